From an optimization exercise on the open Yosys and OpenROAD flow, aimed at a short achievable clock period and few clock cycles; shortcuts taken in it are not production practice. At most, simulation tests tie the RTL to the original design; equivalence was not proved. Order is by start time. A run may have started before the one above it ended, and the first run may already hold edits. Some runs may be left out. An edit can pass the tests and still lose a function that they never use. The RTL of runs 3, 5 and 6 was laid out without a check of its function. No activity file was given, so power comes from the tool's default toggle rates.

==> flow/design.v <==
package cpu_pkg;
	typedef logic [31:0] word_t;
	typedef logic [4:0] reg_addr_t;
	typedef enum logic [6:0] {
		opc_op     = 7'b0110011,
		opc_op_imm = 7'b0010011,
		opc_load   = 7'b0000011,
		opc_store  = 7'b0100011,
		opc_branch = 7'b1100011,
		opc_jal    = 7'b1101111
	} opcode_e;
	typedef enum logic [2:0] {
		alu_add,
		alu_sub,
		alu_and,
		alu_or,
		alu_xor,
		alu_slt
	} alu_op_e;
	typedef struct packed {
		logic [6:0] funct7;
		reg_addr_t rs2;
		reg_addr_t rs1;
		logic [2:0] funct3;
		reg_addr_t rd;
		opcode_e opcode;
	} r_format_t;
	typedef struct packed {
		logic [11:0] imm;
		reg_addr_t rs1;
		logic [2:0] funct3;
		reg_addr_t rd;
		opcode_e opcode;
	} i_format_t;
	typedef struct packed {
		logic [6:0] imm_hi;
		reg_addr_t rs2;
		reg_addr_t rs1;
		logic [2:0] funct3;
		logic [4:0] imm_lo;
		opcode_e opcode;
	} s_format_t;
	typedef struct packed {
		logic imm_12;
		logic [5:0] imm_10_5;
		reg_addr_t rs2;
		reg_addr_t rs1;
		logic [2:0] funct3;
		logic [3:0] imm_4_1;
		logic imm_11;
		opcode_e opcode;
	} b_format_t;
	typedef struct packed {
		logic imm_20;
		logic [9:0] imm_10_1;
		logic imm_11;
		logic [7:0] imm_19_12;
		reg_addr_t rd;
		opcode_e opcode;
	} j_format_t;
	typedef union packed {
		r_format_t r_format;
		i_format_t i_format;
		s_format_t s_format;
		b_format_t b_format;
		j_format_t j_format;
	} instr_u;
	localparam word_t nop_instr = 32'h0000_0013;
	typedef struct packed {
		logic reg_write;
		logic mem_read;
		logic mem_write;
		logic branch;
		logic link;
		logic alu_src_imm;
		alu_op_e alu_op;
	} ctrl_t;
	typedef struct packed {
		logic valid;
		word_t pc;
		instr_u instr;
	} ifid_t;
	typedef struct packed {
		logic valid;
		word_t pc;
		ctrl_t ctrl;
		reg_addr_t rs1;
		reg_addr_t rs2;
		reg_addr_t rd;
		word_t rs1_data;
		word_t rs2_data;
		word_t imm;
	} idex_t;
	typedef struct packed {
		logic valid;
		ctrl_t ctrl;
		reg_addr_t rd;
		word_t result;
		word_t store_data;
	} exmem_t;
	typedef struct packed {
		logic valid;
		logic reg_write;
		reg_addr_t rd;
		word_t wb_data;
	} memwb_t;
	typedef struct packed {
		logic valid;
		word_t target;
	} redirect_t;
endpackage
`timescale 1ns/1ps
module fetch_stage #(
	parameter cpu_pkg::word_t reset_pc = 32'h0000_0000
) (
	input logic clock,
	input logic reset,
	input logic stall,
	input cpu_pkg::redirect_t id_redirect,
	input cpu_pkg::redirect_t ex_redirect,
	output cpu_pkg::word_t instr_addr,
	input cpu_pkg::word_t instr_data,
	output cpu_pkg::ifid_t ifid
);
	cpu_pkg::word_t pc;
	cpu_pkg::word_t pc_next;
	logic bubble;
	assign instr_addr = pc;
	always_comb begin
		pc_next = pc + 32'd4;
		bubble = 1'b0;
		if (ex_redirect.valid) begin
			pc_next = ex_redirect.target;
			bubble = 1'b1;
		end else if (stall) begin
			pc_next = pc;
		end else if (id_redirect.valid) begin
			pc_next = id_redirect.target;
			bubble = 1'b1;
		end
	end
	always_ff @(posedge clock or negedge reset) begin
		if (!reset) begin
			pc <= reset_pc;
			ifid.valid <= 1'b0;
			ifid.pc <= '0;
			ifid.instr <= cpu_pkg::nop_instr;
		end else begin
			pc <= pc_next;
			if (bubble) begin
				ifid.valid <= 1'b0;
				ifid.instr <= cpu_pkg::nop_instr;
			end else if (!stall) begin
				ifid.valid <= 1'b1;
				ifid.pc <= pc;
				ifid.instr <= instr_data;
			end
		end
	end
endmodule
`timescale 1ns/1ps
module decode_stage (
	input logic clock,
	input logic reset,
	input cpu_pkg::ifid_t ifid,
	input cpu_pkg::redirect_t ex_redirect,
	input cpu_pkg::memwb_t memwb,
	output cpu_pkg::idex_t idex,
	output logic stall,
	output cpu_pkg::redirect_t id_redirect
);
	cpu_pkg::ctrl_t ctrl;
	cpu_pkg::word_t imm;
	cpu_pkg::reg_addr_t rs1;
	cpu_pkg::reg_addr_t rs2;
	cpu_pkg::reg_addr_t rd;
	logic uses_rs1;
	logic uses_rs2;
	logic wb_en;
	cpu_pkg::word_t rs1_data;
	cpu_pkg::word_t rs2_data;
	cpu_pkg::word_t register_file [32];
	assign rs1 = ifid.instr.r_format.rs1;
	assign rs2 = ifid.instr.r_format.rs2;
	assign rd = ifid.instr.r_format.rd;
	always_comb begin
		ctrl = '0;
		imm = '0;
		uses_rs1 = 1'b0;
		uses_rs2 = 1'b0;
		if (ifid.valid) begin
			case (ifid.instr.r_format.opcode)
				cpu_pkg::opc_op: begin
					ctrl.reg_write = 1'b1;
					uses_rs1 = 1'b1;
					uses_rs2 = 1'b1;
					case (ifid.instr.r_format.funct3)
						3'b000: begin
							if (ifid.instr.r_format.funct7[5]) begin
								ctrl.alu_op = cpu_pkg::alu_sub;
							end else begin
								ctrl.alu_op = cpu_pkg::alu_add;
							end
						end
						3'b010: ctrl.alu_op = cpu_pkg::alu_slt;
						3'b100: ctrl.alu_op = cpu_pkg::alu_xor;
						3'b110: ctrl.alu_op = cpu_pkg::alu_or;
						3'b111: ctrl.alu_op = cpu_pkg::alu_and;
						default: ctrl.alu_op = cpu_pkg::alu_add;
					endcase
				end
				cpu_pkg::opc_op_imm, cpu_pkg::opc_load: begin
					ctrl.reg_write = 1'b1;
					ctrl.mem_read = (ifid.instr.r_format.opcode == cpu_pkg::opc_load);
					ctrl.alu_src_imm = 1'b1;
					uses_rs1 = 1'b1;
					imm = {{20{ifid.instr.i_format.imm[11]}}, ifid.instr.i_format.imm};
				end
				cpu_pkg::opc_store: begin
					ctrl.mem_write = 1'b1;
					ctrl.alu_src_imm = 1'b1;
					uses_rs1 = 1'b1;
					uses_rs2 = 1'b1;
					imm = {{20{ifid.instr.s_format.imm_hi[6]}}, ifid.instr.s_format.imm_hi,
						ifid.instr.s_format.imm_lo};
				end
				cpu_pkg::opc_branch: begin
					ctrl.branch = 1'b1;
					ctrl.alu_op = cpu_pkg::alu_sub;
					uses_rs1 = 1'b1;
					uses_rs2 = 1'b1;
					imm = {{19{ifid.instr.b_format.imm_12}}, ifid.instr.b_format.imm_12,
						ifid.instr.b_format.imm_11, ifid.instr.b_format.imm_10_5,
						ifid.instr.b_format.imm_4_1, 1'b0};
				end
				cpu_pkg::opc_jal: begin
					ctrl.reg_write = 1'b1;
					ctrl.link = 1'b1;
					imm = {{11{ifid.instr.j_format.imm_20}}, ifid.instr.j_format.imm_20,
						ifid.instr.j_format.imm_19_12, ifid.instr.j_format.imm_11,
						ifid.instr.j_format.imm_10_1, 1'b0};
				end
				default: ctrl = '0;
			endcase
		end
	end
	assign stall = idex.valid && idex.ctrl.mem_read && idex.rd != '0 &&
		((uses_rs1 && rs1 == idex.rd) || (uses_rs2 && rs2 == idex.rd));
	assign id_redirect.valid = ctrl.link;
	assign id_redirect.target = ifid.pc + imm;
	assign wb_en = memwb.valid && memwb.reg_write && memwb.rd != '0;
	always_ff @(posedge clock) begin
		if (wb_en) begin
			register_file[memwb.rd] <= memwb.wb_data;
		end
	end
	function automatic cpu_pkg::word_t read_reg(input cpu_pkg::reg_addr_t addr);
		cpu_pkg::word_t value;
		if (addr == '0) begin
			value = '0;
		end else if (wb_en && memwb.rd == addr) begin
			value = memwb.wb_data;
		end else begin
			value = register_file[addr];
		end
		read_reg = value;
	endfunction
	always_comb begin
		rs1_data = read_reg(rs1);
		rs2_data = read_reg(rs2);
	end
	always_ff @(posedge clock or negedge reset) begin
		if (!reset) begin
			idex <= '0;
		end else if (ex_redirect.valid || stall) begin
			idex.valid <= 1'b0;
			idex.ctrl <= '0;
		end else begin
			idex.valid <= ifid.valid;
			idex.pc <= ifid.pc;
			idex.ctrl <= ctrl;
			idex.rs1 <= rs1;
			idex.rs2 <= rs2;
			idex.rd <= rd;
			idex.rs1_data <= rs1_data;
			idex.rs2_data <= rs2_data;
			idex.imm <= imm;
		end
	end
endmodule
`timescale 1ns/1ps
module execute_stage (
	input logic clock,
	input logic reset,
	input cpu_pkg::idex_t idex,
	output cpu_pkg::exmem_t exmem,
	input cpu_pkg::memwb_t memwb,
	output cpu_pkg::redirect_t ex_redirect
);
	logic exmem_writes;
	logic memwb_writes;
	cpu_pkg::word_t fwd_a;
	cpu_pkg::word_t fwd_b;
	cpu_pkg::word_t op_a;
	cpu_pkg::word_t op_b;
	cpu_pkg::word_t result;
	assign exmem_writes = exmem.valid && exmem.ctrl.reg_write && exmem.rd != '0;
	assign memwb_writes = memwb.valid && memwb.reg_write && memwb.rd != '0;
	function automatic cpu_pkg::word_t pick(input logic from_exmem, input logic from_memwb,
		input cpu_pkg::word_t exmem_value, input cpu_pkg::word_t memwb_value, input cpu_pkg::word_t reg_value);
		cpu_pkg::word_t value;
		if (from_exmem) begin
			value = exmem_value;
		end else if (from_memwb) begin
			value = memwb_value;
		end else begin
			value = reg_value;
		end
		pick = value;
	endfunction
	assign fwd_a = pick(exmem_writes && exmem.rd == idex.rs1,
		memwb_writes && memwb.rd == idex.rs1, exmem.result, memwb.wb_data, idex.rs1_data);
	assign fwd_b = pick(exmem_writes && exmem.rd == idex.rs2,
		memwb_writes && memwb.rd == idex.rs2, exmem.result, memwb.wb_data, idex.rs2_data);
	assign op_a = idex.ctrl.link ? idex.pc : fwd_a;
	assign op_b = idex.ctrl.link ? 32'd4 : (idex.ctrl.alu_src_imm ? idex.imm : fwd_b);
	always_comb begin
		case (idex.ctrl.alu_op)
			cpu_pkg::alu_add: result = op_a + op_b;
			cpu_pkg::alu_sub: result = op_a - op_b;
			cpu_pkg::alu_and: result = op_a & op_b;
			cpu_pkg::alu_or: result = op_a | op_b;
			cpu_pkg::alu_xor: result = op_a ^ op_b;
			cpu_pkg::alu_slt: result = {31'b0, $signed(op_a) < $signed(op_b)};
			default: result = op_a + op_b;
		endcase
	end
	assign ex_redirect.valid = idex.valid && idex.ctrl.branch && fwd_a == fwd_b;
	assign ex_redirect.target = idex.pc + idex.imm;
	always_ff @(posedge clock or negedge reset) begin
		if (!reset) begin
			exmem <= '0;
		end else begin
			exmem.valid <= idex.valid;
			exmem.ctrl <= idex.ctrl;
			exmem.rd <= idex.rd;
			exmem.result <= result;
			exmem.store_data <= fwd_b;
		end
	end
endmodule
`timescale 1ns/1ps
module memory_stage (
	input logic clock,
	input logic reset,
	input cpu_pkg::exmem_t exmem,
	output cpu_pkg::word_t data_addr,
	output cpu_pkg::word_t data_wdata,
	output logic data_wen,
	output logic data_ren,
	input cpu_pkg::word_t data_rdata,
	output cpu_pkg::memwb_t memwb
);
	assign data_addr = exmem.result;
	assign data_wdata = exmem.store_data;
	assign data_wen = exmem.valid && exmem.ctrl.mem_write;
	assign data_ren = exmem.valid && exmem.ctrl.mem_read;
	always_ff @(posedge clock or negedge reset) begin
		if (!reset) begin
			memwb <= '0;
		end else begin
			memwb.valid <= exmem.valid;
			memwb.reg_write <= exmem.ctrl.reg_write;
			memwb.rd <= exmem.rd;
			memwb.wb_data <= exmem.ctrl.mem_read ? data_rdata : exmem.result;
		end
	end
endmodule
`timescale 1ns/1ps
module cpu #(
	parameter cpu_pkg::word_t reset_pc = 32'h0000_0000
) (
	input logic clock,
	input logic reset,
	output cpu_pkg::word_t instr_addr,
	input cpu_pkg::word_t instr_data,
	output cpu_pkg::word_t data_addr,
	output cpu_pkg::word_t data_wdata,
	output logic data_wen,
	output logic data_ren,
	input cpu_pkg::word_t data_rdata
);
	cpu_pkg::ifid_t ifid;
	cpu_pkg::idex_t idex;
	cpu_pkg::exmem_t exmem;
	cpu_pkg::memwb_t memwb;
	logic stall;
	cpu_pkg::redirect_t id_redirect;
	cpu_pkg::redirect_t ex_redirect;
	fetch_stage #(
		.reset_pc(reset_pc)
	) u_fetch (
		.clock(clock),
		.reset(reset),
		.stall(stall),
		.id_redirect(id_redirect),
		.ex_redirect(ex_redirect),
		.instr_addr(instr_addr),
		.instr_data(instr_data),
		.ifid(ifid)
	);
	decode_stage u_decode (
		.clock(clock),
		.reset(reset),
		.ifid(ifid),
		.ex_redirect(ex_redirect),
		.memwb(memwb),
		.idex(idex),
		.stall(stall),
		.id_redirect(id_redirect)
	);
	execute_stage u_execute (
		.clock(clock),
		.reset(reset),
		.idex(idex),
		.exmem(exmem),
		.memwb(memwb),
		.ex_redirect(ex_redirect)
	);
	memory_stage u_memory (
		.clock(clock),
		.reset(reset),
		.exmem(exmem),
		.data_addr(data_addr),
		.data_wdata(data_wdata),
		.data_wen(data_wen),
		.data_ren(data_ren),
		.data_rdata(data_rdata),
		.memwb(memwb)
	);
endmodule
==> flow/run.sh <==
#!/bin/bash
# synth_recipe.tcl (not shown) runs the flow's synth.tcl, then flattens the netlist and writes it again
# the make line also repeats each setting of config.mk as NAME=value (left out here)
make -C /OpenROAD-flow-scripts/flow DESIGN_CONFIG=/design/flow/config.mk WORK_HOME=/design/flow/orfs CLKGATE_MAP_FILE= SYNTH_SCRIPT=/design/flow/synth_recipe.tcl finish
==> flow/config.mk <==
export PLATFORM = sky130hd
export DESIGN_NAME = cpu
export DESIGN_NICKNAME = cpu
export VERILOG_FILES = /design/flow/design.v
export SDC_FILE = /design/flow/constraint.sdc
export NUM_CORES = 4
export LEC_CHECK = 0
export CAP_MARGIN = 20
export CORE_MARGIN = 2
export CORE_UTILIZATION = 40
export PLACE_DENSITY = 0.6
export SLEW_MARGIN = 20
==> flow/constraint.sdc <==
create_clock -name core_clock -period 7.0 [get_ports {clock}]
set_input_delay 1.4000 -clock core_clock [delete_from_list [all_inputs] [get_ports {clock}]]
set_output_delay 1.4000 -clock core_clock [all_outputs]
set_load 0.01 [all_outputs]
==> results.cfg, run 1 <==
[status]
status = timing/DRC/antenna clean

[cells_and_area]
syn_to_final_growth_pct = 11.8
fin_area_um2 = 83900
nets = 5442
n_fill_cell = 16336
drive_above_1_share_pct = 23.8

[worst_hold_path]
hp-class = reg -> reg

[yosys]
synth_area_um2 = 75100
synth.area.top_cells = edfxtp_1 41%, mux4_2 19%, dfrtp_1 12%
yosys.area_share.simple_pct = 5.75
synth.most_common_cell = edfxtp_1
synth_commonest_cells = 1024 x edfxtp_1, 640 x mux4_2, 366 x nor2_1, 349 x a21oi_1, 348 x dfrtp_1
synth.area.mux_share_pct = 24.3
synthXorXnorAreaFrac_pct = 1.12
yosysSeqAreaShare_pct = 52.7
netlist_instances = 5175
ys_types = 93
synth_seq_cells = 1375
syn_area_per_cell_um2 = 14.5
synth_edf_count = 1024
synth-compound-area-share_pct = 9.82
ys.flop_type = edfxtp_1
synth_comb_area_leader = multiplexers
async_flop_share_pct = 25.5
synth_top_area_share_pct = 41.0
synthAdderAreaFrac_pct = 2.76
yosysWarnings = 4
yosysTopAreaCell = edfxtp_1

[detailed_routing]
vias = 49222
post-route-drc-count = 0
wirelength_um = 244000
dr.pass1.iters = 6
via_per_inst = 6.29
ant_nets = 0
drt-initial-drc-count = 5717
routedWlPerCell_um = 31.2

[worst_setup_path]
setup.worst_path.class = reg -> reg
required_ns = 7.63
crit_arrival_ns = 6.83
end_kind = flop
critical_path.max_fanout = 52
critPathLaunchType = flop

[place]
place_ws_ns = 1.04
hpwl_um = 153000
place_area_um2 = 79200
gp_congestion = 0.945
numPortBuffers = 163

[global_routing]
antenna_found_initial = 4
grt_pass1_vias = 48475
grtUsageTotal_pct = 25.2
overflow = 0
grt_pass1_wl_um = 351000
grt_max_degree = 130

[floorplan]
row_count = 159
die_area_um2 = 191000
initial_core_util_pct = 40.1
core_um2 = 187000
io_pins = 164
die_y_um = 437
die_width_um = 437

[clock_network]
cts_hold_buf = 0
clk_pin_slew_ns = 0.06
htree_levels = 4
cts_tree = built
cts-resized-gates = 0
post_cts_buffers = 0
cts-root-buf = clkbuf_16
cts.sinks = 1375
clk_path_buf_depth = 3
clk-insertion-delay-late_ns = 0.81
numCtsBuffers = 149

[sta]
fin_tns_setup_ns = 0
skew_ns = 0.0697
finalSetupViolations = 0
maxSlewHeadroom_pct = 22.6
worstMarginPinSlew_ns = 1.16
rsz0062_at_grt = false
period_needed_ns = 6.20
maxSlewViolCount = 0
worst_slack_ns = 0.801
max_freq_mhz = 161
min_period_over_period_pct = 88.6
hold_viol_final = 0

[pwr]
powerDensity_nw_per_um2 = 285
irDropWorstVdd_mv = 0.281
clockPowerShare_pct = 32.4
swShare_pct = 31.1
pwr-share-seq_pct = 47.5
p_int_mw = 16.5
p_leak_nw = 30.2
power_frac_comb_pct = 20.1
p_switching_mw = 7.43

[flow_run]
cap_violations = 0
worst paths after layout:
path	start	end	slack [ns]	cells past startpoint
worst max-delay path	u_memory.memwb[32]$_DFF_PN0_	u_execute.exmem[63]$_DFF_PN0_	0.80	19
worst min-delay path	u_decode.idex[117]$_DFF_PN0_	u_execute.exmem[75]$_DFF_PN0_	0.35	0
worst max register to register	u_memory.memwb[32]$_DFF_PN0_	u_execute.exmem[63]$_DFF_PN0_	0.80	19
worst min register to register	u_decode.idex[117]$_DFF_PN0_	u_execute.exmem[75]$_DFF_PN0_	0.35	0
max in group asynchronous	reset	u_memory.memwb[26]$_DFF_PN0_	4.97	2
min in group asynchronous	reset	u_fetch.pc[5]$_DFFE_PN0P_	0.61	1
critical path: stages (launching register included):
cell,delay [ns]
dfrtp_1,0.70
xnor2_1,0.21
and4_2,0.93
a21boi_1,0.26
nor2_1,0.24
a21oi_1,0.10
mux2_2,0.33
ha_1,0.46
a21oi_1,0.27
o221ai_1,0.19
a211oi_1,0.30
o21bai_1,0.12
a2111oi_0,0.38
buf_4,0.20
o31ai_1,0.14
a31oi_1,0.40
inv_1,0.14
a31oi_1,0.31
a221oi_1,0.14
o2bb2ai_1,0.14
kinds of logic (layout without fill, tap and decap cells):
family / after synthesis / in the layout
flip-flops: 1375 / 1375
AO/OA/AOI/OAI: 1116 / 1116
multiplexers: 949 / 949
AND/OR/NAND/NOR: 905 / 905
buffers and inverters: 570 / 697
adder cells (fa/ha/maj): 163 / 163
XOR/XNOR: 96 / 96
other: 1 / 34
power groups by stage:
stage / sequential, mW / combinational [mW] / clock [mW]
4_1_cts: 11.4 / 4.76 / 7.87
3_5_place_dp: 11.5 / 4.74 / 0
5_1_grt: 11.4 / 5.16 / 8.20
2_1_floorplan: 11.1 / 2.90 / 0
6_report: 11.4 / 4.80 / 7.76
3_3_place_gp: 11.5 / 4.70 / 0
sequential cells by signal (all words and copies together), names as in the netlist:
| signal | flops |
|---|---|
| u_fetch.pc | 32 |
| u_memory.memwb | 39 |
| u_fetch.ifid | 65 |
| u_decode.register_file | 1024 |
| u_execute.exmem | 73 |
| u_decode.idex | 142 |
layout make-up:
| cell class | instances | area (um^2) | area share [%] |
|---|---|---|---|
| inverter | 130 | 488 | 0.581 |
| antenna | 2 | 5.00 | 0.00596 |
| sequential | 1375 | 39600 | 47.2 |
| clock inverter | 62 | 603 | 0.718 |
| timing repair buffer | 296 | 2750 | 3.27 |
| multi-input combinational | 3261 | 33200 | 39.6 |
| clock buffer | 209 | 4140 | 4.93 |
| tap | 2495 | 3120 | 3.72 |
layout by cell type, fill, tap and decap left out, types with 65 or more instances in the layout:
cell type,Yosys,layout
mux2i_1,90,90
mux2_4,124,124
clkbuf_16,0,151
nor2_1,366,332
mux4_2,640,640
dfrtp_1,348,321
o21ai_0,142,141
buf_4,70,123
a211oi_1,123,123
inv_1,129,129
a21o_1,65,65
a21oi_1,349,349
edfxtp_1,1024,1024
and3_1,78,77
nand3_1,77,77
ha_1,159,159
clkdlybuf4s50_1,0,162
nand2_1,151,151
per-layer routing:
layer,global-route usage (%),up-vias,share of wire (%)
met5,0,-,0
met4,9.17,0,4.0
met3,4.61,464,8.1
met2,41.1,2333,48
met1,33.8,25714,40
li1,-,20711,-
metrics by stage:
step           instances  hold WS, ns  utilization (%)  total power [mW]
6_report            7830        0.347             44.8              23.9
4_1_cts             7827        0.348             44.8              24.0
2_1_floorplan       5206        0.331                -              14.0
3_5_place_dp        7556        0.336             42.3              16.2
3_3_place_gp        7556        0.343             42.3              16.2
5_1_grt             7828        0.369             44.8              24.8
Testbench counts, summed over its fixed seeds: cycles 169,846.
==> inputs of run 2 (changes only) <==
==> flow/design.v (replaced) <==
package cpu_pkg;
	typedef logic [31:0] word_t;
	typedef logic [4:0] reg_addr_t;
	localparam logic [6:0] opc_op     = 7'b0110011;
	localparam logic [6:0] opc_op_imm = 7'b0010011;
	localparam logic [6:0] opc_load   = 7'b0000011;
	localparam logic [6:0] opc_store  = 7'b0100011;
	localparam logic [6:0] opc_branch = 7'b1100011;
	localparam logic [6:0] opc_jal    = 7'b1101111;
	typedef struct packed {
		logic valid;
		logic pred_taken;   
		word_t instr;
		word_t pc4;         
		word_t btarget;     
	} ifid_t;
	typedef struct packed {
		logic valid;
		logic reg_write;    
		logic mem_read;
		logic mem_write;
		logic branch;
		logic pred_taken;
		logic op_add;
		logic op_sub;
		logic op_and;
		logic op_or;
		logic op_xor;
		logic op_slt;
		logic fwd_a;
		logic fwd_b;
		logic fwd_s;
		reg_addr_t rd;
		word_t a;
		word_t b;
		word_t s;           
		word_t alt_pc;      
	} idex_t;
	typedef struct packed {
		logic valid;
		logic reg_write;
		logic mem_read;
		logic mem_write;
		reg_addr_t rd;
		word_t result;
		word_t store_data;
	} exmem_t;
endpackage
`timescale 1ns/1ps
module fetch_stage #(
	parameter cpu_pkg::word_t reset_pc = 32'h0000_0000
) (
	input logic clock,
	input logic reset,
	input logic stall,
	input logic redirect,
	input cpu_pkg::word_t redirect_pc,
	output cpu_pkg::word_t instr_addr,
	input cpu_pkg::word_t instr_data,
	output cpu_pkg::ifid_t ifid
);
	cpu_pkg::word_t pc;
	cpu_pkg::word_t pc_next;
	cpu_pkg::word_t pc4;
	cpu_pkg::word_t jtarget;
	cpu_pkg::word_t btarget;
	cpu_pkg::word_t imm_j;
	cpu_pkg::word_t imm_b;
	logic is_jal;
	logic is_beq;
	logic pred_b;
	assign instr_addr = pc;
	assign imm_j = {{11{instr_data[31]}}, instr_data[31], instr_data[19:12], instr_data[20],
		instr_data[30:21], 1'b0};
	assign imm_b = {{19{instr_data[31]}}, instr_data[31], instr_data[7], instr_data[30:25],
		instr_data[11:8], 1'b0};
	assign is_jal = instr_data[6:0] == cpu_pkg::opc_jal;
	assign is_beq = instr_data[6:0] == cpu_pkg::opc_branch;
	assign pred_b = is_beq && (instr_data[31] || instr_data[19:15] == instr_data[24:20]);
	assign pc4 = pc + 32'd4;
	assign jtarget = pc + imm_j;
	assign btarget = pc + imm_b;
	always_comb begin
		if (redirect) begin
			pc_next = redirect_pc;
		end else if (stall) begin
			pc_next = pc;
		end else if (is_jal) begin
			pc_next = jtarget;
		end else if (pred_b) begin
			pc_next = btarget;
		end else begin
			pc_next = pc4;
		end
	end
	always_ff @(posedge clock or negedge reset) begin
		if (!reset) begin
			pc <= reset_pc;
			ifid.valid <= 1'b0;
		end else begin
			pc <= pc_next;
			if (redirect) begin
				ifid.valid <= 1'b0;
			end else if (!stall) begin
				ifid.valid <= 1'b1;
			end
		end
	end
	always_ff @(posedge clock) begin
		if (!stall) begin
			ifid.pred_taken <= pred_b;
			ifid.instr <= instr_data;
			ifid.pc4 <= pc4;
			ifid.btarget <= btarget;
		end
	end
endmodule
`timescale 1ns/1ps
module decode_stage (
	input logic clock,
	input logic reset,
	input cpu_pkg::ifid_t ifid,
	input logic redirect,
	input cpu_pkg::exmem_t exmem,
	input cpu_pkg::word_t data_rdata,
	output cpu_pkg::idex_t idex,
	output logic stall
);
	logic [6:0] opcode;
	logic [2:0] funct3;
	cpu_pkg::reg_addr_t rs1;
	cpu_pkg::reg_addr_t rs2;
	cpu_pkg::reg_addr_t rd;
	logic is_op;
	logic is_opimm;
	logic is_load;
	logic is_store;
	logic is_branch;
	logic is_jal;
	logic uses_rs1;
	logic uses_rs2;
	logic writes;
	cpu_pkg::word_t imm_i;
	cpu_pkg::word_t imm_s;
	cpu_pkg::word_t mem_value;
	logic mem_wen;
	cpu_pkg::word_t rs1_data;
	cpu_pkg::word_t rs2_data;
	cpu_pkg::word_t register_file [1:31];
	assign opcode = ifid.instr[6:0];
	assign funct3 = ifid.instr[14:12];
	assign rs1 = ifid.instr[19:15];
	assign rs2 = ifid.instr[24:20];
	assign rd = ifid.instr[11:7];
	assign is_op = opcode == cpu_pkg::opc_op;
	assign is_opimm = opcode == cpu_pkg::opc_op_imm;
	assign is_load = opcode == cpu_pkg::opc_load;
	assign is_store = opcode == cpu_pkg::opc_store;
	assign is_branch = opcode == cpu_pkg::opc_branch;
	assign is_jal = opcode == cpu_pkg::opc_jal;
	assign uses_rs1 = is_op || is_opimm || is_load || is_store || is_branch;
	assign uses_rs2 = is_op || is_store || is_branch;
	assign writes = (is_op || is_opimm || is_load || is_jal) && rd != 5'd0;
	assign imm_i = {{20{ifid.instr[31]}}, ifid.instr[31:20]};
	assign imm_s = {{20{ifid.instr[31]}}, ifid.instr[31:25], ifid.instr[11:7]};
	assign mem_wen = exmem.valid && exmem.reg_write;
	assign mem_value = exmem.mem_read ? data_rdata : exmem.result;
	always_ff @(posedge clock) begin
		if (mem_wen) begin
			register_file[exmem.rd] <= mem_value;
		end
	end
	function automatic cpu_pkg::word_t read_reg(input cpu_pkg::reg_addr_t addr);
		cpu_pkg::word_t value;
		if (addr == 5'd0) begin
			value = '0;
		end else if (mem_wen && exmem.rd == addr) begin
			value = mem_value;
		end else begin
			value = register_file[addr];
		end
		read_reg = value;
	endfunction
	assign rs1_data = read_reg(rs1);
	assign rs2_data = read_reg(rs2);
	assign stall = ifid.valid && idex.valid && idex.mem_read && idex.reg_write &&
		((uses_rs1 && rs1 == idex.rd) || (uses_rs2 && rs2 == idex.rd));
	logic ex_writes;
	assign ex_writes = idex.valid && idex.reg_write;
	always_ff @(posedge clock or negedge reset) begin
		if (!reset) begin
			idex.valid <= 1'b0;
		end else begin
			idex.valid <= ifid.valid && !redirect && !stall;
		end
	end
	always_ff @(posedge clock) begin
		idex.reg_write <= writes;
		idex.mem_read <= is_load;
		idex.mem_write <= is_store;
		idex.branch <= is_branch;
		idex.pred_taken <= ifid.pred_taken;
		idex.op_sub <= is_op && funct3 == 3'b000 && ifid.instr[30];
		idex.op_slt <= is_op && funct3 == 3'b010;
		idex.op_xor <= is_op && funct3 == 3'b100;
		idex.op_or <= is_op && funct3 == 3'b110;
		idex.op_and <= is_op && funct3 == 3'b111;
		idex.op_add <= !(is_op && (funct3 == 3'b010 || funct3 == 3'b100 || funct3 == 3'b110 ||
			funct3 == 3'b111 || (funct3 == 3'b000 && ifid.instr[30])));
		idex.fwd_a <= ex_writes && uses_rs1 && rs1 == idex.rd;
		idex.fwd_b <= ex_writes && (is_op || is_branch) && rs2 == idex.rd;
		idex.fwd_s <= ex_writes && uses_rs2 && rs2 == idex.rd;
		idex.rd <= rd;
		idex.a <= is_jal ? ifid.pc4 : rs1_data;
		idex.b <= is_jal ? 32'd0 : (is_store ? imm_s : ((is_opimm || is_load) ? imm_i : rs2_data));
		idex.s <= rs2_data;
		idex.alt_pc <= ifid.pred_taken ? ifid.pc4 : ifid.btarget;
	end
endmodule
`timescale 1ns/1ps
module execute_stage (
	input logic clock,
	input logic reset,
	input cpu_pkg::idex_t idex,
	output cpu_pkg::exmem_t exmem,
	output logic redirect,
	output cpu_pkg::word_t redirect_pc
);
	cpu_pkg::word_t a;
	cpu_pkg::word_t b;
	cpu_pkg::word_t s;
	cpu_pkg::word_t sum;
	cpu_pkg::word_t diff;
	cpu_pkg::word_t result;
	logic lt;
	logic eq;
	assign a = idex.fwd_a ? exmem.result : idex.a;
	assign b = idex.fwd_b ? exmem.result : idex.b;
	assign s = idex.fwd_s ? exmem.result : idex.s;
	assign sum = a + b;
	assign diff = a - b;
	assign lt = (a[31] ^ b[31]) ? a[31] : diff[31];
	assign eq = a == b;
	assign result = ({32{idex.op_add}} & sum) | ({32{idex.op_sub}} & diff) |
		({32{idex.op_and}} & (a & b)) | ({32{idex.op_or}} & (a | b)) |
		({32{idex.op_xor}} & (a ^ b)) | {31'd0, idex.op_slt & lt};
	assign redirect = idex.valid && idex.branch && (eq != idex.pred_taken);
	assign redirect_pc = idex.alt_pc;
	always_ff @(posedge clock or negedge reset) begin
		if (!reset) begin
			exmem.valid <= 1'b0;
		end else begin
			exmem.valid <= idex.valid;
		end
	end
	always_ff @(posedge clock) begin
		exmem.reg_write <= idex.reg_write;
		exmem.mem_read <= idex.mem_read;
		exmem.mem_write <= idex.mem_write;
		exmem.rd <= idex.rd;
		exmem.result <= result;
		exmem.store_data <= s;
	end
endmodule
`timescale 1ns/1ps
module memory_stage (
	input cpu_pkg::exmem_t exmem,
	output cpu_pkg::word_t data_addr,
	output cpu_pkg::word_t data_wdata,
	output logic data_wen,
	output logic data_ren
);
	assign data_addr = exmem.result;
	assign data_wdata = exmem.store_data;
	assign data_wen = exmem.valid && exmem.mem_write;
	assign data_ren = exmem.valid && exmem.mem_read;
endmodule
`timescale 1ns/1ps
module cpu #(
	parameter cpu_pkg::word_t reset_pc = 32'h0000_0000
) (
	input logic clock,
	input logic reset,
	output cpu_pkg::word_t instr_addr,
	input cpu_pkg::word_t instr_data,
	output cpu_pkg::word_t data_addr,
	output cpu_pkg::word_t data_wdata,
	output logic data_wen,
	output logic data_ren,
	input cpu_pkg::word_t data_rdata
);
	cpu_pkg::ifid_t ifid;
	cpu_pkg::idex_t idex;
	cpu_pkg::exmem_t exmem;
	logic stall;
	logic redirect;
	cpu_pkg::word_t redirect_pc;
	fetch_stage #(
		.reset_pc(reset_pc)
	) u_fetch (
		.clock(clock),
		.reset(reset),
		.stall(stall),
		.redirect(redirect),
		.redirect_pc(redirect_pc),
		.instr_addr(instr_addr),
		.instr_data(instr_data),
		.ifid(ifid)
	);
	decode_stage u_decode (
		.clock(clock),
		.reset(reset),
		.ifid(ifid),
		.redirect(redirect),
		.exmem(exmem),
		.data_rdata(data_rdata),
		.idex(idex),
		.stall(stall)
	);
	execute_stage u_execute (
		.clock(clock),
		.reset(reset),
		.idex(idex),
		.exmem(exmem),
		.redirect(redirect),
		.redirect_pc(redirect_pc)
	);
	memory_stage u_memory (
		.exmem(exmem),
		.data_addr(data_addr),
		.data_wdata(data_wdata),
		.data_wen(data_wen),
		.data_ren(data_ren)
	);
endmodule
--- a/flow/config.mk
+++ b/flow/config.mk
@@ -7,2 +7,3 @@
 export LEC_CHECK = 0
+export ABC_CLOCK_PERIOD_IN_PS = 4000
 export CAP_MARGIN = 20
@@ -11,2 +12,3 @@
 export PLACE_DENSITY = 0.6
+export SETUP_SLACK_MARGIN = 2.5
 export SLEW_MARGIN = 20
==> results.cfg, run 2 <==
[status]
status = timing/DRC/antenna clean

[detailed_routing]
dr.pass1.iters = 6
post-route-drc-count = 0
via_per_inst = 6.17
wirelength_um = 215000
ant_nets = 0
routedWlPerCell_um = 31.0
drt-initial-drc-count = 4989
vias = 42740

[yosys]
synth.most_common_cell = edfxtp_1
netlist_instances = 4557
async_flop_share_pct = 2.59
ys.flop_type = edfxtp_1
ys_types = 88
yosysWarnings = 3
synth.area.top_cells = edfxtp_1 48%, mux4_2 19%, dfxtp_1 6.8%
synth_seq_cells = 1352
synth_edf_count = 1088
syn_area_per_cell_um2 = 14.9
synth_area_um2 = 67800
synth_commonest_cells = 1088 x edfxtp_1, 563 x mux4_2, 294 x nor2_1, 249 x a21oi_1, 229 x dfxtp_1
yosysTopAreaCell = edfxtp_1
yosysSeqAreaShare_pct = 56.3
synth_top_area_share_pct = 48.2

[worst_setup_path]
crit_slowest_cell = dfxtp_1
end_kind = flop
cpPeakStageDelay_ns = 0.71
reg2reg_from = u_execute.exmem[33]$_DFF_P_
cp_num_buf_inv = 0
cp.depth = 14
reg2reg_to = u_execute.exmem[63]$_DFF_P_
required_ns = 7.65
critPathLaunchType = flop
worstRegToRegCells = 14
crit_path_cell_trace = mux2i_2 > ha_1 > o21bai_1 > a211oi_1 > nand2_1 > nand3b_1 > a31oi_4 > o21bai_1 > nand2_1 > a21oi_1 > o31ai_2 > fa_1 > a221oi_1 > nand3_1
critical_path.max_fanout = 5
critical-path-top-delay-family = compound AO/OA/AOI/OAI gates
startpoint = u_execute.exmem[33]$_DFF_P_
reg2reg_slack_ns = 2.49
setup.worst_path.class = reg -> reg
crit_arrival_ns = 5.16

[worst_hold_path]
hold_depth = 0
hp-class = reg -> reg
min_to = u_execute.exmem[69]$_DFF_P_
hp-start = u_decode.idex[144]$_DFF_P_

[global_routing]
antenna_found_initial = 4
grtUsageTotal_pct = 24.6
overflow = 0
grt_pass1_vias = 42137
grt_max_degree = 98
grt_pass1_wl_um = 307000

[cells_and_area]
fin_area_um2 = 76300
largest_reg_flops = 992
top_regs = u_decode.register_file: 992 flops, u_decode.idex: 148 flops, u_fetch.ifid: 97 flops
n_antenna_cell = 0
nets = 4808
drive_above_1_share_pct = 22.6
n_fill_cell = 14740
multiInputGateArea_um2 = 27700
syn_to_final_growth_pct = 12.6
top_register = u_decode.register_file
layout_commonest_cell = edfxtp_1
final_cell_mix = 1088 x edfxtp_1, 563 x mux4_2, 258 x nor2_1
register_area_um2 = 38200

[flow_run]
cap_violations = 0

[pwr]
p_switching_mw = 7.22
swShare_pct = 30.6
p_int_mw = 16.3
pwr-share-seq_pct = 46.3
power_frac_comb_pct = 21.8
clockPowerShare_pct = 32.0
powerDensity_nw_per_um2 = 309
irDropWorstVdd_mv = 0.193
p_leak_nw = 26.0

[floorplan]
die_width_um = 416
io_pins = 164
initial_core_util_pct = 40.1
die_y_um = 416
die_area_um2 = 173000
core_um2 = 169000
row_count = 151

[sta]
finalSetupViolations = 0
fin_tns_setup_ns = 0
min_period_over_period_pct = 64.5
period_needed_ns = 4.51
maxSlewViolCount = 0
hold_viol_final = 0
max_freq_mhz = 222
maxSlewHeadroom_pct = 33.4
rsz0062_at_grt = true
skew_ns = 0.0218
worstMarginPinSlew_ns = 0.996

[place]
numPortBuffers = 163
hpwl_um = 134000
place_area_um2 = 71600
gp_congestion = 0.919

[clock_network]
numCtsBuffers = 144
clk_path_buf_depth = 3
cts-root-buf = clkbuf_16
cts_tree = built
htree_levels = 4
clk_pin_slew_ns = 0.06
cts.sinks = 1352
clk-insertion-delay-late_ns = 0.78
[run 2: cell count changes after synthesis, moves of 64 or more]
cell / change
edfxtp_1: +64
mux2i_1: +121
a21oi_1: -100
mux2_4: -124
and3_1: -64
dfrtp_1: -313
nor2_1: -72
dfxtp_1: +229
nand2_1: +73
mux4_2: -77
clkbuf_1: -69
[run 2: how the worst max path moves through the flow]
stage	endpoint	slack, ns
detailed placement	u_fetch.pc[31]$_DFFE_PN0P_	1.77
global route	u_execute.exmem[63]$_DFF_P_	2.35
global placement	u_fetch.pc[31]$_DFFE_PN0P_	1.73
floorplan	u_execute.exmem[63]$_DFF_P_	2.50
CTS	u_fetch.pc[26]$_DFFE_PN0P_	2.50
finish	u_execute.exmem[63]$_DFF_P_	2.49
[run 2: final cells by class]
type                            instances  area share (%)
Clock inverter                         65           0.720
Sequential cell                      1352            50.0
Timing Repair Buffer                  263            3.32
Inverter                              145           0.723
Multi-Input combinational cell       2692            36.3
Clock buffer                          194            5.28
Tap cell                             2218            3.64
[run 2: logic make-up (layout without fill, tap and decap cells)]
logic type / count (synthesis) / after routing / synth area share [%]
AOI/OAI and AO/OA: 764 / 764 / 7.48
xor gates and xnor gates: 107 / 107 / 1.38
adders and majority gates: 144 / 144 / 2.71
buffers and inverters: 513 / 667 / 3.37
DFF: 1352 / 1352 / 56.3
muxes: 867 / 867 / 23.4
and+or+nand+nor: 810 / 810 / 5.44
[run 2: layer usage]
metal	track usage [%]	share of wire, %	wire, um	vias up
met1	31.9	39	84400	22315
li1	-	-	-	18127
met2	40.8	49	106000	1865
met4	12.0	5.2	11100	0
met3	3.30	6.3	13600	433
met5	0	0	0	-
[run 2: repair_timing]
item / in CTS / in global routing
resized for setup: 11 / 14
setup buffers: 4 / 0
cloned: 0 / 0
endpoints found under the setup margin: 19 / 11
hold buffers: 0 / 0
pin swaps: 0 / 0
[run 2: power by group through the flow]
stage          registers, mW  logic, mW  clock network (mW)
2_1_floorplan           10.5       3.44                   0
3_3_place_gp            11.1       5.00                   0
3_5_place_dp            11.1       5.05                   0
4_1_cts                 10.9       5.07                7.64
5_1_grt                 10.9       5.53                7.93
6_report                10.9       5.13                7.53
[run 2: per-stage QoR]
step	util, %	power, mW	hold WS, ns	cells	setup WS [ns]
6_report	45.2	23.6	0.338	6929	2.49
5_1_grt	45.2	24.4	0.347	6929	2.35
4_1_cts	45.2	23.6	0.339	6928	2.50
3_5_place_dp	42.4	16.1	0.321	6665	1.77
3_3_place_gp	42.4	16.1	0.311	6665	1.73
2_1_floorplan	-	14.0	0.310	4557	2.50
Testbench counts for the RTL of run 2, summed over its fixed seeds: cycles 145,360.
==> inputs of run 3 (changes only) <==
--- a/flow/design.v
+++ b/flow/design.v
@@ -12,5 +12,6 @@
 		logic pred_taken;   
+		logic far_jal;      
 		word_t instr;
+		word_t pc;
 		word_t pc4;         
-		word_t btarget;     
 	} ifid_t;
@@ -23,2 +24,4 @@
 		logic pred_taken;
+		logic force_jump;   
+		logic eq;           
 		logic op_add;
@@ -61,2 +64,3 @@
 );
+	localparam int lo = 10;
 	cpu_pkg::word_t pc;
@@ -64,20 +68,37 @@
 	cpu_pkg::word_t pc4;
-	cpu_pkg::word_t jtarget;
-	cpu_pkg::word_t btarget;
-	cpu_pkg::word_t imm_j;
-	cpu_pkg::word_t imm_b;
+	cpu_pkg::word_t target;
+	logic [31:lo] pc_hi_inc;
+	logic [31:lo] pc_hi_dec;
+	logic [31:lo] target_hi;
+	logic [lo:0] target_lo;
+	logic [lo-1:0] off_lo;
+	logic off_sign;
 	logic is_jal;
 	logic is_beq;
-	logic pred_b;
+	logic small_j;
+	logic small_b;
+	logic take_j;
+	logic take_b;
 	assign instr_addr = pc;
-	assign imm_j = {{11{instr_data[31]}}, instr_data[31], instr_data[19:12], instr_data[20],
-		instr_data[30:21], 1'b0};
-	assign imm_b = {{19{instr_data[31]}}, instr_data[31], instr_data[7], instr_data[30:25],
-		instr_data[11:8], 1'b0};
 	assign is_jal = instr_data[6:0] == cpu_pkg::opc_jal;
 	assign is_beq = instr_data[6:0] == cpu_pkg::opc_branch;
-	assign pred_b = is_beq && (instr_data[31] || instr_data[19:15] == instr_data[24:20]);
+	assign off_sign = instr_data[31];
+	assign small_j = instr_data[19:12] == {8{off_sign}} && instr_data[20] == off_sign &&
+		instr_data[30] == off_sign;
+	assign small_b = instr_data[7] == off_sign && instr_data[30] == off_sign;
+	assign off_lo = is_jal ? {instr_data[29:21], 1'b0} : {instr_data[29:25], instr_data[11:8], 1'b0};
+	assign take_j = is_jal && small_j;
+	assign take_b = is_beq && small_b && (off_sign || instr_data[19:15] == instr_data[24:20]);
 	assign pc4 = pc + 32'd4;
-	assign jtarget = pc + imm_j;
-	assign btarget = pc + imm_b;
+	assign pc_hi_inc = pc[31:lo] + 1'b1;
+	assign pc_hi_dec = pc[31:lo] - 1'b1;
+	assign target_lo = {1'b0, pc[lo-1:0]} + {1'b0, off_lo};
+	always_comb begin
+		case ({target_lo[lo], off_sign})
+			2'b10: target_hi = pc_hi_inc;
+			2'b01: target_hi = pc_hi_dec;
+			default: target_hi = pc[31:lo];
+		endcase
+	end
+	assign target = {target_hi, target_lo[lo-1:0]};
 	always_comb begin
@@ -87,6 +108,4 @@
 			pc_next = pc;
-		end else if (is_jal) begin
-			pc_next = jtarget;
-		end else if (pred_b) begin
-			pc_next = btarget;
+		end else if (take_j || take_b) begin
+			pc_next = target;
 		end else begin
@@ -110,6 +129,7 @@
 		if (!stall) begin
-			ifid.pred_taken <= pred_b;
+			ifid.pred_taken <= take_b;
+			ifid.far_jal <= is_jal && !small_j;
 			ifid.instr <= instr_data;
+			ifid.pc <= pc;
 			ifid.pc4 <= pc4;
-			ifid.btarget <= btarget;
 		end
@@ -144,2 +164,5 @@
 	cpu_pkg::word_t imm_s;
+	cpu_pkg::word_t imm_b;
+	cpu_pkg::word_t imm_j;
+	cpu_pkg::word_t target;
 	cpu_pkg::word_t mem_value;
@@ -165,2 +188,7 @@
 	assign imm_s = {{20{ifid.instr[31]}}, ifid.instr[31:25], ifid.instr[11:7]};
+	assign imm_b = {{19{ifid.instr[31]}}, ifid.instr[31], ifid.instr[7], ifid.instr[30:25],
+		ifid.instr[11:8], 1'b0};
+	assign imm_j = {{11{ifid.instr[31]}}, ifid.instr[31], ifid.instr[19:12], ifid.instr[20],
+		ifid.instr[30:21], 1'b0};
+	assign target = ifid.pc + (is_jal ? imm_j : imm_b);
 	assign mem_wen = exmem.valid && exmem.reg_write;
@@ -202,2 +230,4 @@
 		idex.pred_taken <= ifid.pred_taken;
+		idex.force_jump <= ifid.far_jal;
+		idex.eq <= rs1_data == rs2_data;
 		idex.op_sub <= is_op && funct3 == 3'b000 && ifid.instr[30];
@@ -216,3 +246,3 @@
 		idex.s <= rs2_data;
-		idex.alt_pc <= ifid.pred_taken ? ifid.pc4 : ifid.btarget;
+		idex.alt_pc <= ifid.pred_taken ? ifid.pc4 : target;
 	end
@@ -242,3 +272,10 @@
 	assign lt = (a[31] ^ b[31]) ? a[31] : diff[31];
-	assign eq = a == b;
+	always_comb begin
+		case ({idex.fwd_a, idex.fwd_b})
+			2'b00: eq = idex.eq;
+			2'b10: eq = exmem.result == idex.b;
+			2'b01: eq = idex.a == exmem.result;
+			default: eq = 1'b1;
+		endcase
+	end
 	assign result = ({32{idex.op_add}} & sum) | ({32{idex.op_sub}} & diff) |
@@ -246,3 +283,3 @@
 		({32{idex.op_xor}} & (a ^ b)) | {31'd0, idex.op_slt & lt};
-	assign redirect = idex.valid && idex.branch && (eq != idex.pred_taken);
+	assign redirect = idex.valid && ((idex.branch && (eq != idex.pred_taken)) || idex.force_jump);
 	assign redirect_pc = idex.alt_pc;
--- a/flow/config.mk
+++ b/flow/config.mk
@@ -7,3 +7,3 @@
 export LEC_CHECK = 0
-export ABC_CLOCK_PERIOD_IN_PS = 4000
+export ABC_CLOCK_PERIOD_IN_PS = 3000
 export CAP_MARGIN = 20
@@ -12,3 +12,3 @@
 export PLACE_DENSITY = 0.6
-export SETUP_SLACK_MARGIN = 2.5
+export SETUP_SLACK_MARGIN = 3.5
 export SLEW_MARGIN = 20
==> results.cfg, run 3 <==
[flow_run]
cap_violations = 0

[detailed_routing]
dr.pass1.iters = 8
routedWlPerCell_um = 31.9
wirelength_um = 243000
vias = 48063
ant_nets = 0
post-route-drc-count = 0
drt-initial-drc-count = 6288
via_per_inst = 6.31

[clock_network]
clk_pin_slew_ns = 0.06
cts-root-buf = clkbuf_16
cts_tree = built
numCtsBuffers = 147
clk-insertion-delay-late_ns = 0.82
cts_hold_buf = 0
htree_levels = 4
clk_path_buf_depth = 3
cts.sinks = 1354

[worst_setup_path]
cp_common_cell = a21o_1
startpoint = instr_data[1]
crit_slowest_cell = or3b_4
reg2reg_from = u_fetch.pc[2]$_DFFE_PN0P_
end_kind = flop
critical_path.max_fanout = 5
required_ns = 7.74
critPathLaunchType = input port
crit_arrival_ns = 6.18
reg2reg_slack_ns = 2.62
setup.worst_path.class = in -> reg
cpPeakStageDelay_ns = 0.39

[pwr]
clockPowerShare_pct = 30.2
p_leak_nw = 28.7
swShare_pct = 32.1
power_mw = 25.5
pwr-share-seq_pct = 42.7
power_frac_comb_pct = 27.2
powerDensity_nw_per_um2 = 305
irDropWorstVdd_mv = 0.278
p_switching_mw = 8.18
p_int_mw = 17.3

[global_routing]
grt_max_degree = 80
antenna_found_initial = 2
grt_pass1_vias = 46693
grt_pass1_wl_um = 339000
overflow = 0
grtUsageTotal_pct = 27.1

[floorplan]
core_um2 = 169000
row_count = 151
die_area_um2 = 174000
die_y_um = 417
die_width_um = 417
initial_core_util_pct = 40.3
io_pins = 164

[yosys]
synth_commonest_cells = 1088 x edfxtp_1, 448 x mux4_2, 312 x nor2_1, 270 x nand2_1, 231 x dfxtp_1
netlist_instances = 4894
syn_area_per_cell_um2 = 13.9
synth.most_common_cell = edfxtp_1
async_flop_share_pct = 2.58
ys_types = 80
yosysSeqAreaShare_pct = 56.0
synth_top_area_share_pct = 47.9
synth.area.top_cells = edfxtp_1 48%, mux4_2 15%, dfxtp_1 6.8%
yosysTopAreaCell = edfxtp_1
ys.flop_type = edfxtp_1
yosysWarnings = 3
synth_area_um2 = 68200
synth_seq_cells = 1354
synth_edf_count = 1088

[cells_and_area]
drive_above_1_share_pct = 31.4
n_fill_cell = 14154
largest_reg_flops = 992
syn_to_final_growth_pct = 22.5
final_cell_mix = 1088 x edfxtp_1, 448 x mux4_2, 303 x buf_4
layout_commonest_cell = edfxtp_1
top_register = u_decode.register_file
top_regs = u_decode.register_file: 992 flops, u_decode.idex: 150 flops, u_fetch.ifid: 97 flops
nets = 5511

[sta]
period_needed_ns = 5.44
hold_ws_ns = 0.328
rsz0062_at_grt = true
maxSlewHeadroom_pct = 26.4
max_freq_mhz = 184
finalSetupViolations = 0
skew_ns = 0.0511
fin_tns_setup_ns = 0
min_period_over_period_pct = 77.7
hold_viol_final = 0
maxSlewViolCount = 0
worstMarginPinSlew_ns = 1.10

[status]
status = timing/DRC/antenna clean

[place]
gp_congestion = 0.917
hpwl_um = 144000
numPortBuffers = 163

[worst_hold_path]
hp-class = reg -> reg
hp-start = u_decode.idex[146]$_DFF_P_
[run 3: cells by family after synthesis]
family,count (synthesis),share of synthesized area [%]
flip-flops,1354,56.0
AO/OA/AOI/OAI,1060,10.3
AND/OR/NAND/NOR,887,5.86
multiplexers,726,19.1
buffers and inverters,520,3.39
XOR/XNOR,182,2.34
adder cells (fa/ha/maj),165,3.09
[run 3: final timing paths]
| kind | end | cells after the start |
|---|---|---|
| setup / recovery | u_fetch.pc[27]$_DFFE_PN0P_ | 29 |
| setup reg to reg | u_fetch.pc[27]$_DFFE_PN0P_ | 23 |
| max in group asynchronous | u_fetch.pc[2]$_DFFE_PN0P_ | 1 |
| min in group asynchronous | u_fetch.pc[0]$_DFFE_PN0P_ | 1 |
| hold / removal | u_execute.exmem[69]$_DFF_P_ | 0 |
| hold reg to reg | u_execute.exmem[69]$_DFF_P_ | 0 |
[run 3: through the flow]
| stage | instances | setup slack, ns | utilization [%] | cell area [um^2] |
|---|---|---|---|---|
| after floorplan | 4894 | 1.22 | - | 68800 |
| after global placement | 7040 | 0.239 | 43.0 | 72900 |
| after detailed placement | 7040 | 0.206 | 43.0 | 72900 |
| after CTS | 7522 | 1.62 | 48.3 | 81700 |
| after global routing | 7614 | 1.36 | 49.4 | 83600 |
| final | 7615 | 1.56 | 49.4 | 83600 |
[run 3: metal layers]
metal / track usage, % / vias to the layer above / share of wire, %
li1: - / 20029 / -
met1: 34.2 / 24635 / 37
met2: 44.5 / 2771 / 48
met3: 5.61 / 628 / 9.0
met4: 13.7 / 0 / 6.0
met5: 0 / - / 0
[run 3: cell type report]
cell class / instances / area (um^2) / share of cell area, %
repair buffers: 625 / 6600 / 7.90
diodes: 3 / 7.51 / 0.00898
well taps: 2218 / 2780 / 3.32
clock buffers: 188 / 3880 / 4.65
inverters: 128 / 498 / 0.596
flip-flops and latches: 1354 / 38300 / 45.8
clock inverters: 75 / 818 / 0.979
multi-input cells: 3024 / 30700 / 36.8
[run 3: what timing repair did]
action	4_1_cts	5_1_grt
endpoints found under the setup margin	216	83
pin swaps	144	169
endpoints found under the hold margin	0	0
cloned	20	4
setup buffers	199	85
gates resized for setup	445	235
[run 3: power groups by stage]
stage / sequential [mW] / clock (mW) / combinational, mW
after floorplan: 10.5 / 0 / 3.62
after global placement: 11.0 / 0 / 5.33
after detailed placement: 11.0 / 0 / 5.41
after CTS: 10.8 / 7.77 / 6.25
after global routing: 10.9 / 8.05 / 7.34
final: 10.9 / 7.68 / 6.92
[run 3: critical path: cells and delay by family]
| family | cells | cell delay (ns) |
|---|---|---|
| multiplexers | 1 | 0.32 |
| AND/OR/NAND/NOR | 7 | 1.03 |
| adder cells (fa/ha/maj) | 3 | 0.60 |
| AO/OA/AOI/OAI | 13 | 2.11 |
| buffers and inverters | 5 | 0.69 |
==> inputs of run 4 (changes only) <==
==> flow/design.v: back to that of run 2 <==
==> results.cfg, run 4 <==
[cells_and_area]
final_util_pct = 47.3
top_register = u_decode.register_file
final_cell_mix = 1088 x edfxtp_1, 563 x mux4_2, 250 x nor2_1
top_regs = u_decode.register_file: 992 flops, u_decode.idex: 148 flops, u_fetch.ifid: 97 flops
syn_to_final_growth_pct = 17.9
largest_reg_flops = 992
layout_commonest_cell = edfxtp_1
drive_above_1_share_pct = 29.6
nets = 4945

[clock_network]
htree_levels = 4
clk_path_buf_depth = 3
numCtsBuffers = 146
clk-insertion-delay-late_ns = 0.80
cts_hold_buf = 0
cts.sinks = 1352
cts-root-buf = clkbuf_16
cts_tree = built
clk_pin_slew_ns = 0.06

[floorplan]
row_count = 151
die_width_um = 416
die_area_um2 = 173000
io_pins = 164
initial_core_util_pct = 40.1
core_um2 = 169000
die_y_um = 416

[worst_setup_path]
reg2reg_to = u_execute.exmem[61]$_DFF_P_
crit_arrival_ns = 4.62
critical_path.max_fanout = 5
cpPeakStageDelay_ns = 0.39
critPathLaunchType = flop
cp_num_buf_inv = 9
crit_slowest_cell = dfxtp_4
cp.depth = 20
crit_path_cell_trace = buf_12 > mux2i_2 > inv_1 > ha_1 > nor2b_2 > a211oi_2 > nand2_2 > nand3b_1 > a31oi_4 > o21bai_4 > nand2_2 > buf_4 > buf_4 > buf_4 > buf_4 > buf_4 > buf_4 > buf_4 > a311o_1 > o221ai_2
end_kind = flop
required_ns = 7.70
cp_common_cell = buf_4
critical-path-top-delay-family = buffers and inverters
reg2reg_slack_ns = 3.08
startpoint = u_decode.idex[135]$_DFF_P_
setup.worst_path.class = reg -> reg
worstRegToRegCells = 20
reg2reg_from = u_decode.idex[135]$_DFF_P_
endpoint = u_execute.exmem[61]$_DFF_P_

[yosys]
synth.most_common_cell = edfxtp_1
yosysSeqAreaShare_pct = 56.3
syn_area_per_cell_um2 = 14.9
yosysTopAreaCell = edfxtp_1
synth_seq_cells = 1352
synth_edf_count = 1088
synth_area_um2 = 67800
synth.area.top_cells = edfxtp_1 48%, mux4_2 19%, dfxtp_1 6.8%
synth_commonest_cells = 1088 x edfxtp_1, 563 x mux4_2, 294 x nor2_1, 249 x a21oi_1, 229 x dfxtp_1
ys.flop_type = edfxtp_1
yosysWarnings = 3
ys_types = 88
async_flop_share_pct = 2.59
synth_top_area_share_pct = 48.2
netlist_instances = 4557

[sta]
min_period_over_period_pct = 56.0
max_freq_mhz = 255
maxSlewHeadroom_pct = 24.1
rsz0062_at_grt = true
hold_ws_ns = 0.330
period_needed_ns = 3.92
fin_tns_setup_ns = 0
hold_viol_final = 0
maxSlewViolCount = 0
skew_ns = 0.0251
worstMarginPinSlew_ns = 1.11
finalSetupViolations = 0

[global_routing]
grt_max_degree = 114
antenna_found_initial = 8
grt.met1_usage_pct = 32.0
grtUsageMet2_pct = 42.2
grt_pass1_wl_um = 317000
overflow = 0
grtUsageTotal_pct = 25.4
grtUsageMet3_pct = 4.46
busiest_layer = met2
grt_pass1_vias = 43653

[detailed_routing]
post-route-drc-count = 0
ant_nets = 0
routedWlPerCell_um = 31.7
via_per_inst = 6.23
vias = 44061
drt-initial-drc-count = 4783
wirelength_um = 224000
dr.pass1.iters = 9

[place]
hpwl_um = 136000
gp_congestion = 0.903
numPortBuffers = 163

[flow_run]
cap_violations = 0

[worst_hold_path]
hp-class = reg -> reg
hp-start = u_decode.idex[144]$_DFF_P_

[pwr]
p_leak_nw = 27.3
powerDensity_nw_per_um2 = 305
irDropWorstVdd_mv = 0.268

[status]
status = timing/DRC/antenna clean
run 4: cell types whose count changed in the layout (fill, tap and decap cells not counted), sizes merged, moves of 22 or more:
cell    change
o21ai      -98
mux4      +115
a21o       -23
buf       -226
a211oi    -114
o22ai      -88
xor2       -22
a21oi      +65
xnor2      -53
a22oi      -99
nand2      -44
mux2i      +29
run 4: worst register-to-register path, stage by stage, from the launching register on:
cell and delay [ns]:
dfxtp_4 0.39, buf_12 0.16, mux2i_2 0.33, inv_1 0.12
ha_1 0.25, nor2b_2 0.19, a211oi_2 0.31, nand2_2 0.15
nand3b_1 0.19, a31oi_4 0.13, o21bai_4 0.18, nand2_2 0.10
buf_4 0.16, buf_4 0.12, buf_4 0.12, buf_4 0.12
buf_4 0.12, buf_4 0.11, buf_4 0.13, a311o_1 0.31
o221ai_2 0.17
run 4: worst min path at each step:
stage                                              to  slack (ns)  cells after the start
final                     u_execute.exmem[69]$_DFF_P_        0.33                      0
after global routing      u_execute.exmem[69]$_DFF_P_        0.36                      0
after CTS                 u_execute.exmem[69]$_DFF_P_        0.33                      0
after detailed placement  u_execute.exmem[69]$_DFF_P_        0.32                      0
after global placement    u_execute.exmem[69]$_DFF_P_        0.31                      0
after floorplan           u_execute.exmem[69]$_DFF_P_        0.31                      0
run 4: layer usage:
metal / part of all wire [%] / wire length, um
met2: 49 / 110000
met4: 5.5 / 12200
met3: 7.5 / 16700
met1: 38 / 85600
met5: 0.016 / 36
run 4: where the power goes:
group,switching [mW],internal (mW)
Clock,3.28,4.40
Combinational,3.45,2.31
Sequential,0.873,10.1
run 4: cells by family after synthesis:
kind of cell,after synthesis,synth area share [%]
fa+ha+maj,144,2.71
xor+xnor,107,1.38
simple gates,810,5.44
flops,1352,56.3
compound gates,764,7.48
buf+inv,513,3.37
mux,867,23.4
run 4: through the flow:
stage / instances / cell area, um^2 / total power [mW] / worst slack [ns]
3_3_place_gp: 6669 / 71900 / 16.1 / 1.89
6_report: 7070 / 79900 / 24.4 / 3.08
4_1_cts: 7011 / 78400 / 24.2 / 3.07
3_5_place_dp: 6669 / 71900 / 16.2 / 1.88
5_1_grt: 7069 / 79900 / 25.2 / 2.99
2_1_floorplan: 4557 / 68100 / 14.1 / 3.03
run 4: final cells by class:
| cell class | count | area (um^2) |
|---|---|---|
| Clock buffer | 184 | 3940 |
| Tap cell | 2218 | 2780 |
| Fill cell | 14369 | 89000 |
| Sequential cell | 1352 | 38200 |
| Clock inverter | 80 | 746 |
| Timing Repair Buffer | 397 | 4160 |
| Multi-Input combinational cell | 2693 | 29500 |
| Antenna cell | 1 | 2.50 |
| Inverter | 145 | 557 |
run 4: repair_timing:
action                     in CTS  in global routing
setup endpoints to repair     189                 80
pin swaps                      28                 63
setup buffers                  72                 50
cloned                          6                  8
gates resized for setup       230                192
hold endpoints to repair        0                  0
Testbench counts for the RTL of run 4, summed over its fixed seeds: cycles 145,360.
==> inputs of run 5 (changes only) <==
--- a/flow/design.v
+++ b/flow/design.v
@@ -9,10 +9,20 @@
 	localparam logic [6:0] opc_jal    = 7'b1101111;
+	localparam int btb_entries = 8;
 	typedef struct packed {
 		logic valid;
-		logic pred_taken;   
+		logic hit;          
+		logic [$clog2(btb_entries)-1:0] hit_index;
 		word_t instr;
+		word_t pc;
 		word_t pc4;         
-		word_t btarget;     
 	} ifid_t;
 	typedef struct packed {
+		logic write;
+		logic valid;
+		logic use_index;    
+		logic [$clog2(btb_entries)-1:0] index;
+		logic [31:0] tag;
+		logic [31:0] target;
+	} btb_update_t;
+	typedef struct packed {
 		logic valid;
@@ -23,2 +33,3 @@
 		logic pred_taken;
+		logic eq;           
 		logic op_add;
@@ -55,4 +66,7 @@
 	input logic stall,
-	input logic redirect,
-	input cpu_pkg::word_t redirect_pc,
+	input logic ex_redirect,
+	input cpu_pkg::word_t ex_redirect_pc,
+	input logic id_redirect,
+	input cpu_pkg::word_t id_redirect_pc,
+	input cpu_pkg::btb_update_t btb_update,
 	output cpu_pkg::word_t instr_addr,
@@ -61,2 +75,4 @@
 );
+	localparam int n = cpu_pkg::btb_entries;
+	localparam int iw = $clog2(n);
 	cpu_pkg::word_t pc;
@@ -64,29 +80,32 @@
 	cpu_pkg::word_t pc4;
-	cpu_pkg::word_t jtarget;
-	cpu_pkg::word_t btarget;
-	cpu_pkg::word_t imm_j;
-	cpu_pkg::word_t imm_b;
-	logic is_jal;
-	logic is_beq;
-	logic pred_b;
+	logic [n-1:0] btb_valid;
+	cpu_pkg::word_t btb_tag [n];
+	cpu_pkg::word_t btb_target [n];
+	logic [iw-1:0] btb_next;
+	logic [n-1:0] hit_vec;
+	logic hit;
+	logic [iw-1:0] hit_index;
+	cpu_pkg::word_t pred_target;
+	logic [iw-1:0] write_index;
 	assign instr_addr = pc;
-	assign imm_j = {{11{instr_data[31]}}, instr_data[31], instr_data[19:12], instr_data[20],
-		instr_data[30:21], 1'b0};
-	assign imm_b = {{19{instr_data[31]}}, instr_data[31], instr_data[7], instr_data[30:25],
-		instr_data[11:8], 1'b0};
-	assign is_jal = instr_data[6:0] == cpu_pkg::opc_jal;
-	assign is_beq = instr_data[6:0] == cpu_pkg::opc_branch;
-	assign pred_b = is_beq && (instr_data[31] || instr_data[19:15] == instr_data[24:20]);
 	assign pc4 = pc + 32'd4;
-	assign jtarget = pc + imm_j;
-	assign btarget = pc + imm_b;
 	always_comb begin
-		if (redirect) begin
-			pc_next = redirect_pc;
+		hit_index = '0;
+		pred_target = '0;
+		for (int i = 0; i < n; i++) begin
+			hit_vec[i] = btb_valid[i] && btb_tag[i] == pc;
+			pred_target = pred_target | ({32{hit_vec[i]}} & btb_target[i]);
+			hit_index = hit_index | ({iw{hit_vec[i]}} & iw'(i));
+		end
+		hit = |hit_vec;
+	end
+	always_comb begin
+		if (ex_redirect) begin
+			pc_next = ex_redirect_pc;
+		end else if (id_redirect) begin
+			pc_next = id_redirect_pc;
 		end else if (stall) begin
 			pc_next = pc;
-		end else if (is_jal) begin
-			pc_next = jtarget;
-		end else if (pred_b) begin
-			pc_next = btarget;
+		end else if (hit) begin
+			pc_next = pred_target;
 		end else begin
@@ -101,3 +120,3 @@
 			pc <= pc_next;
-			if (redirect) begin
+			if (ex_redirect || id_redirect) begin
 				ifid.valid <= 1'b0;
@@ -110,6 +129,25 @@
 		if (!stall) begin
-			ifid.pred_taken <= pred_b;
+			ifid.hit <= hit;
+			ifid.hit_index <= hit_index;
 			ifid.instr <= instr_data;
+			ifid.pc <= pc;
 			ifid.pc4 <= pc4;
-			ifid.btarget <= btarget;
+		end
+	end
+	assign write_index = btb_update.use_index ? btb_update.index : btb_next;
+	always_ff @(posedge clock or negedge reset) begin
+		if (!reset) begin
+			btb_valid <= '0;
+			btb_next <= '0;
+		end else if (btb_update.write) begin
+			btb_valid[write_index] <= btb_update.valid;
+			if (!btb_update.use_index) begin
+				btb_next <= btb_next + 1'b1;
+			end
+		end
+	end
+	always_ff @(posedge clock) begin
+		if (btb_update.write) begin
+			btb_tag[write_index] <= btb_update.tag;
+			btb_target[write_index] <= btb_update.target;
 		end
@@ -123,2 +161,5 @@
 	input logic redirect,
+	output logic id_redirect,
+	output cpu_pkg::word_t id_redirect_pc,
+	output cpu_pkg::btb_update_t btb_update,
 	input cpu_pkg::exmem_t exmem,
@@ -144,2 +185,5 @@
 	cpu_pkg::word_t imm_s;
+	cpu_pkg::word_t imm_b;
+	cpu_pkg::word_t imm_j;
+	cpu_pkg::word_t target;
 	cpu_pkg::word_t mem_value;
@@ -165,2 +209,23 @@
 	assign imm_s = {{20{ifid.instr[31]}}, ifid.instr[31:25], ifid.instr[11:7]};
+	assign imm_b = {{19{ifid.instr[31]}}, ifid.instr[31], ifid.instr[7], ifid.instr[30:25],
+		ifid.instr[11:8], 1'b0};
+	assign imm_j = {{11{ifid.instr[31]}}, ifid.instr[31], ifid.instr[19:12], ifid.instr[20],
+		ifid.instr[30:21], 1'b0};
+	cpu_pkg::word_t target_j;
+	cpu_pkg::word_t target_b;
+	assign target_j = ifid.pc + imm_j;
+	assign target_b = ifid.pc + imm_b;
+	assign target = is_jal ? target_j : target_b;
+	logic should_take;
+	logic mispredicted;
+	assign should_take = is_jal || (is_branch && (ifid.instr[31] || rs1 == rs2));
+	assign mispredicted = ifid.valid && !stall && ifid.hit != should_take;
+	assign id_redirect = mispredicted;
+	assign id_redirect_pc = should_take ? target : ifid.pc4;
+	assign btb_update.write = mispredicted;
+	assign btb_update.valid = should_take;
+	assign btb_update.use_index = ifid.hit;
+	assign btb_update.index = ifid.hit_index;
+	assign btb_update.tag = ifid.pc;
+	assign btb_update.target = target;
 	assign mem_wen = exmem.valid && exmem.reg_write;
@@ -201,3 +266,4 @@
 		idex.branch <= is_branch;
-		idex.pred_taken <= ifid.pred_taken;
+		idex.pred_taken <= should_take;
+		idex.eq <= rs1_data == rs2_data;
 		idex.op_sub <= is_op && funct3 == 3'b000 && ifid.instr[30];
@@ -216,3 +282,3 @@
 		idex.s <= rs2_data;
-		idex.alt_pc <= ifid.pred_taken ? ifid.pc4 : ifid.btarget;
+		idex.alt_pc <= should_take ? ifid.pc4 : target;
 	end
@@ -242,3 +308,10 @@
 	assign lt = (a[31] ^ b[31]) ? a[31] : diff[31];
-	assign eq = a == b;
+	always_comb begin
+		case ({idex.fwd_a, idex.fwd_b})
+			2'b00: eq = idex.eq;
+			2'b10: eq = exmem.result == idex.b;
+			2'b01: eq = idex.a == exmem.result;
+			default: eq = 1'b1;
+		endcase
+	end
 	assign result = ({32{idex.op_add}} & sum) | ({32{idex.op_sub}} & diff) |
@@ -297,2 +370,5 @@
 	cpu_pkg::word_t redirect_pc;
+	logic id_redirect;
+	cpu_pkg::word_t id_redirect_pc;
+	cpu_pkg::btb_update_t btb_update;
 	fetch_stage #(
@@ -303,4 +379,7 @@
 		.stall(stall),
-		.redirect(redirect),
-		.redirect_pc(redirect_pc),
+		.ex_redirect(redirect),
+		.ex_redirect_pc(redirect_pc),
+		.id_redirect(id_redirect),
+		.id_redirect_pc(id_redirect_pc),
+		.btb_update(btb_update),
 		.instr_addr(instr_addr),
@@ -314,2 +393,5 @@
 		.redirect(redirect),
+		.id_redirect(id_redirect),
+		.id_redirect_pc(id_redirect_pc),
+		.btb_update(btb_update),
 		.exmem(exmem),
==> results.cfg, run 5 <==
[status]
status = timing/DRC/antenna clean

[sta]
period_needed_ns = 3.98
rsz0062_at_grt = true
hold_viol_final = 0
min_period_over_period_pct = 56.9
finalSetupViolations = 0
skew_ns = 0.0813
worstMarginPinSlew_ns = 1.18
maxSlewViolCount = 0
max_freq_mhz = 251
fin_tns_setup_ns = 0
maxSlewHeadroom_pct = 18.9

[pwr]
irDropWorstVdd_mv = 0.218
powerDensity_nw_per_um2 = 298
power_mw = 31.8
p_leak_nw = 36.3

[yosys]
yosysSeqAreaShare_pct = 60.6
async_flop_share_pct = 2.46
synth_comb_area_leader = multiplexers
yosys.area_share.simple_pct = 5.96
synth_top_area_share_pct = 54.1
synth_commonest_cells = 1594 x edfxtp_1, 419 x mux4_2, 386 x nand2_1, 274 x xnor2_1, 268 x nor2_1
synthAdderAreaFrac_pct = 2.01
synth-compound-area-share_pct = 9.32
synth.area.mux_share_pct = 14.7
syn_area_per_cell_um2 = 14.5
synth_edf_count = 1594
yosysWarnings = 3
ys_types = 95
synth.area.top_cells = edfxtp_1 54%, mux4_2 11%, dfxtp_1 5.2%
ys.flop_type = edfxtp_1
synth.most_common_cell = edfxtp_1
synthXorXnorAreaFrac_pct = 4.04
netlist_instances = 6085
synth_area_um2 = 88500
synth_seq_cells = 1870
yosysTopAreaCell = edfxtp_1

[clock_network]
clk-insertion-delay-late_ns = 0.90
numCtsBuffers = 198
clk_pin_slew_ns = 0.07
htree_levels = 4
cts_tree = built
cts-root-buf = clkbuf_16
cts_hold_buf = 0
cts.sinks = 1870
clk_path_buf_depth = 3

[detailed_routing]
wirelength_um = 318000
vias = 60029
via_per_inst = 6.25
dr.pass1.iters = 10
post-route-drc-count = 0
routedWlPerCell_um = 33.1
ant_nets = 0
drt-initial-drc-count = 8093

[flow_run]
cap_violations = 0

[worst_setup_path]
end_kind = flop
critical_path.max_fanout = 5
startpoint = u_decode.idex[134]$_DFF_P_
setup.worst_path.class = reg -> reg
critPathLaunchType = flop
crit_path_cell_trace = buf_12 > mux2i_4 > ha_4 > or3_4 > or4_4 > or2_4 > o22ai_4 > a211oi_4 > a21oi_2 > o22ai_2 > o31a_1 > fa_1 > o221ai_1 > a211o_1
crit_slowest_cell = fa_1
cp_num_buf_inv = 1
reg2reg_from = u_decode.idex[134]$_DFF_P_
cpPeakStageDelay_ns = 0.54
crit_arrival_ns = 4.74
critical-path-top-delay-family = compound AO/OA/AOI/OAI gates
required_ns = 7.76

[cells_and_area]
multiInputGateArea_um2 = 35200
final_cell_mix = 1594 x edfxtp_1, 419 x mux4_2, 366 x nand2_1
top_register = u_decode.register_file
layout_commonest_cell = edfxtp_1
register_area_um2 = 53800
n_fill_cell = 18449
syn_to_final_growth_pct = 20.4
nets = 6670
top_regs = u_decode.register_file: 992 flops, u_fetch.btb_target: 253 flops, u_fetch.btb_tag: 251 flops
largest_reg_flops = 992
fin_area_um2 = 107000
drive_above_1_share_pct = 26.9

[place]
gp_congestion = 0.937
numPortBuffers = 163
place_area_um2 = 93500
hpwl_um = 198000

[global_routing]
grt_pass1_vias = 58162
grt_max_degree = 64
grt_pass1_wl_um = 440000
overflow = 0
grtUsageTotal_pct = 27.5
antenna_found_initial = 19

[floorplan]
die_area_um2 = 225000
initial_core_util_pct = 40.3
die_y_um = 474
core_um2 = 220000
row_count = 172
io_pins = 164
die_width_um = 474

[worst_hold_path]
hp-start = u_decode.idex[145]$_DFF_P_
hp-class = reg -> reg
[run 5: cell count changes in the layout (fill, tap and decap cells not counted), moves of 48 or more]
cell / previous run / this run
xor2_1: 40 / 127
xnor2_1: 65 / 257
a21oi_1: 227 / 152
nand2_1: 216 / 366
clkbuf_16: 155 / 203
o22ai_1: 12 / 96
mux4_2: 563 / 419
mux2i_1: 163 / 222
a22oi_1: 7 / 165
buf_4: 163 / 327
edfxtp_1: 1088 / 1594
nand4_1: 23 / 76
[run 5: worst reg2reg max path, delay by kind of cell, from the launching register on]
kind	cells	cell delay, ns
buf+inv	1	0.15
simple gates	3	1.05
compound gates	7	1.21
fa+ha+maj	2	0.78
mux	1	0.27
flops	1	0.41
[run 5: layout make-up]
type | count | share of cell area [%]
inverters | 159 | 0.582
well taps | 2958 | 3.47
repair buffers | 640 | 6.19
clock buffers | 253 | 4.99
flip-flops and latches | 1870 | 50.5
multi-input cells | 3595 | 33.0
diodes | 15 | 0.0352
clock inverters | 111 | 1.24
[run 5: routing by layer]
metal	global-route usage (%)	share of wire (%)	vias up
met5	0	0.0079	-
met4	12.5	5.1	4
met3	6.10	10	724
met2	43.2	46	3565
met1	36.6	38	31104
li1	-	-	24632
[run 5: kinds of logic (layout without fill, tap and decap cells)]
| group | Yosys count | count (layout) |
|---|---|---|
| AND/OR/NAND/NOR | 1102 | 1107 |
| adder cells (fa/ha/maj) | 140 | 140 |
| flip-flops | 1870 | 1870 |
| other | 0 | 15 |
| multiplexers | 762 | 762 |
| AO/OA/AOI/OAI | 1175 | 1175 |
| buffers and inverters | 628 | 1163 |
| XOR/XNOR | 408 | 411 |
[run 5: repair_timing]
action | in CTS | in global routing
pin swaps | 95 | 103
gates resized for setup | 519 | 236
cloned | 19 | 5
setup buffers | 214 | 67
endpoints found under the setup margin | 953 | 531
[run 5: path summary, 6_finish.rpt]
| path | to | slack, ns | depth (start not counted) |
|---|---|---|---|
| setup reg to reg | u_execute.exmem[63]$_DFF_P_ | 3.02 | 14 |
| min in group asynchronous | u_fetch.btb_valid[0]$_DFFE_PN0N_ | 0.67 | 2 |
| setup / recovery | u_execute.exmem[63]$_DFF_P_ | 3.02 | 14 |
| hold / removal | u_execute.exmem[69]$_DFF_P_ | 0.33 | 0 |
| hold reg to reg | u_execute.exmem[69]$_DFF_P_ | 0.33 | 0 |
| max in group asynchronous | u_fetch.pc[15]$_DFFE_PN0P_ | 5.61 | 2 |
[run 5: power by group]
group / leakage (nW) / internal (mW) / total (mW) / switching [mW]
logic: 15.9 / 2.51 / 6.54 / 4.03
clock network: 3.18 / 6.05 / 10.7 / 4.68
registers: 17.2 / 13.5 / 14.5 / 0.969
[run 5: stage by stage]
step / setup slack [ns] / hold WS (ns) / std cells / util (%)
floorplan: 2.94 / 0.310 / 6085 / -
global placement: 2.07 / 0.314 / 8916 / 42.6
detailed placement: 2.00 / 0.322 / 8917 / 42.6
CTS: 2.99 / 0.337 / 9514 / 47.7
global route: 2.92 / 0.337 / 9598 / 48.5
finish: 3.02 / 0.335 / 9601 / 48.5
==> inputs of run 6 (changes only) <==
--- a/flow/design.v
+++ b/flow/design.v
@@ -10,5 +10,7 @@
 	localparam int btb_entries = 8;
+	localparam int loop_bits = 6;
 	typedef struct packed {
 		logic valid;
-		logic hit;          
+		logic tag_hit;      
+		logic taken;        
 		logic [$clog2(btb_entries)-1:0] hit_index;
@@ -23,6 +25,14 @@
 		logic [$clog2(btb_entries)-1:0] index;
-		logic [31:0] tag;
-		logic [31:0] target;
+		word_t tag;
+		word_t target;
 	} btb_update_t;
 	typedef struct packed {
+		logic train;
+		logic install;
+		logic taken;
+		logic [$clog2(btb_entries)-1:0] index;
+		word_t tag;
+		word_t target;
+	} btb_train_t;
+	typedef struct packed {
 		logic valid;
@@ -33,5 +43,14 @@
 		logic pred_taken;
+		logic tag_hit;
+		logic [$clog2(btb_entries)-1:0] hit_index;
+		word_t pc;
 		logic eq;           
-		logic op_add;
-		logic op_sub;
+		logic sel_n;
+		logic sel_fa;
+		logic sel_fb_add;
+		logic sel_fb_sub;
+		logic sel_ff_add;
+		logic slt_n;
+		logic slt_fa;
+		logic slt_fb;
 		logic op_and;
@@ -39,3 +58,3 @@
 		logic op_xor;
-		logic op_slt;
+		logic cin;          
 		logic fwd_a;
@@ -46,2 +65,3 @@
 		word_t b;
+		word_t bx;
 		word_t s;           
@@ -71,2 +91,3 @@
 	input cpu_pkg::btb_update_t btb_update,
+	input cpu_pkg::btb_train_t btb_train,
 	output cpu_pkg::word_t instr_addr,
@@ -77,2 +98,3 @@
 	localparam int iw = $clog2(n);
+	localparam int lb = cpu_pkg::loop_bits;
 	cpu_pkg::word_t pc;
@@ -83,8 +105,16 @@
 	cpu_pkg::word_t btb_target [n];
+	logic [n-1:0] btb_dir;      
+	logic [n-1:0] btb_conf;     
+	logic [n-1:0] btb_seen;     
+	logic [lb-1:0] btb_trip [n];
+	logic [lb-1:0] btb_count [n];
 	logic [iw-1:0] btb_next;
-	logic [n-1:0] hit_vec;
-	logic hit;
+	logic [n-1:0] tag_vec;
+	logic [n-1:0] take_vec;
+	logic tag_hit;
+	logic taken;
 	logic [iw-1:0] hit_index;
 	cpu_pkg::word_t pred_target;
-	logic [iw-1:0] write_index;
+	logic [iw-1:0] id_index;
+	logic id_write;
 	assign instr_addr = pc;
@@ -95,7 +125,10 @@
 		for (int i = 0; i < n; i++) begin
-			hit_vec[i] = btb_valid[i] && btb_tag[i] == pc;
-			pred_target = pred_target | ({32{hit_vec[i]}} & btb_target[i]);
-			hit_index = hit_index | ({iw{hit_vec[i]}} & iw'(i));
+			tag_vec[i] = btb_valid[i] && btb_tag[i] == pc;
+			take_vec[i] = tag_vec[i] &&
+				(btb_dir[i] != (btb_conf[i] && btb_count[i] == btb_trip[i]));
+			pred_target = pred_target | ({32{tag_vec[i]}} & btb_target[i]);
+			hit_index = hit_index | ({iw{tag_vec[i]}} & iw'(i));
 		end
-		hit = |hit_vec;
+		tag_hit = |tag_vec;
+		taken = |take_vec;
 	end
@@ -108,3 +141,3 @@
 			pc_next = pc;
-		end else if (hit) begin
+		end else if (taken) begin
 			pc_next = pred_target;
@@ -129,3 +162,4 @@
 		if (!stall) begin
-			ifid.hit <= hit;
+			ifid.tag_hit <= tag_hit;
+			ifid.taken <= taken;
 			ifid.hit_index <= hit_index;
@@ -136,3 +170,4 @@
 	end
-	assign write_index = btb_update.use_index ? btb_update.index : btb_next;
+	assign id_write = btb_update.write && !(btb_train.install && !btb_update.use_index);
+	assign id_index = btb_update.use_index ? btb_update.index : btb_next;
 	always_ff @(posedge clock or negedge reset) begin
@@ -141,5 +176,10 @@
 			btb_next <= '0;
-		end else if (btb_update.write) begin
-			btb_valid[write_index] <= btb_update.valid;
-			if (!btb_update.use_index) begin
+		end else begin
+			if (btb_train.install) begin
+				btb_valid[btb_next] <= 1'b1;
+			end
+			if (id_write) begin
+				btb_valid[id_index] <= btb_update.valid;
+			end
+			if (btb_train.install || (id_write && !btb_update.use_index)) begin
 				btb_next <= btb_next + 1'b1;
@@ -149,5 +189,27 @@
 	always_ff @(posedge clock) begin
-		if (btb_update.write) begin
-			btb_tag[write_index] <= btb_update.tag;
-			btb_target[write_index] <= btb_update.target;
+		for (int i = 0; i < n; i++) begin
+			if (btb_train.install && btb_next == iw'(i)) begin
+				btb_tag[i] <= btb_train.tag;
+				btb_target[i] <= btb_train.target;
+				btb_dir[i] <= 1'b0;
+				btb_conf[i] <= 1'b0;
+				btb_seen[i] <= 1'b0;
+				btb_count[i] <= '0;
+			end else if (id_write && id_index == iw'(i)) begin
+				btb_tag[i] <= btb_update.tag;
+				btb_target[i] <= btb_update.target;
+				btb_dir[i] <= 1'b1;
+				btb_conf[i] <= 1'b0;
+				btb_seen[i] <= 1'b0;
+				btb_count[i] <= lb'(1);
+			end else if (btb_train.train && btb_train.index == iw'(i)) begin
+				if (btb_train.taken == btb_dir[i]) begin
+					btb_count[i] <= btb_count[i] + 1'b1;
+				end else begin
+					btb_conf[i] <= !btb_seen[i] || btb_count[i] == btb_trip[i];
+					btb_seen[i] <= 1'b1;
+					btb_trip[i] <= btb_count[i];
+					btb_count[i] <= '0;
+				end
+			end
 		end
@@ -217,12 +279,16 @@
 	assign target_b = ifid.pc + imm_b;
-	assign target = is_jal ? target_j : target_b;
-	logic should_take;
-	logic mispredicted;
-	assign should_take = is_jal || (is_branch && (ifid.instr[31] || rs1 == rs2));
-	assign mispredicted = ifid.valid && !stall && ifid.hit != should_take;
-	assign id_redirect = mispredicted;
-	assign id_redirect_pc = should_take ? target : ifid.pc4;
-	assign btb_update.write = mispredicted;
-	assign btb_update.valid = should_take;
-	assign btb_update.use_index = ifid.hit;
+	assign target = ({32{is_jal}} & target_j) | ({32{!is_jal}} & target_b);
+	logic static_take;
+	logic id_take;
+	logic is_jump;
+	logic fix;
+	assign is_jump = is_jal || is_branch;
+	assign static_take = is_jal || (is_branch && (ifid.instr[31] || rs1 == rs2));
+	assign id_take = ifid.tag_hit ? (is_branch ? ifid.taken : is_jal) : static_take;
+	assign fix = ifid.valid && !stall && (id_take != ifid.taken || (ifid.tag_hit && !is_jump));
+	assign id_redirect = ifid.valid && !stall && id_take != ifid.taken;
+	assign id_redirect_pc = id_take ? target : ifid.pc4;
+	assign btb_update.write = fix;
+	assign btb_update.valid = id_take;
+	assign btb_update.use_index = ifid.tag_hit;
 	assign btb_update.index = ifid.hit_index;
@@ -254,2 +320,15 @@
 	assign ex_writes = idex.valid && idex.reg_write;
+	logic op_add;
+	logic op_sub;
+	logic op_slt;
+	logic fwd_a;
+	logic fwd_b;
+	cpu_pkg::word_t b_value;
+	assign op_sub = is_op && funct3 == 3'b000 && ifid.instr[30];
+	assign op_slt = is_op && funct3 == 3'b010;
+	assign op_add = !(is_op && (funct3 == 3'b010 || funct3 == 3'b100 || funct3 == 3'b110 ||
+		funct3 == 3'b111 || (funct3 == 3'b000 && ifid.instr[30])));
+	assign fwd_a = ex_writes && uses_rs1 && rs1 == idex.rd;
+	assign fwd_b = ex_writes && (is_op || is_branch) && rs2 == idex.rd;
+	assign b_value = is_jal ? 32'd0 : (is_store ? imm_s : ((is_opimm || is_load) ? imm_i : rs2_data));
 	always_ff @(posedge clock or negedge reset) begin
@@ -266,13 +345,21 @@
 		idex.branch <= is_branch;
-		idex.pred_taken <= should_take;
+		idex.pred_taken <= id_take;
+		idex.tag_hit <= ifid.tag_hit;
+		idex.hit_index <= ifid.hit_index;
+		idex.pc <= ifid.pc;
 		idex.eq <= rs1_data == rs2_data;
-		idex.op_sub <= is_op && funct3 == 3'b000 && ifid.instr[30];
-		idex.op_slt <= is_op && funct3 == 3'b010;
-		idex.op_xor <= is_op && funct3 == 3'b100;
-		idex.op_or <= is_op && funct3 == 3'b110;
+		idex.sel_n <= (op_add || op_sub) && !fwd_a && !fwd_b;
+		idex.sel_fa <= (op_add || op_sub) && fwd_a && !fwd_b;
+		idex.sel_fb_add <= op_add && !fwd_a && fwd_b;
+		idex.sel_fb_sub <= op_sub && !fwd_a && fwd_b;
+		idex.sel_ff_add <= op_add && fwd_a && fwd_b;
+		idex.slt_n <= op_slt && !fwd_a && !fwd_b;
+		idex.slt_fa <= op_slt && fwd_a && !fwd_b;
+		idex.slt_fb <= op_slt && !fwd_a && fwd_b;
 		idex.op_and <= is_op && funct3 == 3'b111;
-		idex.op_add <= !(is_op && (funct3 == 3'b010 || funct3 == 3'b100 || funct3 == 3'b110 ||
-			funct3 == 3'b111 || (funct3 == 3'b000 && ifid.instr[30])));
-		idex.fwd_a <= ex_writes && uses_rs1 && rs1 == idex.rd;
-		idex.fwd_b <= ex_writes && (is_op || is_branch) && rs2 == idex.rd;
+		idex.op_or <= is_op && funct3 == 3'b110;
+		idex.op_xor <= is_op && funct3 == 3'b100;
+		idex.cin <= op_sub || op_slt;
+		idex.fwd_a <= fwd_a;
+		idex.fwd_b <= fwd_b;
 		idex.fwd_s <= ex_writes && uses_rs2 && rs2 == idex.rd;
@@ -280,5 +367,6 @@
 		idex.a <= is_jal ? ifid.pc4 : rs1_data;
-		idex.b <= is_jal ? 32'd0 : (is_store ? imm_s : ((is_opimm || is_load) ? imm_i : rs2_data));
+		idex.b <= b_value;
+		idex.bx <= (op_sub || op_slt) ? ~b_value : b_value;
 		idex.s <= rs2_data;
-		idex.alt_pc <= should_take ? ifid.pc4 : target;
+		idex.alt_pc <= id_take ? ifid.pc4 : target;
 	end
@@ -292,18 +380,35 @@
 	output logic redirect,
-	output cpu_pkg::word_t redirect_pc
+	output cpu_pkg::word_t redirect_pc,
+	output cpu_pkg::btb_train_t btb_train
 );
-	cpu_pkg::word_t a;
-	cpu_pkg::word_t b;
+	cpu_pkg::word_t r;
+	cpu_pkg::word_t af;
+	cpu_pkg::word_t bf;
 	cpu_pkg::word_t s;
-	cpu_pkg::word_t sum;
-	cpu_pkg::word_t diff;
+	logic [32:0] sum_n;
+	logic [32:0] sum_fa;
+	cpu_pkg::word_t add_fb;
+	cpu_pkg::word_t sub_fb;
+	logic lt_n;
+	logic lt_fa;
+	logic lt_fb;
 	cpu_pkg::word_t result;
-	logic lt;
 	logic eq;
-	assign a = idex.fwd_a ? exmem.result : idex.a;
-	assign b = idex.fwd_b ? exmem.result : idex.b;
-	assign s = idex.fwd_s ? exmem.result : idex.s;
-	assign sum = a + b;
-	assign diff = a - b;
-	assign lt = (a[31] ^ b[31]) ? a[31] : diff[31];
+	assign r = exmem.result;
+	assign sum_n = {idex.a, 1'b1} + {idex.bx, idex.cin};
+	assign sum_fa = {r, 1'b1} + {idex.bx, idex.cin};
+	assign add_fb = idex.a + r;
+	assign sub_fb = idex.a - r;
+	assign lt_n = (idex.a[31] != idex.b[31]) ? idex.a[31] : sum_n[32];
+	assign lt_fa = (r[31] != idex.b[31]) ? r[31] : sum_fa[32];
+	assign lt_fb = (idex.a[31] != r[31]) ? idex.a[31] : sub_fb[31];
+	assign af = idex.fwd_a ? r : idex.a;
+	assign bf = idex.fwd_b ? r : idex.b;
+	assign s = idex.fwd_s ? r : idex.s;
+	assign result = ({32{idex.sel_n}} & sum_n[32:1]) | ({32{idex.sel_fa}} & sum_fa[32:1]) |
+		({32{idex.sel_fb_add}} & add_fb) | ({32{idex.sel_fb_sub}} & sub_fb) |
+		({32{idex.sel_ff_add}} & {r[30:0], 1'b0}) |
+		({32{idex.op_and}} & (af & bf)) | ({32{idex.op_or}} & (af | bf)) |
+		({32{idex.op_xor}} & (af ^ bf)) |
+		{31'd0, (idex.slt_n && lt_n) || (idex.slt_fa && lt_fa) || (idex.slt_fb && lt_fb)};
 	always_comb begin
@@ -316,5 +421,2 @@
 	end
-	assign result = ({32{idex.op_add}} & sum) | ({32{idex.op_sub}} & diff) |
-		({32{idex.op_and}} & (a & b)) | ({32{idex.op_or}} & (a | b)) |
-		({32{idex.op_xor}} & (a ^ b)) | {31'd0, idex.op_slt & lt};
 	assign redirect = idex.valid && idex.branch && (eq != idex.pred_taken);
@@ -324,4 +426,8 @@
 			exmem.valid <= 1'b0;
+			btb_train.train <= 1'b0;
+			btb_train.install <= 1'b0;
 		end else begin
 			exmem.valid <= idex.valid;
+			btb_train.train <= idex.valid && idex.branch && idex.tag_hit;
+			btb_train.install <= idex.valid && idex.branch && !idex.tag_hit && eq && !idex.pred_taken;
 		end
@@ -329,2 +435,8 @@
 	always_ff @(posedge clock) begin
+		btb_train.taken <= eq;
+		btb_train.index <= idex.hit_index;
+		btb_train.tag <= idex.pc;
+		btb_train.target <= idex.alt_pc;
+	end
+	always_ff @(posedge clock) begin
 		exmem.reg_write <= idex.reg_write;
@@ -373,2 +485,3 @@
 	cpu_pkg::btb_update_t btb_update;
+	cpu_pkg::btb_train_t btb_train;
 	fetch_stage #(
@@ -384,2 +497,3 @@
 		.btb_update(btb_update),
+		.btb_train(btb_train),
 		.instr_addr(instr_addr),
@@ -407,3 +521,4 @@
 		.redirect(redirect),
-		.redirect_pc(redirect_pc)
+		.redirect_pc(redirect_pc),
+		.btb_train(btb_train)
 	);
==> results.cfg, run 6 <==
[global_routing]
grt_pass1_vias = 77854
antenna_found_initial = 25
grt_pass1_wl_um = 587000
grtUsageTotal_pct = 29.6
overflow = 0
grt_max_degree = 112

[yosys]
ys.flop_type = edfxtp_1
synth_seq_cells = 2143
synth_top_area_share_pct = 45.7
yosysWarnings = 7
yosysTopAreaCell = edfxtp_1
synth_edf_count = 1651
synth.area.top_cells = edfxtp_1 46%, mux4_2 9.2%, dfxtp_1 8.2%
ys_types = 108
yosysSeqAreaShare_pct = 55.0
async_flop_share_pct = 2.24
synth_area_um2 = 109000
netlist_instances = 9030
syn_area_per_cell_um2 = 12.0
synth_commonest_cells = 1651 x edfxtp_1, 1363 x nand2_1, 592 x nor2_1, 444 x dfxtp_1, 444 x mux4_2
synth.most_common_cell = edfxtp_1

[place]
gp_congestion = 0.975
hpwl_um = 267000
numPortBuffers = 163

[worst_setup_path]
end_kind = flop
critPathLaunchType = flop
required_ns = 7.81
setup.worst_path.class = reg -> reg
crit_arrival_ns = 4.93
critical_path.max_fanout = 32

[cells_and_area]
drive_above_1_share_pct = 19.6
register_area_um2 = 59800
top_register = u_decode.register_file
n_fill_cell = 23743
multiInputGateArea_um2 = 47300
top_regs = u_decode.register_file: 992 flops, u_fetch.btb_tag: 256 flops, u_fetch.btb_target: 256 flops
nets = 9570
largest_reg_flops = 992
layout_commonest_cell = edfxtp_1
final_util_pct = 46.9
syn_to_final_growth_pct = 16.9
final_cell_mix = 1651 x edfxtp_1, 1333 x nand2_1, 539 x nor2_1

[pwr]
powerDensity_nw_per_um2 = 328
irDropWorstVdd_mv = 0.236
p_leak_nw = 45.8

[detailed_routing]
post-route-drc-count = 0
wirelength_um = 428000
drt-initial-drc-count = 12621
vias = 82391
via_per_inst = 6.33
routedWlPerCell_um = 32.9
ant_nets = 0
dr.pass1.iters = 8

[sta]
fin_tns_setup_ns = 0
rsz0062_at_grt = true
max_freq_mhz = 243
maxSlewViolCount = 0
worstMarginPinSlew_ns = 1.23
hold_viol_final = 0
min_period_over_period_pct = 58.9
maxSlewHeadroom_pct = 15.7
period_needed_ns = 4.12
finalSetupViolations = 0
skew_ns = 0.117

[clock_network]
htree_levels = 4
clk-insertion-delay-late_ns = 0.96
numCtsBuffers = 230
cts-root-buf = clkbuf_16
clk_path_buf_depth = 4
cts_tree = built
cts.sinks = 2143
clk_pin_slew_ns = 0.06

[floorplan]
initial_core_util_pct = 40.1
die_area_um2 = 275000
die_width_um = 525
row_count = 191
io_pins = 164
core_um2 = 270000
die_y_um = 525

[status]
status = timing/DRC/antenna clean

[flow_run]
cap_violations = 0

[worst_hold_path]
hp-start = u_decode.idex[20]$_DFF_P_
hp-class = reg -> reg
-- run 6: changes by cell type in the layout (fill, tap and decap cells not counted), moves of 50 or more --
cell	delta
a22oi_1	+54
nor2_1	+326
inv_1	+63
ha_1	+112
a211oi_1	+83
a21oi_1	+249
nand3_1	+50
dfxtp_1	+223
nor3_1	+52
buf_4	+66
edfxtp_1	+57
o21ai_0	+227
nand2_1	+967
xor2_1	+167
-- run 6: worst max-delay path, cell delays in order (launching register included) --
cell     delay, ns
dfxtp_4       0.72
and2_2        0.72
buf_4         0.36
buf_4         0.30
a22oi_1       0.15
nand2_1       0.09
o22ai_1       0.07
nor3_1        0.54
xor2_1        0.25
nor4_1        0.37
nand2_1       0.11
nor4_2        0.28
-- run 6: report_power, final --
part           internal (mW)  switching (mW)  total [mW]
Sequential              15.7            1.19        16.9
Combinational           4.52            7.87        12.4
Clock                   7.01            5.34        12.3
Total                   27.2            14.4        41.6
-- run 6: worst paths after layout --
kind                                                   end  slack, ns  depth (start not counted)
setup / recovery                u_decode.idex[180]$_DFF_P_       2.88                         11
hold / removal             u_execute.btb_train[20]$_DFF_P_       0.29                          0
setup reg to reg                u_decode.idex[180]$_DFF_P_       2.88                         11
hold reg to reg            u_execute.btb_train[20]$_DFF_P_       0.29                          0
max in group asynchronous       u_fetch.pc[11]$_DFFE_PN0P_       5.56                          2
min in group asynchronous  u_fetch.btb_next[1]$_DFFE_PN0P_       0.66                          2
-- run 6: kinds of logic (layout without fill, tap and decap cells) --
family                     count (synthesis)  after routing  synth area share (%)
and+or+nand+nor                         2635           2645                  10.6
DFF                                     2143           2143                  55.0
AOI/OAI and AO/OA                       1772           1772                  10.8
buffers and inverters                    930           1323                  4.17
muxes                                    686            686                  11.6
xor gates and xnor gates                 602            602                  4.87
adders and majority gates                262            262                  3.07
other                                      0              7                     0
-- run 6: final cells by class --
class | instances | share of cell area [%]
Antenna cell | 7 | 0.0138
Clock buffer | 314 | 4.98
Clock inverter | 109 | 0.924
Inverter | 224 | 0.710
Multi-Input combinational cell | 5967 | 37.3
Sequential cell | 2143 | 47.2
Tap cell | 3570 | 3.52
Timing Repair Buffer | 675 | 5.37
Timing Repair inverter | 1 | 0.00691
-- run 6: metrics by stage --
step	power, mW	std cells	cell area (um^2)	hold slack, ns	setup WS [ns]
global placement	27.3	12287	113000	0.310	2.05
finish	41.6	13010	127000	0.291	2.88
floorplan	23.3	9030	109000	0.310	3.10
global route	42.9	13004	127000	0.299	2.75
detailed placement	27.4	12287	113000	0.312	1.88
CTS	40.7	12902	125000	0.299	2.91
-- run 6: timing repair --
item | 4_1_cts | 5_1_grt
setup endpoints to repair | 1164 | 547
pin swaps | 69 | 91
endpoints found under the hold margin | 0 | 0
cloned | 15 | 13
gates resized for setup | 496 | 225
hold buffers | 0 | 0
setup buffers | 177 | 87
-- run 6: layer usage --
metal	share of wire (%)	global-route usage, %
met1	36	37.6
met3	11	6.28
met4	8.1	19.0
met2	45	45.9
met5	0.018	0
==> inputs of run 7 (changes only) <==
--- a/flow/design.v
+++ b/flow/design.v
@@ -10,2 +10,3 @@
 	localparam int btb_entries = 8;
+	localparam int btb_index_bits = 3;   
 	localparam int loop_bits = 6;
@@ -14,7 +15,17 @@
 		logic tag_hit;      
+		logic tag_ok;       
 		logic taken;        
-		logic [$clog2(btb_entries)-1:0] hit_index;
+		logic [btb_index_bits-1:0] hit_index;
 		word_t instr;
+		logic [31:1] rs1_sel;   
+		logic [31:1] rs2_sel;
 		word_t pc;
 		word_t pc4;         
+		word_t target_j;    
+		word_t target_b;    
+		logic fell;         
+		logic prev_seq;
+		logic prev_hit;
+		logic [btb_index_bits-1:0] prev_index;
+		word_t prev_pc;
 	} ifid_t;
@@ -22,5 +33,11 @@
 		logic write;
+		logic [btb_index_bits-1:0] index;
+		word_t tag;
+		word_t target;
+	} btb_fold_t;
+	typedef struct packed {
+		logic write;
 		logic valid;
 		logic use_index;    
-		logic [$clog2(btb_entries)-1:0] index;
+		logic [btb_index_bits-1:0] index;
 		word_t tag;
@@ -32,3 +49,3 @@
 		logic taken;
-		logic [$clog2(btb_entries)-1:0] index;
+		logic [btb_index_bits-1:0] index;
 		word_t tag;
@@ -43,14 +60,7 @@
 		logic pred_taken;
-		logic tag_hit;
-		logic [$clog2(btb_entries)-1:0] hit_index;
+		logic tag_hit;      
+		logic any_hit;      
+		logic [btb_index_bits-1:0] hit_index;
 		word_t pc;
-		logic eq;           
-		logic sel_n;
-		logic sel_fa;
-		logic sel_fb_add;
-		logic sel_fb_sub;
-		logic sel_ff_add;
-		logic slt_n;
-		logic slt_fa;
-		logic slt_fb;
+		logic op_add;       
 		logic op_and;
@@ -58,9 +68,6 @@
 		logic op_xor;
+		logic op_slt;
 		logic cin;          
-		logic fwd_a;
-		logic fwd_b;
-		logic fwd_s;
 		reg_addr_t rd;
 		word_t a;
-		word_t b;
 		word_t bx;
@@ -76,2 +83,5 @@
 		word_t result;
+		word_t addr;
+		logic wen;
+		logic ren;
 		word_t store_data;
@@ -90,4 +100,5 @@
 	input cpu_pkg::word_t id_redirect_pc,
-	input cpu_pkg::btb_update_t btb_update,
+	input cpu_pkg::btb_update_t btb_update_in,
 	input cpu_pkg::btb_train_t btb_train,
+	input cpu_pkg::btb_fold_t btb_fold_in,
 	output cpu_pkg::word_t instr_addr,
@@ -97,3 +108,3 @@
 	localparam int n = cpu_pkg::btb_entries;
-	localparam int iw = $clog2(n);
+	localparam int iw = cpu_pkg::btb_index_bits;
 	localparam int lb = cpu_pkg::loop_bits;
@@ -110,4 +121,16 @@
 	logic [lb-1:0] btb_count [n];
+	logic [n-1:0] btb_fall;     
+	cpu_pkg::word_t btb_fall_target [n];
+	logic [n-1:0] fall_vec;
+	logic use_fall;
+	cpu_pkg::word_t fall_target;
+	logic seq;
+	logic last_hit;
+	logic [iw-1:0] last_index;
+	cpu_pkg::word_t last_pc;
+	logic fold_ok;
 	logic [iw-1:0] btb_next;
 	logic [n-1:0] tag_vec;
+	logic [n-1:0] exact_vec;
+	logic tag_ok;
 	logic [n-1:0] take_vec;
@@ -119,3 +142,28 @@
 	logic id_write;
-	assign instr_addr = pc;
+	cpu_pkg::word_t pc_out;
+	assign instr_addr = pc_out;
+	cpu_pkg::btb_update_t btb_update;
+	cpu_pkg::btb_fold_t btb_fold;
+	always_ff @(posedge clock or negedge reset) begin
+		if (!reset) begin
+			btb_update.write <= 1'b0;
+			btb_fold.write <= 1'b0;
+		end else begin
+			btb_update.write <= btb_update_in.write;
+			btb_fold.write <= btb_fold_in.write;
+		end
+	end
+	always_ff @(posedge clock) begin
+		btb_update.valid <= btb_update_in.valid;
+		btb_update.use_index <= btb_update_in.use_index;
+		btb_update.index <= btb_update_in.index;
+		btb_update.tag <= btb_update_in.tag;
+		btb_update.target <= btb_update_in.target;
+		btb_fold.index <= btb_fold_in.index;
+		btb_fold.tag <= btb_fold_in.tag;
+		btb_fold.target <= btb_fold_in.target;
+	end
+	always_ff @(posedge clock) begin
+		pc_out <= reset ? pc_next : reset_pc;
+	end
 	assign pc4 = pc + 32'd4;
@@ -124,4 +172,8 @@
 		pred_target = '0;
+		fall_target = '0;
 		for (int i = 0; i < n; i++) begin
-			tag_vec[i] = btb_valid[i] && btb_tag[i] == pc;
+			tag_vec[i] = btb_valid[i] && btb_tag[i][11:2] == pc[11:2];
+			exact_vec[i] = btb_tag[i] == pc;
+			fall_vec[i] = tag_vec[i] && btb_fall[i];
+			fall_target = fall_target | ({32{tag_vec[i]}} & btb_fall_target[i]);
 			take_vec[i] = tag_vec[i] &&
@@ -132,3 +184,5 @@
 		tag_hit = |tag_vec;
+		tag_ok = &(~tag_vec | exact_vec);
 		taken = |take_vec;
+		use_fall = !taken && |fall_vec;
 	end
@@ -143,2 +197,4 @@
 			pc_next = pred_target;
+		end else if (use_fall) begin
+			pc_next = fall_target;
 		end else begin
@@ -147,8 +203,9 @@
 	end
+	always_ff @(posedge clock) begin
+		pc <= reset ? pc_next : reset_pc;
+	end
 	always_ff @(posedge clock or negedge reset) begin
 		if (!reset) begin
-			pc <= reset_pc;
 			ifid.valid <= 1'b0;
 		end else begin
-			pc <= pc_next;
 			if (ex_redirect || id_redirect) begin
@@ -163,2 +220,3 @@
 			ifid.tag_hit <= tag_hit;
+			ifid.tag_ok <= tag_ok;
 			ifid.taken <= taken;
@@ -166,4 +224,31 @@
 			ifid.instr <= instr_data;
+			for (int i = 1; i < 32; i++) begin
+				ifid.rs1_sel[i] <= instr_data[19:15] == 5'(i);
+				ifid.rs2_sel[i] <= instr_data[24:20] == 5'(i);
+			end
 			ifid.pc <= pc;
 			ifid.pc4 <= pc4;
+			ifid.target_j <= pc + {{11{instr_data[31]}}, instr_data[31], instr_data[19:12],
+				instr_data[20], instr_data[30:21], 1'b0};
+			ifid.target_b <= pc + {{19{instr_data[31]}}, instr_data[31], instr_data[7],
+				instr_data[30:25], instr_data[11:8], 1'b0};
+			ifid.fell <= use_fall;
+			ifid.prev_seq <= seq;
+			ifid.prev_hit <= last_hit;
+			ifid.prev_index <= last_index;
+			ifid.prev_pc <= last_pc;
+		end
+	end
+	always_ff @(posedge clock or negedge reset) begin
+		if (!reset) begin
+			seq <= 1'b0;
+		end else if (!stall || ex_redirect || id_redirect) begin
+			seq <= !ex_redirect && !id_redirect && !taken && !use_fall;
+		end
+	end
+	always_ff @(posedge clock) begin
+		if (!stall) begin
+			last_hit <= tag_hit && tag_ok;
+			last_index <= hit_index;
+			last_pc <= pc;
 		end
@@ -197,2 +282,3 @@
 				btb_count[i] <= '0;
+				btb_fall[i] <= 1'b0;
 			end else if (id_write && id_index == iw'(i)) begin
@@ -204,3 +290,9 @@
 				btb_count[i] <= lb'(1);
-			end else if (btb_train.train && btb_train.index == iw'(i)) begin
+				btb_fall[i] <= 1'b0;
+			end else begin
+				if (fold_ok && btb_fold.index == iw'(i)) begin
+					btb_fall[i] <= 1'b1;
+					btb_fall_target[i] <= btb_fold.target;
+				end
+				if (btb_train.train && btb_train.index == iw'(i)) begin
 				if (btb_train.taken == btb_dir[i]) begin
@@ -213,2 +305,3 @@
 				end
+				end
 			end
@@ -216,2 +309,4 @@
 	end
+	assign fold_ok = btb_fold.write && btb_valid[btb_fold.index] &&
+		btb_tag[btb_fold.index] == btb_fold.tag;
 endmodule
@@ -226,3 +321,5 @@
 	output cpu_pkg::btb_update_t btb_update,
+	output cpu_pkg::btb_fold_t btb_fold,
 	input cpu_pkg::exmem_t exmem,
+	input cpu_pkg::word_t ex_result,
 	input cpu_pkg::word_t data_rdata,
@@ -277,4 +374,4 @@
 	cpu_pkg::word_t target_b;
-	assign target_j = ifid.pc + imm_j;
-	assign target_b = ifid.pc + imm_b;
+	assign target_j = ifid.target_j;
+	assign target_b = ifid.target_b;
 	assign target = ({32{is_jal}} & target_j) | ({32{!is_jal}} & target_b);
@@ -286,6 +383,15 @@
 	assign static_take = is_jal || (is_branch && (ifid.instr[31] || rs1 == rs2));
-	assign id_take = ifid.tag_hit ? (is_branch ? ifid.taken : is_jal) : static_take;
-	assign fix = ifid.valid && !stall && (id_take != ifid.taken || (ifid.tag_hit && !is_jump));
-	assign id_redirect = ifid.valid && !stall && id_take != ifid.taken;
+	logic hit_ok;
+	logic wrong_next;
+	assign hit_ok = ifid.tag_hit && ifid.tag_ok;
+	assign id_take = hit_ok ? (is_branch ? ifid.taken : is_jal) : static_take;
+	assign wrong_next = id_take != ifid.taken || (!hit_ok && (ifid.taken || ifid.fell));
+	assign fix = ifid.valid && !stall && (wrong_next || (ifid.tag_hit && (!is_jump || !ifid.tag_ok)));
+	assign id_redirect = ifid.valid && !stall && wrong_next;
 	assign id_redirect_pc = id_take ? target : ifid.pc4;
+	assign btb_fold.write = ifid.valid && !stall && is_jal && rd == 5'd0 && hit_ok &&
+		ifid.prev_seq && ifid.prev_hit;
+	assign btb_fold.index = ifid.prev_index;
+	assign btb_fold.tag = ifid.prev_pc;
+	assign btb_fold.target = target_j;
 	assign btb_update.write = fix;
@@ -303,10 +409,11 @@
 	end
-	function automatic cpu_pkg::word_t read_reg(input cpu_pkg::reg_addr_t addr);
+	function automatic cpu_pkg::word_t read_reg(input cpu_pkg::reg_addr_t addr,
+		input logic [31:1] sel);
 		cpu_pkg::word_t value;
-		if (addr == 5'd0) begin
-			value = '0;
-		end else if (mem_wen && exmem.rd == addr) begin
+		value = '0;
+		for (int i = 1; i < 32; i++) begin
+			value = value | ({32{sel[i]}} & register_file[i]);
+		end
+		if (mem_wen && exmem.rd == addr) begin
 			value = mem_value;
-		end else begin
-			value = register_file[addr];
 		end
@@ -314,4 +421,4 @@
 	endfunction
-	assign rs1_data = read_reg(rs1);
-	assign rs2_data = read_reg(rs2);
+	assign rs1_data = read_reg(rs1, ifid.rs1_sel);
+	assign rs2_data = read_reg(rs2, ifid.rs2_sel);
 	assign stall = ifid.valid && idex.valid && idex.mem_read && idex.reg_write &&
@@ -333,2 +440,6 @@
 	assign b_value = is_jal ? 32'd0 : (is_store ? imm_s : ((is_opimm || is_load) ? imm_i : rs2_data));
+	cpu_pkg::word_t a_final;
+	cpu_pkg::word_t b_final;
+	assign a_final = fwd_a ? ex_result : (is_jal ? ifid.pc4 : rs1_data);
+	assign b_final = fwd_b ? ex_result : b_value;
 	always_ff @(posedge clock or negedge reset) begin
@@ -346,14 +457,7 @@
 		idex.pred_taken <= id_take;
-		idex.tag_hit <= ifid.tag_hit;
+		idex.tag_hit <= hit_ok;
+		idex.any_hit <= ifid.tag_hit;
 		idex.hit_index <= ifid.hit_index;
 		idex.pc <= ifid.pc;
-		idex.eq <= rs1_data == rs2_data;
-		idex.sel_n <= (op_add || op_sub) && !fwd_a && !fwd_b;
-		idex.sel_fa <= (op_add || op_sub) && fwd_a && !fwd_b;
-		idex.sel_fb_add <= op_add && !fwd_a && fwd_b;
-		idex.sel_fb_sub <= op_sub && !fwd_a && fwd_b;
-		idex.sel_ff_add <= op_add && fwd_a && fwd_b;
-		idex.slt_n <= op_slt && !fwd_a && !fwd_b;
-		idex.slt_fa <= op_slt && fwd_a && !fwd_b;
-		idex.slt_fb <= op_slt && !fwd_a && fwd_b;
+		idex.op_add <= op_add || op_sub;
 		idex.op_and <= is_op && funct3 == 3'b111;
@@ -361,11 +465,8 @@
 		idex.op_xor <= is_op && funct3 == 3'b100;
+		idex.op_slt <= op_slt;
 		idex.cin <= op_sub || op_slt;
-		idex.fwd_a <= fwd_a;
-		idex.fwd_b <= fwd_b;
-		idex.fwd_s <= ex_writes && uses_rs2 && rs2 == idex.rd;
 		idex.rd <= rd;
-		idex.a <= is_jal ? ifid.pc4 : rs1_data;
-		idex.b <= b_value;
-		idex.bx <= (op_sub || op_slt) ? ~b_value : b_value;
-		idex.s <= rs2_data;
+		idex.a <= a_final;
+		idex.bx <= (op_sub || op_slt) ? ~b_final : b_final;
+		idex.s <= (ex_writes && uses_rs2 && rs2 == idex.rd) ? ex_result : rs2_data;
 		idex.alt_pc <= id_take ? ifid.pc4 : target;
@@ -379,2 +480,3 @@
 	output cpu_pkg::exmem_t exmem,
+	output cpu_pkg::word_t ex_result,
 	output logic redirect,
@@ -383,40 +485,13 @@
 );
-	cpu_pkg::word_t r;
-	cpu_pkg::word_t af;
-	cpu_pkg::word_t bf;
-	cpu_pkg::word_t s;
-	logic [32:0] sum_n;
-	logic [32:0] sum_fa;
-	cpu_pkg::word_t add_fb;
-	cpu_pkg::word_t sub_fb;
-	logic lt_n;
-	logic lt_fa;
-	logic lt_fb;
+	logic [32:0] sum;
 	cpu_pkg::word_t result;
+	logic lt;
 	logic eq;
-	assign r = exmem.result;
-	assign sum_n = {idex.a, 1'b1} + {idex.bx, idex.cin};
-	assign sum_fa = {r, 1'b1} + {idex.bx, idex.cin};
-	assign add_fb = idex.a + r;
-	assign sub_fb = idex.a - r;
-	assign lt_n = (idex.a[31] != idex.b[31]) ? idex.a[31] : sum_n[32];
-	assign lt_fa = (r[31] != idex.b[31]) ? r[31] : sum_fa[32];
-	assign lt_fb = (idex.a[31] != r[31]) ? idex.a[31] : sub_fb[31];
-	assign af = idex.fwd_a ? r : idex.a;
-	assign bf = idex.fwd_b ? r : idex.b;
-	assign s = idex.fwd_s ? r : idex.s;
-	assign result = ({32{idex.sel_n}} & sum_n[32:1]) | ({32{idex.sel_fa}} & sum_fa[32:1]) |
-		({32{idex.sel_fb_add}} & add_fb) | ({32{idex.sel_fb_sub}} & sub_fb) |
-		({32{idex.sel_ff_add}} & {r[30:0], 1'b0}) |
-		({32{idex.op_and}} & (af & bf)) | ({32{idex.op_or}} & (af | bf)) |
-		({32{idex.op_xor}} & (af ^ bf)) |
-		{31'd0, (idex.slt_n && lt_n) || (idex.slt_fa && lt_fa) || (idex.slt_fb && lt_fb)};
-	always_comb begin
-		case ({idex.fwd_a, idex.fwd_b})
-			2'b00: eq = idex.eq;
-			2'b10: eq = exmem.result == idex.b;
-			2'b01: eq = idex.a == exmem.result;
-			default: eq = 1'b1;
-		endcase
-	end
+	assign sum = {idex.a, 1'b1} + {idex.bx, idex.cin};
+	assign lt = (idex.a[31] == idex.bx[31]) ? idex.a[31] : sum[32];
+	assign result = ({32{idex.op_add}} & sum[32:1]) | ({32{idex.op_and}} & (idex.a & idex.bx)) |
+		({32{idex.op_or}} & (idex.a | idex.bx)) | ({32{idex.op_xor}} & (idex.a ^ idex.bx)) |
+		{31'd0, idex.op_slt & lt};
+	assign ex_result = result;
+	assign eq = idex.a == idex.bx;
 	assign redirect = idex.valid && idex.branch && (eq != idex.pred_taken);
@@ -426,2 +501,4 @@
 			exmem.valid <= 1'b0;
+			exmem.wen <= 1'b0;
+			exmem.ren <= 1'b0;
 			btb_train.train <= 1'b0;
@@ -430,4 +507,6 @@
 			exmem.valid <= idex.valid;
+			exmem.wen <= idex.valid && idex.mem_write;
+			exmem.ren <= idex.valid && idex.mem_read;
 			btb_train.train <= idex.valid && idex.branch && idex.tag_hit;
-			btb_train.install <= idex.valid && idex.branch && !idex.tag_hit && eq && !idex.pred_taken;
+			btb_train.install <= idex.valid && idex.branch && !idex.any_hit && eq && !idex.pred_taken;
 		end
@@ -446,3 +525,8 @@
 		exmem.result <= result;
-		exmem.store_data <= s;
+		if (idex.mem_read || idex.mem_write) begin
+			exmem.addr <= sum[32:1];
+		end
+		if (idex.mem_write) begin
+			exmem.store_data <= idex.s;
+		end
 	end
@@ -457,6 +541,6 @@
 );
-	assign data_addr = exmem.result;
+	assign data_addr = exmem.addr;
 	assign data_wdata = exmem.store_data;
-	assign data_wen = exmem.valid && exmem.mem_write;
-	assign data_ren = exmem.valid && exmem.mem_read;
+	assign data_wen = exmem.wen;
+	assign data_ren = exmem.ren;
 endmodule
@@ -480,2 +564,3 @@
 	logic stall;
+	cpu_pkg::word_t ex_result;
 	logic redirect;
@@ -486,2 +571,3 @@
 	cpu_pkg::btb_train_t btb_train;
+	cpu_pkg::btb_fold_t btb_fold;
 	fetch_stage #(
@@ -496,4 +582,5 @@
 		.id_redirect_pc(id_redirect_pc),
-		.btb_update(btb_update),
+		.btb_update_in(btb_update),
 		.btb_train(btb_train),
+		.btb_fold_in(btb_fold),
 		.instr_addr(instr_addr),
@@ -510,3 +597,5 @@
 		.btb_update(btb_update),
+		.btb_fold(btb_fold),
 		.exmem(exmem),
+		.ex_result(ex_result),
 		.data_rdata(data_rdata),
@@ -520,2 +609,3 @@
 		.exmem(exmem),
+		.ex_result(ex_result),
 		.redirect(redirect),
--- a/flow/config.mk
+++ b/flow/config.mk
@@ -12,3 +12,3 @@
 export PLACE_DENSITY = 0.6
-export SETUP_SLACK_MARGIN = 3.5
+export SETUP_SLACK_MARGIN = 4.5
 export SLEW_MARGIN = 20
==> results.cfg, run 7 <==
[status]
status = timing/DRC/antenna clean

[yosys]
synth.area.top_cells = edfxtp_1 55%, dfxtp_1 8.6%, mux2_2 4.3%
ys.flop_type = edfxtp_1
syn_area_per_cell_um2 = 13.1
yosysSeqAreaShare_pct = 64.1
synth_edf_count = 2135
synth.most_common_cell = edfxtp_1
synth_seq_cells = 2654
synth_area_um2 = 116000
ys_types = 104
yosysTopAreaCell = edfxtp_1
synth_commonest_cells = 2135 x edfxtp_1, 806 x nand2_1, 542 x a22oi_1, 498 x dfxtp_1, 441 x mux2_2
yosysWarnings = 8
async_flop_share_pct = 0.791
netlist_instances = 8883
synth_top_area_share_pct = 55.1

[worst_setup_path]
crit_arrival_ns = 4.55
critPathLaunchType = flop
cpPeakStageDelay_ns = 0.41
crit_path_cell_trace = buf_4 > bufbuf_16 > and3_4 > a21oi_2 > o22ai_1 > o32a_1 > xnor2_2 > nand4_1 > nor4_4 > nand4_1 > buf_6 > buf_12 > buf_6 > nor3_4 > buf_6 > buf_12 > buf_16
cp_num_buf_inv = 8
setup.worst_path.class = reg -> reg
critical_path.max_fanout = 14
crit_slowest_cell = nor4_4
cp_common_cell = buf_6
end_kind = flop
critical-path-top-delay-family = buffers and inverters
required_ns = 7.63

[floorplan]
die_y_um = 543
die_width_um = 543
io_pins = 164
die_area_um2 = 295000
row_count = 197
initial_core_util_pct = 40.3
core_um2 = 289000

[cells_and_area]
final_cell_mix = 2135 x edfxtp_1, 777 x nand2_1, 596 x buf_4
drive_above_1_share_pct = 31.2
nets = 10127
fin_area_um2 = 151000
syn_to_final_growth_pct = 30.0
final_util_pct = 52.4
largest_reg_flops = 992
n_fill_cell = 23546
top_register = u_decode.register_file
layout_commonest_cell = edfxtp_1
fin_cells = 14069

[sta]
maxSlewHeadroom_pct = 17.8
worstMarginPinSlew_ns = 1.23
hold_ws_ns = 0.336
max_freq_mhz = 255
maxSlewViolCount = 0
fin_tns_setup_ns = 0
worst_slack_ns = 3.08
period_needed_ns = 3.92
finalSetupViolations = 0
hold_viol_final = 0
min_period_over_period_pct = 56.0
skew_ns = 0.0545
rsz0062_at_grt = true

[clock_network]
htree_levels = 5
cts_tree = built
clk_path_buf_depth = 4
clk-insertion-delay-late_ns = 0.95
cts.sinks = 2654
cts_hold_buf = 0
numCtsBuffers = 287
clk_pin_slew_ns = 0.06
cts-root-buf = clkbuf_16

[detailed_routing]
via_per_inst = 6.92
dr.pass1.iters = 13
routedWlPerCell_um = 40.5
wirelength_um = 570000
vias = 97349
drt-initial-drc-count = 20923
post-route-drc-count = 0
ant_nets = 0

[place]
numPortBuffers = 163
place_area_um2 = 123000
dp.cells = 12584
gp_congestion = 0.992
hpwl_um = 310000
place_ws_ns = 1.81

[pwr]
irDropWorstVdd_mv = 0.248
p_leak_nw = 54.5
powerDensity_nw_per_um2 = 267
power_mw = 40.3

[global_routing]
grtUsageTotal_pct = 36.6
grt_pass1_vias = 89115
grt_pass1_wl_um = 746000
grt_max_degree = 107
overflow = 0
antenna_found_initial = 54

[flow_run]
cap_violations = 0

[worst_hold_path]
hp-class = reg -> reg
run 7: cell types whose count changed after synthesis, moves of 158 or more:
cell / delta
nand2_1: -557
edfxtp_1: +484
mux4_2: -432
mux2_2: +390
a22oi_1: +323
a221oi_1: +303
a22o_1: +288
nor2_1: -231
a21oi_1: -158
run 7: power breakdown:
| group | switching (mW) | internal, mW |
|---|---|---|
| logic | 3.59 | 2.17 |
| clock network | 6.69 | 9.10 |
| registers | 0.435 | 18.4 |
run 7: path summary, 6_finish.rpt:
kind	startpoint	endpoint	slack [ns]	depth (start not counted)
worst min register to register	u_fetch.ifid[21]$_DFFE_PN_	u_fetch.btb_fold[53]$_DFF_P_	0.34	0
worst max register to register	u_fetch.btb_fold[65]$_DFF_P_	u_fetch.btb_fall_target[7][21]$_DFFE_PP_	3.08	17
worst min-delay path	u_fetch.ifid[21]$_DFFE_PN_	u_fetch.btb_fold[53]$_DFF_P_	0.34	0
worst max-delay path	u_fetch.btb_fold[65]$_DFF_P_	u_fetch.btb_fall_target[7][21]$_DFFE_PP_	3.08	17
min in group asynchronous	reset	u_fetch.btb_valid[6]$_DFF_PN0_	0.56	2
max in group asynchronous	reset	u_execute.exmem[32]$_DFF_PN0_	6.01	2
run 7: cell type report:
type | instances | area (um^2) | area share [%]
diodes | 25 | 62.6 | 0.0414
clock buffers | 386 | 7970 | 5.27
clock inverters | 140 | 1620 | 1.07
inverters | 210 | 870 | 0.575
multi-input cells | 5423 | 44700 | 29.5
flip-flops and latches | 2654 | 74800 | 49.4
well taps | 3880 | 4850 | 3.21
repair buffers | 1348 | 16400 | 10.8
repair inverters | 3 | 20.0 | 0.0132
run 7: cell families after synthesis:
kind of cell | synth area share, %
flip-flops | 64.1
adder cells (fa/ha/maj) | 1.47
multiplexers | 5.06
AO/OA/AOI/OAI | 14.2
AND/OR/NAND/NOR | 8.09
buffers and inverters | 3.01
XOR/XNOR | 4.05
run 7: per-layer routing:
layer  up-vias  part of all wire [%]  track usage (%)
met3      2435                    19             17.4
met4        50                   7.9             22.3
met1     47941                    35             48.2
met2     10118                    38             48.0
li1      36805                     -                -
met5         -                  0.12            0.552
run 7: repair_timing:
item,in CTS,in global routing
setup endpoints to repair,2554,1738
setup buffers,577,215
hold endpoints to repair,0,0
cloned,109,33
gates resized for setup,2030,552
pin swaps,335,309
Testbench counts for the RTL of run 7, summed over its fixed seeds: cycles 137,698.
==> inputs of run 8 (changes only) <==
==> flow/flow/run.sh (new file) <==
#!/bin/bash
# The standard layout (standard.sh), with one change: the buffers that
# the flow puts on every input and output port are buf_4 cells rather than
# the flow's default pick. Make's full output goes to flow_make.log here.
set -euo pipefail
export BUFFER_PORTS_ARGS="-buffer_cell sky130_fd_sc_hd__buf_4"
bash standard.sh finish > flow_make.log 2>&1
==> flow/standard.sh (new file) <==
#!/bin/bash
# synth_recipe.tcl (not shown) runs the flow's synth.tcl, then flattens the netlist and writes it again
# the make line also repeats each setting of config.mk as NAME=value (left out here)
make -C /OpenROAD-flow-scripts/flow DESIGN_CONFIG=/design/flow/config.mk WORK_HOME=/design/flow/orfs CLKGATE_MAP_FILE= SYNTH_SCRIPT=/design/flow/synth_recipe.tcl "${@:-finish}"
removed: flow/run.sh
==> results.cfg, run 8 <==
[status]
status = timing/DRC/antenna clean

[clock_network]
htree_levels = 5
numCtsBuffers = 287
cts.sinks = 2654
clk_path_buf_depth = 4
clk_pin_slew_ns = 0.06
cts_hold_buf = 0
clk-insertion-delay-late_ns = 0.95
cts-root-buf = clkbuf_16
cts_tree = built

[worst_setup_path]
reg2reg_from = u_fetch.btb_fold[64]$_DFF_P_
required_ns = 7.62
startpoint = u_fetch.btb_fold[64]$_DFF_P_
end_kind = flop
setup.worst_path.class = reg -> reg
critical_path.max_fanout = 8
critPathLaunchType = flop
crit_arrival_ns = 4.45

[yosys]
synth-compound-area-share_pct = 14.2
yosysTopAreaCell = edfxtp_1
syn_area_per_cell_um2 = 13.1
ys.flop_type = edfxtp_1
synthAdderAreaFrac_pct = 1.47
synth_edf_count = 2135
synth_comb_area_leader = compound AO/OA/AOI/OAI gates
synth_commonest_cells = 2135 x edfxtp_1, 806 x nand2_1, 542 x a22oi_1, 498 x dfxtp_1, 441 x mux2_2
synth.area.top_cells = edfxtp_1 55%, dfxtp_1 8.6%, mux2_2 4.3%
async_flop_share_pct = 0.791
synth.area.mux_share_pct = 5.06
yosys.area_share.simple_pct = 8.09
ys_types = 104
synth.most_common_cell = edfxtp_1
synthXorXnorAreaFrac_pct = 4.05
synth_top_area_share_pct = 55.1
netlist_instances = 8883
synth_area_um2 = 116000
synth_seq_cells = 2654
yosysWarnings = 8
yosysSeqAreaShare_pct = 64.1

[global_routing]
antenna_found_initial = 47
grt_pass1_wl_um = 749000
grt_max_degree = 65
grt_pass1_vias = 89352
overflow = 0
grtUsageTotal_pct = 36.8

[floorplan]
row_count = 197
core_um2 = 289000
die_area_um2 = 295000
die_y_um = 543
initial_core_util_pct = 40.3
die_width_um = 543
io_pins = 164

[cells_and_area]
final_cell_mix = 2135 x edfxtp_1, 779 x nand2_1, 649 x buf_4
register_area_um2 = 74800
layout_commonest_cell = edfxtp_1
syn_to_final_growth_pct = 29.7
nets = 10122
largest_reg_flops = 992
multiInputGateArea_um2 = 44800
top_register = u_decode.register_file
n_fill_cell = 23447
drive_above_1_share_pct = 31.6

[sta]
period_needed_ns = 3.84
hold_viol_final = 0
maxSlewViolCount = 0
max_freq_mhz = 261
rsz0062_at_grt = true
skew_ns = 0.0672
finalSetupViolations = 0
fin_tns_setup_ns = 0
maxSlewHeadroom_pct = 17.8
min_period_over_period_pct = 54.8
worst_slack_ns = 3.16
worstMarginPinSlew_ns = 1.23

[worst_hold_path]
hp-start = u_fetch.ifid[6]$_DFFE_PN_
hp-class = reg -> reg

[pwr]
p_leak_nw = 54.5
powerDensity_nw_per_um2 = 266
irDropWorstVdd_mv = 0.233

[detailed_routing]
ant_nets = 0
via_per_inst = 6.96
post-route-drc-count = 0
dr.pass1.iters = 13
wirelength_um = 573000
routedWlPerCell_um = 40.7
vias = 97816
drt-initial-drc-count = 21703

[flow_run]
cap_violations = 0

[place]
numPortBuffers = 163
hpwl_um = 313000
place_ws_ns = 1.86
gp_congestion = 0.993
==> run 8: timing repair <==
| action | CTS | global route |
|---|---|---|
| setup endpoints to repair | 2711 | 1650 |
| resized for setup | 1593 | 552 |
| setup buffers | 591 | 204 |
| pin swaps | 383 | 345 |
| gates cloned | 104 | 27 |
==> run 8: metrics by stage <==
stage,power (mW),instances,utilization [%],area [um^2],hold slack (ns)
6_report,40.1,14060,52.3,151000,0.333
2_1_floorplan,21.0,8883,-,117000,0.323
5_1_grt,40.8,14038,52.2,151000,0.335
3_5_place_dp,22.7,12587,42.5,123000,0.327
4_1_cts,39.1,13801,50.6,146000,0.340
3_3_place_gp,22.6,12586,42.5,123000,0.324
==> run 8: layout make-up <==
cell class | count | share of cell area [%]
sequential | 2654 | 49.6
tap | 3880 | 3.22
multi-input combinational | 5435 | 29.7
clock buffer | 382 | 5.29
clock inverter | 137 | 0.905
inverter | 210 | 0.572
timing repair buffer | 1330 | 10.7
timing repair inverter | 4 | 0.0191
antenna | 28 | 0.0464
==> run 8: worst paths after layout <==
check                                                            to  slack, ns  depth (start not counted)
min in group asynchronous            u_fetch.btb_fold[67]$_DFF_PN0_       0.42                          1
hold / removal                         u_fetch.btb_fold[38]$_DFF_P_       0.33                          0
setup / recovery           u_fetch.btb_fall_target[5][20]$_DFFE_PP_       3.16                         16
setup reg to reg           u_fetch.btb_fall_target[5][20]$_DFFE_PP_       3.16                         16
max in group asynchronous             u_execute.exmem[33]$_DFF_PN0_       6.08                          1
hold reg to reg                        u_fetch.btb_fold[38]$_DFF_P_       0.33                          0
==> run 8: logic make-up (layout without fill, tap and decap cells) <==
kind of cell | after synthesis | in the layout
xor gates and xnor gates | 538 | 538
AOI/OAI and AO/OA | 2223 | 2223
and+or+nand+nor | 1990 | 2021
other | 0 | 28
DFF | 2654 | 2654
adders and majority gates | 135 | 135
buffers and inverters | 825 | 2063
muxes | 518 | 518
==> run 8: critical path, cell delays in order (launching register included) <==
cell and delay (ns):
dfxtp_4 0.47, buf_8 0.18, buf_4 0.17, mux4_2 0.49, and2_1 0.17, o22ai_1 0.16, xnor2_1 0.10, nor2_2 0.19
nand3_2 0.18, nor4_4 0.33, nand4_1 0.14, buf_6 0.15, buf_8 0.13, nor3_4 0.16, buf_6 0.17, buf_12 0.14
buf_16 0.14
==> run 8: where the power goes <==
group / leakage, nW / internal, mW / switching [mW]
sequential: 24.5 / 18.4 / 0.412
clock: 4.57 / 8.80 / 6.66
combinational: 25.4 / 2.20 / 3.66
total: 54.5 / 29.4 / 10.7
==> run 8: routing by layer <==
metal  vias to the layer above  global-route usage (%)  wire length, um
met5                         -                   0.779              908
met4                        54                    23.4            49700
met3                      2544                    17.6           106000
met2                     10381                    47.9           217000
met1                     48024                    48.2           200000
li1                      36813                       -                -

afterwards: timing with drivers on the ports:
Ports are ideal in the flow. The routed layouts listed here were re-timed in OpenROAD. Step 1, drivers: a clkbuf_16 drives clock and a buf_2 each remaining input, both assumed. Step 2 also shifts input and output timing later by t, the mid clock arrival at the registers, as if the neighbouring blocks saw the same clock. a / b / c = ideal ports / drivers / drivers and shift; a / b = the first two.
run | t (ns) | setup slack, ns | worst setup path at the end
run 1 | 0.869 | 0.801 / 0.801 / 0.801 | register to register
run 2 | 0.858 | 2.488 / 2.488 / 1.826 | input to register
run 3 | 0.883 | 1.558 / 1.592 / 0.708 | input to register
run 4 | 0.879 | 3.083 / 3.083 / 2.655 | input to register
run 5 | 0.949 | 3.020 / 3.020 / 2.633 | input to register
run 6 | 1.009 | 2.876 / 2.876 / 2.496 | input to register
run 7 | 1.016 | 3.080 / 3.080 / 2.650 | input to register
run 8 | 1.038 | 3.164 / 3.164 / 2.956 | input to register
After both steps every run listed still meets setup and hold. The setup slack of run 3, which loses most, moves by +0.034 ns with the drivers and by -0.850 ns with both steps.
